Background: an optimization exercise with open tools, aiming at a short achievable clock period and few clock cycles. Do not read the settings as production practice. Only simulation tests tie the RTL to the original design; equivalence was not proved. Order is by start time. A run may have started before the one above it ended, and the first run may already hold edits. Not every run is shown, and edits may drop behaviour that the tests do not exercise. Power and IR drop assume default switching activity.

--- run.sh ---
#!/bin/bash
# synth_recipe.tcl (not shown) runs the flow's synth.tcl, then flattens the netlist and writes it again
# the make line also repeats each setting of config.mk as NAME=value (left out here)
make -C /OpenROAD-flow-scripts/flow DESIGN_CONFIG=/design/flow/config.mk WORK_HOME=/design/flow/orfs CLKGATE_MAP_FILE= SYNTH_SCRIPT=/design/flow/synth_recipe.tcl finish
--- config.mk ---
export PLATFORM = sky130hd
export DESIGN_NAME = cpuTop
export DESIGN_NICKNAME = cpuTop
export VERILOG_FILES = /design/flow/design.v
export SDC_FILE = /design/flow/constraint.sdc
export NUM_CORES = 4
export LEC_CHECK = 0
export ABC_CLOCK_PERIOD_IN_PS = 2800
export CAP_MARGIN = 20
export CELL_PAD_IN_SITES_DETAIL_PLACEMENT = 1
export CELL_PAD_IN_SITES_GLOBAL_PLACEMENT = 2
export CORE_MARGIN = 2
export CORE_UTILIZATION = 45
export CTS_CLUSTER_DIAMETER = 80
export CTS_CLUSTER_SIZE = 20
export SETUP_SLACK_MARGIN = 4.0
export SLEW_MARGIN = 20
--- constraint.sdc ---
create_clock -name core_clock -period 7.0 [get_ports {clk}]
set_input_delay 1.4000 -clock core_clock [delete_from_list [all_inputs] [get_ports {clk}]]
set_output_delay 1.4000 -clock core_clock [all_outputs]
set_load 0.01 [all_outputs]
--- design.v ---
`default_nettype none
package cpuPkg;
	localparam int dataWidth = 32;
	localparam int regAddrWidth = 5;  
	localparam int constWidth = 15;
	localparam int opcodeWidth = 6;
	localparam int aluOpWidth = 4;
	localparam int opcodeLsb = 26;
	localparam int rsLsb = 20;
	localparam int rtLsb = 15;
	localparam int rdLsb = 10;
	localparam int luiShift = 17;  
	typedef enum logic [opcodeWidth-1:0] {
		opHalt = 6'd0,
		opAlu = 6'd1,
		opAddi = 6'd2,
		opLui = 6'd3,
		opLw = 6'd4,
		opSw = 6'd5
	} opcodeT;
	typedef enum logic [aluOpWidth-1:0] {
		aluAdd = 4'd0,
		aluSub = 4'd1,
		aluAnd = 4'd2,
		aluOr = 4'd3,
		aluXor = 4'd4,
		aluSlt = 4'd5
	} aluOpT;
	typedef enum logic [1:0] {
		fwdReg = 2'd0,
		fwdExec = 2'd1,
		fwdMem = 2'd2,
		fwdWb = 2'd3
	} fwdSelT;
endpackage
`default_nettype wire
`timescale 1ns/1ps
`default_nettype none
module cpuTop #(
	parameter int imemAddrWidth = 6,
	parameter int dmemAddrWidth = 6
) (
	input logic clk,
	input logic reset,
	input logic progWrite,
	input logic [imemAddrWidth-1:0] progAddr,
	input logic [cpuPkg::dataWidth-1:0] progData,
	output logic wbValid,
	output logic [cpuPkg::regAddrWidth-1:0] wbReg,
	output logic [cpuPkg::dataWidth-1:0] wbData,
	output logic cpuDone
);
	localparam int IW = 28;  
	logic rstQ, rstQQ, wrQ;
	logic [5:0] waQ;
	logic [31:0] wdQ;
	logic [63:0] wOH;  
	always_ff @(posedge clk) begin
		rstQ <= reset;
		rstQQ <= rstQ;
		wrQ <= reset & progWrite;
		waQ <= progAddr;
		wdQ <= progData;
		for (int i = 0; i < 64; i++) begin
			wOH[i] <= reset && progWrite && progAddr == 6'(i);
		end
	end
	function automatic logic [IW-1:0] predecode(input logic [31:0] d);
		logic [2:0] kind;
		kind = (d[31:26] > 6'd5) ? 3'd6 : d[28:26];
		predecode = {kind, d[24:20], d[19:15], d[14:0]};
	endfunction
	logic [IW-1:0] imem [64];
	logic [63:0] written, writtenNext;  
	logic periodStart;
	assign periodStart = rstQ && !rstQQ;
	assign writtenNext = wOH | (periodStart ? 64'd0 : written);
	always_ff @(posedge clk) begin
		for (int i = 0; i < 64; i++) begin
			if (wOH[i]) begin
				imem[i] <= predecode(wdQ);
			end
		end
		written <= writtenNext;
	end
	logic [6:0] fp;  
	logic [5:0] fp1;
	logic [7:0] fpLo, fpHi;  
	logic fpWritten;  
	logic fHalted, sv;
	logic [63:0] fetched, fpOH;  
	logic [IW-1:0] fWord;
	logic canFetch, fetchNow, conflict, restart;
	assign fp1 = fp[5:0] + 1'b1;
	always_comb begin
		fWord = '0;
		for (int h = 0; h < 8; h++) begin
			logic [IW-1:0] row;
			row = '0;
			for (int l = 0; l < 8; l++) begin
				row = row | (fpLo[l] ? imem[8 * h + l] : '0);
			end
			fWord = fWord | (fpHi[h] ? row : '0);
		end
	end
	assign canFetch = !fHalted && !fp[6] && (!rstQ || fpWritten);
	assign fetchNow = canFetch && !sv;
	for (genvar i = 0; i < 64; i++) begin : g_fpOH
		assign fpOH[i] = fpHi[i / 8] && fpLo[i % 8] && !fp[6];
	end
	assign conflict = |(wOH & (fetched | (fetchNow ? fpOH : 64'd0)));
	assign restart = rstQ && (!rstQQ || !wrQ || waQ == 6'd0 || conflict);
	localparam int DW = IW + 8;
	function automatic logic [DW-1:0] decodeWord(input logic [IW-1:0] w);
		logic [2:0] kind;
		logic [4:0] dest;
		kind = w[IW-1 -: 3];
		dest = (kind == 3'd1) ? w[14:10] : w[19:15];
		decodeWord = {kind == 3'd1 || kind == 3'd2 || kind == 3'd4 || kind == 3'd5,
			kind == 3'd1 || kind == 3'd5,
			kind == 3'd1 || kind == 3'd2 || kind == 3'd3 || kind == 3'd4,
			dest, w};
	endfunction
	logic dv;
	logic [DW-1:0] dWord, sWord, fDec;
	logic [2:0] dKind;
	logic dSw, dLw, dLui, dAddi, dAlu, dHalt;
	logic [4:0] dRs, dRt, dDest;
	logic [14:0] dImm;
	logic [3:0] dFn;
	logic dUseRs, dUseRt, dWrites, hazard, issue, dLoad;
	assign fDec = decodeWord(fWord);
	assign {dUseRs, dUseRt, dWrites, dDest, dKind, dRs, dRt, dImm} = dWord;
	assign dHalt = dKind == 3'd0;
	assign dAlu = dKind == 3'd1;
	assign dAddi = dKind == 3'd2;
	assign dLui = dKind == 3'd3;
	assign dLw = dKind == 3'd4;
	assign dSw = dKind == 3'd5;
	assign dFn = dImm[3:0];
	logic e1w, e1halt, e1ld, e1st;
	logic [4:0] e1d;
	logic e2w, e2halt, e2ld;
	logic [4:0] e2d;
	logic e3w, e3halt;
	logic [4:0] e3d;
	logic [31:0] e3data;
	assign hazard = (dUseRs && ((e1w && e1d == dRs) || (e2w && e2d == dRs) || (e3w && e3d == dRs))) ||
		(dUseRt && ((e1w && e1d == dRt) || (e2w && e2d == dRt) || (e3w && e3d == dRt)));
	assign issue = dv && !hazard;
	assign dLoad = !dv || !hazard;
	always_ff @(posedge clk) begin
		if (restart) begin
			fp <= '0;
			fpLo <= 8'd1;
			fpHi <= 8'd1;
			fpWritten <= writtenNext[0];
			fHalted <= 1'b0;
			fetched <= '0;
			dv <= 1'b0;
			sv <= 1'b0;
		end else begin
			if (fetchNow) begin
				fp <= fp + 1'b1;
				fpLo <= {fpLo[6:0], fpLo[7]};
				if (fpLo[7]) begin
					fpHi <= {fpHi[6:0], fpHi[7]};
				end
				fpWritten <= writtenNext[fp1];
				fetched <= fetched | fpOH;
				if (fWord[IW-1 -: 3] == 3'd0) begin
					fHalted <= 1'b1;
				end
			end else begin
				fpWritten <= writtenNext[fp[5:0]];
			end
			if (dLoad) begin
				dv <= sv || fetchNow;
				sv <= 1'b0;
			end else if (fetchNow) begin
				sv <= 1'b1;
			end
		end
	end
	always_ff @(posedge clk) begin
		if (fetchNow) begin
			sWord <= fDec;
		end
		if (dLoad) begin
			dWord <= sv ? sWord : fDec;
		end
	end
	logic [31:0] regs [32];
	logic [31:0] rsVal, rtVal;
	logic [31:0] e3wOH;  
	logic restartQ;
	assign rsVal = regs[dRs];
	assign rtVal = regs[dRt];
	always_ff @(posedge clk) begin
		restartQ <= restart;
		for (int i = 0; i < 32; i++) begin
			if (restartQ) begin
				regs[i] <= '0;
			end else if (e3wOH[i]) begin
				regs[i] <= e3data;
			end
		end
	end
	logic [31:0] e1a, e1b, e1sd;
	logic [14:0] e1imm;
	logic e1cin, e1bSign, e1selSum, e1selSlt, e1selAnd, e1selOr, e1selXor, e1selLui;
	always_ff @(posedge clk) begin
		if (restart) begin
			e1w <= 1'b0;
			e1halt <= 1'b0;
			e1st <= 1'b0;
		end else begin
			e1w <= issue && dWrites;
			e1halt <= issue && dHalt;
			e1st <= issue && dSw;
		end
	end
	always_ff @(posedge clk) begin
		e1d <= dDest;
		e1ld <= dLw;
		e1imm <= dImm;
		e1a <= rsVal;
		e1sd <= rtVal;
		e1bSign <= dAlu ? rtVal[31] : dImm[14];
		if (dAlu && (dFn == 4'd1 || dFn == 4'd5)) begin
			e1b <= ~rtVal;
			e1cin <= 1'b1;
		end else begin
			e1b <= dAlu ? rtVal : {{17{dImm[14]}}, dImm};
			e1cin <= 1'b0;
		end
		e1selSum <= dAddi || (dAlu && (dFn == 4'd0 || dFn == 4'd1));
		e1selSlt <= dAlu && dFn == 4'd5;
		e1selAnd <= dAlu && dFn == 4'd2;
		e1selOr <= dAlu && dFn == 4'd3;
		e1selXor <= dAlu && dFn == 4'd4;
		e1selLui <= dLui;
	end
	logic [16:0] e1lo;
	logic [15:0] e1hi0, e1hi1;
	logic [31:0] e1logic;
	logic [7:0] e1byte;
	assign e1lo = {1'b0, e1a[15:0]} + {1'b0, e1b[15:0]} + {16'd0, e1cin};
	assign e1hi0 = e1a[31:16] + e1b[31:16];
	assign e1hi1 = e1a[31:16] + e1b[31:16] + 16'd1;
	assign e1logic = ({32{e1selAnd}} & (e1a & e1b)) | ({32{e1selOr}} & (e1a | e1b)) |
		({32{e1selXor}} & (e1a ^ e1b)) | ({32{e1selLui}} & {e1imm, 17'd0});
	assign e1byte = e1a[7:0] + e1imm[7:0];
	logic [31:0] dmem [64];
	logic [15:0] e2lo, e2hi0, e2hi1;
	logic e2c, e2selSum, e2selSlt, e2aSign, e2bSign;
	logic [31:0] e2logic, e2sd;
	logic [7:0] e2aLo, e2aHi;
	logic [63:0] e2stOH;
	always_ff @(posedge clk) begin
		if (restart) begin
			e2w <= 1'b0;
			e2halt <= 1'b0;
		end else begin
			e2w <= e1w;
			e2halt <= e1halt;
		end
	end
	always_ff @(posedge clk) begin
		e2d <= e1d;
		e2ld <= e1ld;
		e2lo <= e1lo[15:0];
		e2c <= e1lo[16];
		e2hi0 <= e1hi0;
		e2hi1 <= e1hi1;
		e2logic <= e1logic;
		e2selSum <= e1selSum;
		e2selSlt <= e1selSlt;
		e2aSign <= e1a[31];
		e2bSign <= e1bSign;
		e2sd <= e1sd;
		for (int i = 0; i < 8; i++) begin
			e2aLo[i] <= e1byte[4:2] == 3'(i);
			e2aHi[i] <= e1byte[7:5] == 3'(i);
		end
		for (int i = 0; i < 64; i++) begin
			e2stOH[i] <= e1st && e1byte[7:2] == 6'(i);
		end
	end
	always_ff @(posedge clk) begin
		for (int i = 0; i < 64; i++) begin
			if (e2stOH[i]) begin
				dmem[i] <= e2sd;
			end
		end
	end
	logic [31:0] e2sum, e2alu, e2load;
	logic e2lt;
	assign e2sum = {e2c ? e2hi1 : e2hi0, e2lo};
	assign e2lt = (e2aSign != e2bSign) ? e2aSign : e2sum[31];
	assign e2alu = ({32{e2selSum}} & e2sum) | {31'd0, e2selSlt & e2lt} | e2logic;
	always_comb begin
		e2load = '0;
		for (int h = 0; h < 8; h++) begin
			logic [31:0] row;
			row = '0;
			for (int l = 0; l < 8; l++) begin
				row = row | (e2aLo[l] ? dmem[8 * h + l] : '0);
			end
			e2load = e2load | (e2aHi[h] ? row : '0);
		end
	end
	always_ff @(posedge clk) begin
		if (restart) begin
			e3w <= 1'b0;
			e3halt <= 1'b0;
		end else begin
			e3w <= e2w;
			e3halt <= e2halt;
		end
	end
	always_ff @(posedge clk) begin
		e3d <= e2d;
		e3data <= e2ld ? e2load : e2alu;
		for (int i = 0; i < 32; i++) begin
			e3wOH[i] <= e2w && e2d == 5'(i);
		end
	end
	logic [36:0] q [64];
	logic [5:0] wp, rp;
	logic [63:0] wpOH;
	logic [7:0] rpLo, rpHi;
	logic execDone;
	always_ff @(posedge clk) begin
		for (int i = 0; i < 64; i++) begin
			if (e3w && wpOH[i]) begin
				q[i] <= {e3d, e3data};
			end
		end
	end
	logic [1:0] pv, pvAfter;
	logic [36:0] p0, p1, qHead;
	logic took, outAvail, qNonEmpty, refill;
	assign took = wbValid;
	assign pvAfter = pv - {1'b0, took};
	assign outAvail = took ? pv == 2'd2 : pv != 2'd0;
	assign qNonEmpty = wp != rp;
	assign refill = pvAfter != 2'd2 && qNonEmpty;
	always_comb begin
		qHead = '0;
		for (int h = 0; h < 8; h++) begin
			logic [36:0] row;
			row = '0;
			for (int l = 0; l < 8; l++) begin
				row = row | (rpLo[l] ? q[8 * h + l] : '0);
			end
			qHead = qHead | (rpHi[h] ? row : '0);
		end
	end
	always_ff @(posedge clk) begin
		if (restart) begin
			wp <= '0;
			wpOH <= 64'd1;
			rp <= '0;
			rpLo <= 8'd1;
			rpHi <= 8'd1;
			pv <= '0;
			execDone <= 1'b0;
		end else begin
			if (e3w) begin
				wp <= wp + 1'b1;
				wpOH <= {wpOH[62:0], wpOH[63]};
			end
			if (e3halt) begin
				execDone <= 1'b1;
			end
			if (refill) begin
				rp <= rp + 1'b1;
				rpLo <= {rpLo[6:0], rpLo[7]};
				if (rpLo[7]) begin
					rpHi <= {rpHi[6:0], rpHi[7]};
				end
			end
			pv <= pvAfter + {1'b0, refill};
		end
	end
	always_ff @(posedge clk) begin
		if (pvAfter == 2'd0) begin
			p0 <= qHead;
		end else if (pvAfter == 2'd1) begin
			if (took) begin
				p0 <= p1;
			end
			p1 <= qHead;
		end
	end
	always_ff @(posedge clk) begin
		wbValid <= !reset && !restart && outAvail;
		cpuDone <= !reset && !restart && execDone && pvAfter == 2'd0 && !qNonEmpty;
		{wbReg, wbData} <= took ? p1 : p0;
	end
endmodule
`default_nettype wire
==> results.toml, run 1 <==
[final_layout]
nFillCells = 62700
drive_above_1_share_pct = 14.2
fin_nets = 20000
final_cell_count_no_fill = 29100
seqCellArea_sq_mm = 0.228
multi_input_area_sq_mm = 0.0706
areaGrowthSynthToFinish_pct = 12.9

[timing]
clock_skew_ns = 0.0421
worstMarginPinSlew_ns = 1.20
max_slew_margin_pct = 19.2
timing.hold.ws_ns = 0.324
max_freq_mhz = 305
finalSetupViolCount = 0
slew_violations = 0
period_needed_ns = 3.28
setup_tns_ns = 0
setup_slack_ns = 3.72
hold_viol = 0
fin_crit_sh_pct = 46.9
grt_setup_unrepaired = "true"

[detailed_routing]
viasPerCell = 6.77
wirelength_mm = 1250
ant_nets = 0
firstDrtPassIters = 9
drt_iter0_markers = 28400
drc_errors = 0
avgRoutedWirePerCell_um = 43.0
vias = 197000

[worst_setup_path]
r2r_slack_ns = 3.72
cp-end-kind = "register"
cp_top_family = "compound AO/OA/AOI/OAI gates"
crit_buf_inv = 5
setup.worst_path.start_class = "register"
crit_chain = "buf_12, buf_6, buf_16, buf_12, a22oi_2, nand4_1, a222oi_1, a31oi_1, buf_4"
cp.depth = 9
slowest_delay_ns = 1.04
crit_required_ns = 8.01
reg2reg_depth = 9
worstReg2RegEnd = "e3data[29]$_DFF_P_"
arrival_ns = 4.30
path_max_fanout = 8
cpMostUsedCell = "buf_12"
crit_type = "reg -> reg"
timing.rr.start = "e2aLo[5]$_DFF_P_"
cp_slowest_cell = "a222oi_1"

[synthesis]
yosys_most_used_dff = "edfxtp_1"
synthCells = 19600
synth_seq_cells = 8176
yosys-top-cells-area = "edfxtp_1 (63%), dfxtp_1 (12%), a22oi_1 (10%)"
synth_area_per_cell_sq_um = 15.4
synth_edf_count = 6354
synth-async-reset-ratio_pct = 0
ys_seq_area_share_pct = 75.4
yosysTopAreaCell = "edfxtp_1"
ys_warn_count = 5
synth_top_area_share_pct = 63.3
synthDistinctLibCells = 76
syn_nets = 19700
syn_area_sq_mm = 0.301

[clock_network]
clk_path_buf_depth = 4
cts_made_buffers = 522
ctsHoldBuffers = 0
clk_latency_ns = 1.15
htreeDepth = 6
clk_pin_slew_ns = 0.08
cts_tree = "built"
clock_sinks = 8176
ctsRootBufferMaster = "clkbuf_16"

[worst_hold_path]
hold_path_class = "reg -> reg"
min_to = "e2sd[24]$_DFF_P_"
worstHoldStart = "e1sd[24]$_DFF_P_"
hold-path-cell-count = 0

[job]
maxCapViolations = 0

[power_and_ir_drop]
p_leak_nw = 107
power_density_mw_per_mm2 = 342
ir_drop_uv = 291

[place]
io_buffers = 78
routabilityCongestion = 0.852
dp.cells = 27800
preCtsSetupSlack_ns = 2.30
dp_hpwl_mm = 681

[global_routing]
grt_usage_pct = 35.6
grt_pass1_vias = 191000
grt_pass1_wl_mm = 1670
grt_max_degree = 184
antenna_found_initial = 77
grt-ovfl-total = 0

[floorplan]
dieArea_sq_mm = 0.676
dieWidth_um = 822
initial_core_util_pct = 45.1
io_pins = 80
die_y_um = 822
coreArea_sq_mm = 0.667
rows = 300

[outcome]
status = "timing/DRC/antenna clean"
==> power by group <==
part           switching [mW]  internal (mW)  leakage, nW
combinational            18.6           7.33         26.2
sequential               2.23           55.9         73.4
clock                    17.1           15.3         7.84
==> cells in the mapped netlist (62+ instances only) <==
cell      count
a21oi_1     294
a221oi_1    202
a22o_1      200
a22oi_1    3994
a31oi_1      84
and2_1       91
buf_1       266
clkbuf_1   1177
dfxtp_1    1822
edfxtp_1   6354
ha_1         76
inv_1       178
mux2_2      114
mux2i_1    1044
nand2_1     386
nand3_1      92
nand4_1     913
nor2_1     1489
nor3_1       62
o21ai_0      64
xnor2_1      81
==> final cells by class <==
type	instances	area share, %
multi-input cells	9731	20.7
well taps	8909	3.28
repair buffers	1214	3.90
clock buffers	735	4.33
diodes	47	0.0346
flip-flops and latches	8176	67.0
repair inverters	13	0.0614
inverters	182	0.218
clock inverters	138	0.410
==> how the worst max path moves through the flow <==
stage | startpoint | end | slack [ns]
global route | e2aLo[2]$_DFF_P_ | e3data[18]$_DFF_P_ | 3.70
global placement | rstQ$_DFF_P_ | wpOH[0]$_SDFFE_PP1P_ | 2.25
detailed placement | rstQ$_DFF_P_ | wpOH[34]$_SDFFE_PP0P_ | 2.30
floorplan | wdQ[31]$_DFF_P_ | imem[0][25]$_DFFE_PP_ | 4.04
CTS | wbValid$_DFF_P_ | wbValid | 3.76
finish | e2aLo[5]$_DFF_P_ | e3data[29]$_DFF_P_ | 3.72
==> state kept, by name (all words and copies together), names as in the netlist, 32 cells and up <==
name	cells
p0	37
e1b	32
dmem	2048
sWord	36
wpOH	64
q	2368
e2stOH	64
dWord	36
p1	37
e3data	32
e2sd	32
wOH	64
fetched	64
e1sd	32
regs	1024
imem	1792
e3wOH	32
written	64
wbData	32
e1a	32
e2logic	32
==> layout by cell type (no fill, tap or decap), types with 158 or more instances in the layout <==
master / synthesis / routed
clkbuf_1: 1177 / 158
a221oi_1: 202 / 185
nand4_1: 913 / 913
nand2_1: 386 / 372
dfxtp_2: 0 / 237
edfxtp_1: 6354 / 6354
buf_4: 2 / 788
inv_1: 178 / 176
clkbuf_16: 0 / 564
nor2_1: 1489 / 1388
a22o_1: 200 / 197
mux2i_1: 1044 / 1044
a22oi_1: 3994 / 3901
dfxtp_1: 1822 / 1471
a21oi_1: 294 / 255
==> worst register-to-register path: cells and delay by family (launching register included) <==
| kind | cells | cell delay, ns |
|---|---|---|
| buf+inv | 5 | 0.82 |
| flops | 1 | 0.41 |
| compound gates | 3 | 1.37 |
| simple gates | 1 | 0.55 |
==> through the flow <==
step	cell area (sq um)	total power, mW	util, %
2_1_floorplan	301000	68.7	-
3_3_place_gp	315000	81.1	47.2
3_5_place_dp	315000	81.4	47.2
4_1_cts	337000	115	50.5
5_1_grt	340000	119	51.0
6_report	340000	116	51.0
==> per-layer routing <==
| layer | global-route usage (%) | part of all wire (%) | vias to the layer above |
|---|---|---|---|
| li1 | - | - | 78600 |
| met1 | 51.0 | 42 | 106000 |
| met2 | 54.6 | 45 | 10300 |
| met3 | 6.14 | 8.7 | 2114 |
| met4 | 13.8 | 4.6 | 22 |
| met5 | 0.0494 | 0.015 | - |
==> repair_timing <==
item	in CTS	in global routing
setup buffers	286	86
pin swaps	157	129
cloned	40	25
endpoints found under the setup margin	1479	431
resized for setup	691	327
==> cell families after synthesis <==
kind of cell | synth area share (%)
buf+inv | 2.07
xor+xnor | 0.392
simple gates | 5.03
compound gates | 12.8
mux | 3.91
flops | 75.4
fa+ha+maj | 0.336
Testbench counts, summed over its fixed seeds: cycles 78,103.
==> inputs of run 2 (changes only) <==
--- a/config.mk
+++ b/config.mk
@@ -11,7 +11,5 @@
 export CELL_PAD_IN_SITES_GLOBAL_PLACEMENT = 2
 export CORE_MARGIN = 2
 export CORE_UTILIZATION = 45
-export CTS_CLUSTER_DIAMETER = 80
-export CTS_CLUSTER_SIZE = 20
 export SETUP_SLACK_MARGIN = 4.0
 export SLEW_MARGIN = 20
==> run 2 against run 1 <==
Net effect:
- die area unchanged
- clock power increased by 38%
- first-iteration DRC count decreased by 1.6%
- clock skew increased by 0.036 ns
- worst setup slack got worse by 0.069 ns
- via count increased by 1.1%
- synthesized area unchanged
- global-route usage increased by 0.27 points
- power increased by 11%
- critical path depth decreased by 1
- synthesized cell count unchanged
- sequential power about the same
==> results.toml, run 2 <==
[synthesis]
synth_seq_cells = 8176
synth.most_common_cell = "edfxtp_1"
synth_area_per_cell_sq_um = 15.4
synth_edf_count = 6354
synthSimpleGateAreaFrac_pct = 5.03
synth_comb_area_leader = "compound AO/OA/AOI/OAI gates"
ys_warn_count = 5
syn_nets = 19700
synth_top_area_share_pct = 63.3
yosysTopAreaCell = "edfxtp_1"
synth-async-reset-ratio_pct = 0
synthCells = 19600
yosys.area_share.adder_pct = 0.336
synth_xor_xnor_area_share_pct = 0.392
syn_area_sq_mm = 0.301
yosys_most_used_dff = "edfxtp_1"
synth_compound_gate_area_share_pct = 12.8
synthDistinctLibCells = 76
synthTopCellsByCount = "edfxtp_1 (6354), a22oi_1 (3994), dfxtp_1 (1822)"
yosys-top-cells-area = "edfxtp_1 (63%), dfxtp_1 (12%), a22oi_1 (10%)"
synth.area.mux_share_pct = 3.91
ys_seq_area_share_pct = 75.4

[place]
routabilityCongestion = 0.852
preCtsSetupSlack_ns = 2.30
dp_hpwl_mm = 681
placed_cell_area_sq_mm = 0.315
io_buffers = 78

[power_and_ir_drop]
p_leak_nw = 112
power_density_mw_per_mm2 = 367
ir_drop_uv = 271

[timing]
slew_violations = 0
worstMarginPinSlew_ns = 1.33
fin_crit_sh_pct = 47.9
clock_skew_ns = 0.0783
finalSetupViolCount = 0
hold_viol = 0
setup_tns_ns = 0
max_freq_mhz = 298
setup_slack_ns = 3.65
grt_setup_unrepaired = "true"
period_needed_ns = 3.35
max_slew_margin_pct = 10.7

[worst_setup_path]
r2r_slack_ns = 3.65
path_max_fanout = 23
arrival_ns = 4.33
crit_chain = "buf_4, buf_4, buf_6, buf_16, a22oi_1, nand4_1, a222oi_1, a31oi_2"
crit_end = "e3data[28]$_DFF_P_"
setup.worst_path.start_class = "register"
cp_slowest_cell = "nand4_1"
crit_start = "e2aLo[5]$_DFF_P_"
cp-end-kind = "register"
reg2reg_depth = 8
crit_required_ns = 7.98
cpMostUsedCell = "buf_4"
timing.rr.start = "e2aLo[5]$_DFF_P_"
slowest_delay_ns = 0.88
worstReg2RegEnd = "e3data[28]$_DFF_P_"
crit_type = "reg -> reg"

[detailed_routing]
avgRoutedWirePerCell_um = 42.2
firstDrtPassIters = 7
drc_errors = 0
viasPerCell = 6.69
vias = 200000
ant_nets = 0
wirelength_mm = 1260
drt_iter0_markers = 28000

[final_layout]
largest_registers = "q x2368, dmem x2048, imem x1792"
fin_nets = 20200
top_register = "q"
drive_above_1_share_pct = 15.6
mostFrequentLayoutCell = "edfxtp_1"
final_cell_mix = "edfxtp_1 (6354), a22oi_1 (3912), dfxtp_1 (1469)"
largest_register_ff_count = 2368
final_area_sq_mm = 0.350
areaGrowthSynthToFinish_pct = 16.3

[floorplan]
coreArea_sq_mm = 0.667
io_pins = 80
die_y_um = 822
rows = 300
dieWidth_um = 822
initial_core_util_pct = 45.1
dieArea_sq_mm = 0.676

[global_routing]
grt-ovfl-total = 0
grt_pass1_wl_mm = 1690
grt_pass1_vias = 195000
antenna_found_initial = 80
grt_max_degree = 184
grt_usage_pct = 35.9

[clock_network]
clock_sinks = 8176
ctsHoldBuffers = 0
cts_tree = "built"
ctsRootBufferMaster = "clkbuf_16"
htreeDepth = 6
clk_path_buf_depth = 4
clk_latency_ns = 1.23
cts_made_buffers = 843
clk_pin_slew_ns = 0.06

[worst_hold_path]
hold-path-cell-count = 0
hold_path_class = "reg -> reg"

[outcome]
status = "timing/DRC/antenna clean"

[job]
maxCapViolations = 0
[run 2: cell counts after synthesis]
Identical to the previous run, type by type.
[run 2: repair_timing]
| item | CTS | global route |
|---|---|---|
| pin swaps | 160 | 101 |
| setup endpoints to repair | 1461 | 423 |
| gates resized for setup | 681 | 226 |
| cloned | 38 | 24 |
| setup buffers | 255 | 80 |
[run 2: worst min path at each step]
stage	start	endpoint	slack, ns
floorplan	e1bSign$_DFF_P_	e2bSign$_DFF_P_	0.31
finish	e1sd[30]$_DFF_P_	e2sd[30]$_DFF_P_	0.32
global placement	e1sd[2]$_DFF_P_	e2sd[2]$_DFF_P_	0.31
global route	e1sd[8]$_DFF_P_	e2sd[8]$_DFF_P_	0.33
CTS	e1sd[27]$_DFF_P_	e2sd[27]$_DFF_P_	0.32
detailed placement	e1sd[21]$_DFF_P_	e2sd[21]$_DFF_P_	0.31
[run 2: metal layers]
metal	up-vias	part of all wire, %	track usage, %
met4	18	4.5	13.7
met5	-	0.0095	0
met2	10600	45	55.2
li1	79600	-	-
met1	107000	41	50.9
met3	2217	9.1	6.93
[run 2: per-stage QoR]
stage                     util, %  hold WS (ns)  std cells  power [mW]
after global routing         52.5         0.331      29800         132
after global placement       47.2         0.310      27800        81.1
after detailed placement     47.2         0.313      27800        81.4
after floorplan                 -         0.310      19600        68.7
after CTS                    52.1         0.325      29700         128
final                        52.5         0.316      29800         129
[run 2: worst max-delay path, delay by kind of cell, from the launching register on]
| family | cells | cell delay [ns] |
|---|---|---|
| and+or+nand+nor | 1 | 0.88 |
| DFF | 1 | 0.40 |
| buffers and inverters | 4 | 0.64 |
| AOI/OAI and AO/OA | 3 | 1.20 |
[run 2: cell families (layout without fill, tap and decap cells)]
kind of cell,count (synthesis),in the layout
AOI/OAI and AO/OA,5165,5165
xor gates and xnor gates,135,135
adders and majority gates,79,79
buffers and inverters,1651,2957
DFF,8176,8176
muxes,1160,1160
other,0,58
and+or+nand+nor,3191,3192
[run 2: report_power, final]
| part | internal (mW) | switching (mW) |
|---|---|---|
| Combinational | 7.20 | 18.5 |
| Clock | 25.1 | 19.6 |
| Sequential | 56.0 | 2.27 |
[run 2: cell type report]
class                           instances  area, sq um
Fill cell                           62200       317000
Sequential cell                      8176       228000
Multi-Input combinational cell       9731        70300
Clock buffer                         1185        23500
Timing Repair Buffer                 1180        12700
Tap cell                             8909        11100
Clock inverter                        403         3780
Inverter                              182          742
Antenna cell                           58          145
Timing Repair inverter                  7         77.6
==> inputs of run 3 (changes only) <==
--- a/design.v
+++ b/design.v
@@ -92,6 +92,9 @@
 	logic [IW-1:0] fWord;
 	logic canFetch, fetchNow, conflict, restart;
 	assign fp1 = fp[5:0] + 1'b1;
+	logic wAtFp, wAtFp1;
+	assign wAtFp = writtenNext[fp[5:0]];
+	assign wAtFp1 = writtenNext[fp1];
 	always_comb begin
 		fWord = '0;
 		for (int h = 0; h < 8; h++) begin
@@ -108,8 +111,15 @@
 	for (genvar i = 0; i < 64; i++) begin : g_fpOH
 		assign fpOH[i] = fpHi[i / 8] && fpLo[i % 8] && !fp[6];
 	end
-	assign conflict = |(wOH & (fetched | (fetchNow ? fpOH : 64'd0)));
-	assign restart = rstQ && (!rstQQ || !wrQ || waQ == 6'd0 || conflict);
+	logic [63:0] fetchedNext;
+	logic hitQ, wa0Q;
+	assign fetchedNext = fetched | (fetchNow ? fpOH : 64'd0);
+	always_ff @(posedge clk) begin
+		hitQ <= !restart && fetchedNext[progAddr];
+		wa0Q <= progAddr == 6'd0;
+	end
+	assign conflict = wrQ && (hitQ || (waQ == fp[5:0] && !fp[6] && fetchNow));
+	assign restart = rstQ && (!rstQQ || !wrQ || wa0Q || conflict);
 	localparam int DW = IW + 8;
 	function automatic logic [DW-1:0] decodeWord(input logic [IW-1:0] w);
 		logic [2:0] kind;
@@ -144,7 +154,9 @@
 	logic [4:0] e2d;
 	logic e3w, e3halt;
 	logic [4:0] e3d;
-	logic [31:0] e3data;
+	logic [31:0] e3data, e3load, e3alu;
+	logic e3ld;
+	assign e3data = e3ld ? e3load : e3alu;
 	assign hazard = (dUseRs && ((e1w && e1d == dRs) || (e2w && e2d == dRs) || (e3w && e3d == dRs))) ||
 		(dUseRt && ((e1w && e1d == dRt) || (e2w && e2d == dRt) || (e3w && e3d == dRt)));
 	assign issue = dv && !hazard;
@@ -166,13 +178,13 @@
 				if (fpLo[7]) begin
 					fpHi <= {fpHi[6:0], fpHi[7]};
 				end
-				fpWritten <= writtenNext[fp1];
-				fetched <= fetched | fpOH;
+				fpWritten <= wAtFp1;
+				fetched <= fetchedNext;
 				if (fWord[IW-1 -: 3] == 3'd0) begin
 					fHalted <= 1'b1;
 				end
 			end else begin
-				fpWritten <= writtenNext[fp[5:0]];
+				fpWritten <= wAtFp;
 			end
 			if (dLoad) begin
 				dv <= sv || fetchNow;
@@ -321,7 +333,9 @@
 	end
 	always_ff @(posedge clk) begin
 		e3d <= e2d;
-		e3data <= e2ld ? e2load : e2alu;
+		e3ld <= e2ld;
+		e3load <= e2load;
+		e3alu <= e2alu;
 		for (int i = 0; i < 32; i++) begin
 			e3wOH[i] <= e2w && e2d == 5'(i);
 		end
@@ -338,23 +352,20 @@
 			end
 		end
 	end
-	logic [1:0] pv, pvAfter;
-	logic [36:0] p0, p1, qHead;
-	logic took, outAvail, qNonEmpty, refill;
-	assign took = wbValid;
-	assign pvAfter = pv - {1'b0, took};
-	assign outAvail = took ? pv == 2'd2 : pv != 2'd0;
+	logic hv, nv, consume, qNonEmpty, refill;
+	logic [36:0] h, n, qHead;
+	assign consume = !reset && hv;
 	assign qNonEmpty = wp != rp;
-	assign refill = pvAfter != 2'd2 && qNonEmpty;
+	assign refill = qNonEmpty && !(hv && nv && !consume);
 	always_comb begin
 		qHead = '0;
-		for (int h = 0; h < 8; h++) begin
+		for (int r = 0; r < 8; r++) begin
 			logic [36:0] row;
 			row = '0;
 			for (int l = 0; l < 8; l++) begin
-				row = row | (rpLo[l] ? q[8 * h + l] : '0);
+				row = row | (rpLo[l] ? q[8 * r + l] : '0);
 			end
-			qHead = qHead | (rpHi[h] ? row : '0);
+			qHead = qHead | (rpHi[r] ? row : '0);
 		end
 	end
 	always_ff @(posedge clk) begin
@@ -364,7 +375,8 @@
 			rp <= '0;
 			rpLo <= 8'd1;
 			rpHi <= 8'd1;
-			pv <= '0;
+			hv <= 1'b0;
+			nv <= 1'b0;
 			execDone <= 1'b0;
 		end else begin
 			if (e3w) begin
@@ -381,23 +393,30 @@
 					rpHi <= {rpHi[6:0], rpHi[7]};
 				end
 			end
-			pv <= pvAfter + {1'b0, refill};
+			if (consume) begin
+				hv <= nv || refill;
+				nv <= nv && refill;
+			end else if (!hv) begin
+				hv <= refill;
+			end else if (!nv) begin
+				nv <= refill;
+			end
 		end
 	end
 	always_ff @(posedge clk) begin
-		if (pvAfter == 2'd0) begin
-			p0 <= qHead;
-		end else if (pvAfter == 2'd1) begin
-			if (took) begin
-				p0 <= p1;
-			end
-			p1 <= qHead;
+		if (consume) begin
+			h <= nv ? n : qHead;
+			n <= qHead;
+		end else if (!hv) begin
+			h <= qHead;
+		end else if (!nv) begin
+			n <= qHead;
 		end
 	end
 	always_ff @(posedge clk) begin
-		wbValid <= !reset && !restart && outAvail;
-		cpuDone <= !reset && !restart && execDone && pvAfter == 2'd0 && !qNonEmpty;
-		{wbReg, wbData} <= took ? p1 : p0;
+		wbValid <= consume && !restart;
+		cpuDone <= !reset && !restart && execDone && !hv && !qNonEmpty;
+		{wbReg, wbData} <= h;
 	end
 endmodule
 `default_nettype wire
==> config.mk (replaced) <==
export PLATFORM = sky130hd
export DESIGN_NAME = cpuTop
export DESIGN_NICKNAME = cpuTop
export VERILOG_FILES = /design/flow/design.v
export SDC_FILE = /design/flow/constraint.sdc
export NUM_CORES = 4
export LEC_CHECK = 0
export ABC_CLOCK_PERIOD_IN_PS = 2200
export CAP_MARGIN = 20
export CELL_PAD_IN_SITES_DETAIL_PLACEMENT = 1
export CELL_PAD_IN_SITES_GLOBAL_PLACEMENT = 2
export CORE_MARGIN = 2
export CORE_UTILIZATION = 45
export CTS_CLUSTER_DIAMETER = 80
export CTS_CLUSTER_SIZE = 20
export SETUP_SLACK_MARGIN = 4.1
export SLEW_MARGIN = 20
==> run 3 against run 2 <==
Net effect:
- sequential cell count is 35 higher
- via count is 0.36% lower
- core utilization is 1.7 points lower
- sequential share of layout area is 2.5 points higher
- register-to-register slack better by 0.30 ns
- non-clock buffer count is 18 lower
- critical path depth is 5 higher
- combinational power is 36% lower
- clock skew is 0.018 ns lower
- fmax is 9.9% higher
- worst hold slack better by 0.0079 ns
- clock power is 27% lower
==> results.toml, run 3 <==
[final_layout]
areaGrowthSynthToFinish_pct = 12.6
final_cell_count_no_fill = 29200
fin_nets = 20000
final_cell_mix = "edfxtp_1 (6354), a22oi_1 (3997), dfxtp_1 (1542)"
largest_register_ff_count = 2368
largest_registers = "q x2368, dmem x2048, imem x1792"
top_register = "q"
drive_above_1_share_pct = 13.6
mostFrequentLayoutCell = "edfxtp_1"

[clock_network]
clk_pin_slew_ns = 0.08
htreeDepth = 6
cts_tree = "built"
ctsRootBufferMaster = "clkbuf_16"
clk_latency_ns = 1.14
clock_sinks = 8211
cts_made_buffers = 523
clk_path_buf_depth = 4

[power_and_ir_drop]
p_leak_nw = 106
ir_drop_uv = 314
power_density_mw_per_mm2 = 309

[synthesis]
synth_area_per_cell_sq_um = 15.2
synthTopCellsByCount = "edfxtp_1 (6354), a22oi_1 (4134), dfxtp_1 (1857)"
synth_edf_count = 6354
ys_warn_count = 5
yosys-top-cells-area = "edfxtp_1 (64%), dfxtp_1 (12%), a22oi_1 (10%)"
yosysTopAreaCell = "edfxtp_1"
syn_area_sq_mm = 0.300
ys_seq_area_share_pct = 75.9
synth_seq_cells = 8211
synth.most_common_cell = "edfxtp_1"
syn_nets = 19900
synthDistinctLibCells = 88
synth_top_area_share_pct = 63.5
synth-async-reset-ratio_pct = 0
synthCells = 19800
yosys_most_used_dff = "edfxtp_1"

[detailed_routing]
firstDrtPassIters = 6
drt_iter0_markers = 28400
wirelength_mm = 1210
vias = 199000
drc_errors = 0
ant_nets = 0
viasPerCell = 6.81
avgRoutedWirePerCell_um = 41.5

[outcome]
status = "timing/DRC/antenna clean"

[worst_setup_path]
crit_type = "reg -> reg"
crit_required_ns = 7.94
cp-end-kind = "register"
setup.worst_path.start_class = "register"
path_max_fanout = 11
arrival_ns = 3.98

[global_routing]
grt_pass1_wl_mm = 1630
antenna_found_initial = 69
grt_max_degree = 191
grt-ovfl-total = 0
grt_pass1_vias = 192000
grt_usage_pct = 34.7

[timing]
worstMarginPinSlew_ns = 1.23
max_slew_margin_pct = 18.0
setup_tns_ns = 0
finalSetupViolCount = 0
period_needed_ns = 3.05
hold_viol = 0
setup_slack_ns = 3.95
slew_violations = 0
max_freq_mhz = 328
fin_crit_sh_pct = 43.5
grt_setup_unrepaired = "true"
clock_skew_ns = 0.0601

[job]
maxCapViolations = 0

[floorplan]
die_y_um = 821
rows = 300
dieArea_sq_mm = 0.674
dieWidth_um = 821
initial_core_util_pct = 45.1
io_pins = 80
coreArea_sq_mm = 0.666

[place]
preCtsSetupSlack_ns = 2.51
io_buffers = 78
dp.cells = 27900
routabilityCongestion = 0.865
dp_hpwl_mm = 667

[worst_hold_path]
hold_path_class = "reg -> reg"
==> run 3: report_power, final <==
part | internal [mW] | total [mW] | switching, mW
clock | 15.6 | 32.6 | 17.0
sequential | 54.5 | 55.5 | 1.01
combinational | 4.57 | 16.4 | 11.8
==> run 3: worst paths after layout <==
path                                          start                to  slack [ns]  cells past startpoint
worst min-delay path               e1sd[26]$_DFF_P_  e2sd[26]$_DFF_P_        0.32                      0
worst max-delay path            dWord[16]$_DFFE_PP_   e1b[28]$_DFF_P_        3.95                     13
worst min register to register     e1sd[26]$_DFF_P_  e2sd[26]$_DFF_P_        0.32                      0
worst max register to register  dWord[16]$_DFFE_PP_   e1b[28]$_DFF_P_        3.95                     13
==> run 3: worst max-delay path, stage by stage (launching register included) <==
cell and delay [ns]:
edfxtp_1 0.50, buf_6 0.17, buf_8 0.14, nand2b_4 0.19, buf_4 0.15, buf_4 0.14, nor2_4 0.16, buf_4 0.40
a22oi_1 0.17, nand2_1 0.14, nor4_4 0.07, a21oi_4 0.36, xnor2_1 0.16, a21oi_1 0.08
==> run 3: layer usage <==
layer  vias to the layer above  global-route usage [%]  routed length, um
li1                      79700                       -                  -
met2                     10200                    53.1             544000
met4                        14                    10.8              44900
met1                    107000                    51.3             518000
met5                         -                       0                136
met3                      1884                    5.08             103000
==> run 3: cell families (layout without fill, tap and decap cells) <==
family | after synthesis | after routing | synth area share (%)
other | 0 | 46 | 0
XOR/XNOR | 139 | 139 | 0.405
AO/OA/AOI/OAI | 6160 | 6160 | 15.3
buffers and inverters | 1739 | 2199 | 2.25
adder cells (fa/ha/maj) | 78 | 78 | 0.332
flip-flops | 8211 | 8211 | 75.9
AND/OR/NAND/NOR | 3319 | 3321 | 5.34
multiplexers | 133 | 133 | 0.499
==> run 3: per-stage QoR <==
| stage | util (%) | hold slack, ns | cell area (sq um) | power (mW) |
|---|---|---|---|---|
| after floorplan | - | 0.310 | 300000 | 63.3 |
| after global placement | 47.1 | 0.310 | 314000 | 71.0 |
| after detailed placement | 47.1 | 0.313 | 314000 | 71.2 |
| after CTS | 50.3 | 0.330 | 335000 | 104 |
| after global routing | 50.8 | 0.335 | 338000 | 107 |
| final | 50.8 | 0.324 | 338000 | 105 |
==> run 3: cell type report <==
cell class | count | area (sq um)
diodes | 46 | 115
clock inverters | 135 | 1550
inverters | 169 | 679
clock buffers | 733 | 14800
flip-flops and latches | 8211 | 229000
repair buffers | 1162 | 12800
well taps | 8909 | 11100
multi-input cells | 9831 | 68600
fillers | 62600 | 328000
==> run 3: what timing repair did <==
item	in CTS	in global routing
pin swaps	118	91
setup buffers	257	102
resized for setup	702	299
cloned	27	19
setup endpoints to repair	2560	846
hold buffers	0	0
Testbench counts for the RTL of run 3, summed over its fixed seeds: cycles 78,103.
==> inputs of run 4 (changes only) <==
--- a/design.v
+++ b/design.v
@@ -157,8 +157,15 @@
 	logic [31:0] e3data, e3load, e3alu;
 	logic e3ld;
 	assign e3data = e3ld ? e3load : e3alu;
+	logic [5:0] used;
+	logic queueFull;
+	assign queueFull = used[5];
+	logic [5:0] usedUp, usedDown;
+	assign usedUp = used + 1'b1;
+	assign usedDown = used - 1'b1;
 	assign hazard = (dUseRs && ((e1w && e1d == dRs) || (e2w && e2d == dRs) || (e3w && e3d == dRs))) ||
-		(dUseRt && ((e1w && e1d == dRt) || (e2w && e2d == dRt) || (e3w && e3d == dRt)));
+		(dUseRt && ((e1w && e1d == dRt) || (e2w && e2d == dRt) || (e3w && e3d == dRt))) ||
+		(dWrites && queueFull);
 	assign issue = dv && !hazard;
 	assign dLoad = !dv || !hazard;
 	always_ff @(posedge clk) begin
@@ -340,13 +347,14 @@
 			e3wOH[i] <= e2w && e2d == 5'(i);
 		end
 	end
-	logic [36:0] q [64];
+	logic [36:0] q [32];
 	logic [5:0] wp, rp;
-	logic [63:0] wpOH;
-	logic [7:0] rpLo, rpHi;
+	logic [31:0] wpOH;
+	logic [7:0] rpLo;
+	logic [3:0] rpHi;
 	logic execDone;
 	always_ff @(posedge clk) begin
-		for (int i = 0; i < 64; i++) begin
+		for (int i = 0; i < 32; i++) begin
 			if (e3w && wpOH[i]) begin
 				q[i] <= {e3d, e3data};
 			end
@@ -359,7 +367,7 @@
 	assign refill = qNonEmpty && !(hv && nv && !consume);
 	always_comb begin
 		qHead = '0;
-		for (int r = 0; r < 8; r++) begin
+		for (int r = 0; r < 4; r++) begin
 			logic [36:0] row;
 			row = '0;
 			for (int l = 0; l < 8; l++) begin
@@ -371,17 +379,18 @@
 	always_ff @(posedge clk) begin
 		if (restart) begin
 			wp <= '0;
-			wpOH <= 64'd1;
+			wpOH <= 32'd1;
 			rp <= '0;
 			rpLo <= 8'd1;
-			rpHi <= 8'd1;
+			rpHi <= 4'd1;
 			hv <= 1'b0;
 			nv <= 1'b0;
+			used <= '0;
 			execDone <= 1'b0;
 		end else begin
 			if (e3w) begin
 				wp <= wp + 1'b1;
-				wpOH <= {wpOH[62:0], wpOH[63]};
+				wpOH <= {wpOH[30:0], wpOH[31]};
 			end
 			if (e3halt) begin
 				execDone <= 1'b1;
@@ -390,9 +399,14 @@
 				rp <= rp + 1'b1;
 				rpLo <= {rpLo[6:0], rpLo[7]};
 				if (rpLo[7]) begin
-					rpHi <= {rpHi[6:0], rpHi[7]};
+					rpHi <= {rpHi[2:0], rpHi[3]};
 				end
 			end
+			if (issue && dWrites && !refill) begin
+				used <= usedUp;
+			end else if (refill && !(issue && dWrites)) begin
+				used <= usedDown;
+			end
 			if (consume) begin
 				hv <= nv || refill;
 				nv <= nv && refill;
--- a/config.mk
+++ b/config.mk
@@ -10,7 +10,7 @@
 export CELL_PAD_IN_SITES_DETAIL_PLACEMENT = 1
 export CELL_PAD_IN_SITES_GLOBAL_PLACEMENT = 2
 export CORE_MARGIN = 2
-export CORE_UTILIZATION = 45
+export CORE_UTILIZATION = 50
 export CTS_CLUSTER_DIAMETER = 80
 export CTS_CLUSTER_SIZE = 20
 export SETUP_SLACK_MARGIN = 4.1
==> run 4 against run 3 <==
Net effect:
- power down 6.8%
- critical path depth up 1
- design area down 15%
- sequential cell count down 1214
- worst setup slack worse by 0.24 ns
- die area down 23%
- clock power down 23%
- cell count down 16%
- combinational power up 37%
==> results.toml, run 4 <==
[outcome]
status = "timing/DRC/antenna clean"

[final_layout]
largest_register_ff_count = 2048
areaGrowthSynthToFinish_pct = 12.1
final_cell_count_no_fill = 24600
nFillCells = 47300
top_register = "dmem"
largest_registers = "dmem x2048, imem x1792, q x1184"
fin_nets = 17700
final_cell_mix = "edfxtp_1 (5170), a22oi_1 (3279), dfxtp_1 (1511)"
drive_above_1_share_pct = 13.8
final_area_sq_mm = 0.288
mostFrequentLayoutCell = "edfxtp_1"

[floorplan]
rows = 263
coreArea_sq_mm = 0.513
initial_core_util_pct = 50.2
dieWidth_um = 721
dieArea_sq_mm = 0.520
die_y_um = 721
io_pins = 80

[job]
maxCapViolations = 0

[timing]
clock_skew_ns = 0.0877
worstMarginPinSlew_ns = 1.29
max_slew_margin_pct = 13.9
finalSetupViolCount = 0
grt_setup_unrepaired = "true"
hold_viol = 0
period_needed_ns = 3.28
fin_crit_sh_pct = 46.9
max_freq_mhz = 304
slew_violations = 0
setup_tns_ns = 0

[detailed_routing]
avgRoutedWirePerCell_um = 40.6
drc_errors = 0
drt_iter0_markers = 24500
viasPerCell = 7.08
vias = 174000
ant_nets = 0
firstDrtPassIters = 8
wirelength_mm = 999

[clock_network]
clk_path_buf_depth = 4
ctsRootBufferMaster = "clkbuf_16"
clock_sinks = 6997
clk_pin_slew_ns = 0.09
ctsHoldBuffers = 0
clk_latency_ns = 1.06
cts_made_buffers = 403
cts_tree = "built"
htreeDepth = 5

[global_routing]
grt_use_met3_pct = 6.45
grt-busiest-layer = "met2"
grt_pass1_vias = 171000
grt_usage_pct = 37.2
antenna_found_initial = 65
grt_max_degree = 205
use_met1_pct = 52.4
globalRouteMet2Util_pct = 57.4
grt-ovfl-total = 0
grt_pass1_wl_mm = 1370

[worst_setup_path]
crit_chain = "buf_12, buf_4, buf_6, buf_12, or3_4, buf_4, nor2_4, buf_6, a21oi_1, nand4_1, nor3_2, a21oi_2, xnor2_1, a21oi_1"
crit_required_ns = 7.86
slowest_delay_ns = 0.45
cp_slowest_cell = "or3_4"
crit_buf_inv = 6
crit_start = "dWord[18]$_DFFE_PP_"
path_max_fanout = 17
cp-end-kind = "register"
arrival_ns = 4.14
cp_top_family = "buffers and inverters"
r2r_slack_ns = 3.72
setup.worst_path.start_class = "register"
timing.rr.start = "dWord[18]$_DFFE_PP_"
crit_type = "reg -> reg"

[synthesis]
yosys-top-cells-area = "edfxtp_1 (60%), dfxtp_1 (14%), a22oi_1 (9.9%)"
synthTopCellsByCount = "edfxtp_1 (5170), a22oi_1 (3391), dfxtp_1 (1827)"
synthCells = 17500
yosys_most_used_dff = "edfxtp_1"
synth_edf_count = 5170
synth_seq_cells = 6997
syn_area_sq_mm = 0.257
synth_top_area_share_pct = 60.4
synthDistinctLibCells = 78
yosysTopAreaCell = "edfxtp_1"
syn_nets = 17600
synth.most_common_cell = "edfxtp_1"
ys_seq_area_share_pct = 74.6
synth_area_per_cell_sq_um = 14.7
ys_warn_count = 5
synth-async-reset-ratio_pct = 0

[power_and_ir_drop]
ir_drop_uv = 277
swShare_pct = 32.9
clkPwrFrac_pct = 25.8
p_leak_nw = 91.2
p_sw_mw = 32.1
p_int_mw = 65.4
power_frac_comb_pct = 23.1
power_density_mw_per_mm2 = 338
p_seq_share_pct = 51.1

[place]
routabilityCongestion = 0.899
io_buffers = 78
dp.cells = 23400
placed_cell_area_sq_mm = 0.267
dp_hpwl_mm = 532

[worst_hold_path]
hold_path_class = "reg -> reg"
worstHoldStart = "h[21]$_DFFE_PP_"
[run 4: cell types whose count changed after synthesis, sizes merged, moves of 59 or more]
cell,change
a22oi,-743
nor2,-59
a21oi,-110
a31oi,+69
buf,-119
nand4,-150
edfxtp,-1184
[run 4: path summary, 6_finish.rpt]
path | depth (start not counted) | end
worst max-delay path | 14 | e1b[18]$_DFF_P_
worst min-delay path | 0 | wbData[21]$_DFF_P_
worst max register to register | 14 | e1b[18]$_DFF_P_
worst min register to register | 0 | wbData[21]$_DFF_P_
[run 4: layout make-up]
type,instances,area [sq um],share of cell area [%]
timing repair inverter,5,41.3,0.0143
multi-input combinational,8883,62600,21.7
antenna,64,160,0.0556
timing repair buffer,1076,11900,4.12
tap,6757,8450,2.93
clock buffer,622,11100,3.87
sequential,6997,192000,66.8
clock inverter,67,873,0.303
inverter,161,633,0.220
[run 4: cell families after synthesis]
logic type      share of synthesized area (%)
simple gates                             5.64
flops                                    74.6
buf+inv                                  2.37
xor+xnor                                0.491
mux                                     0.545
compound gates                           15.9
fa+ha+maj                               0.419
[run 4: worst register-to-register path: stages, from the launching register on]
cell	delay [ns]
edfxtp_1	0.44
buf_12	0.16
buf_4	0.13
buf_6	0.13
buf_12	0.15
or3_4	0.46
buf_4	0.17
nor2_4	0.18
buf_6	0.39
a21oi_1	0.15
nand4_1	0.14
nor3_2	0.06
a21oi_2	0.27
xnor2_1	0.17
a21oi_1	0.13
[run 4: timing repair]
| action | in CTS | in global routing |
|---|---|---|
| hold endpoints to repair | 0 | 0 |
| setup buffers | 321 | 120 |
| resized for setup | 837 | 300 |
| pin swaps | 183 | 181 |
| gates cloned | 25 | 9 |
| endpoints found under the setup margin | 1049 | 195 |
[run 4: per-layer routing]
metal / part of all wire, % / vias to the layer above
met5: 0.026 / -
met4: 5.0 / 32
met3: 9.4 / 2133
met2: 45 / 10200
met1: 40 / 92000
li1: - / 70000
[run 4: stage by stage]
step / setup WS (ns) / total power, mW / hold slack (ns) / utilization [%]
floorplan: 3.72 / 59.4 / 0.310 / -
global placement: 2.40 / 69.8 / 0.309 / 52.1
detailed placement: 2.42 / 70.1 / 0.313 / 52.1
CTS: 3.72 / 96.3 / 0.313 / 55.6
global route: 3.55 / 99.7 / 0.322 / 56.2
finish: 3.72 / 97.5 / 0.324 / 56.2
[run 4: power by group through the flow]
stage / combinational (mW) / clock, mW / sequential (mW)
floorplan: 9.86 / 0 / 49.6
global placement: 19.0 / 0 / 50.8
detailed placement: 19.3 / 0 / 50.8
CTS: 21.1 / 25.4 / 49.8
global route: 23.1 / 26.7 / 49.9
finish: 22.5 / 25.2 / 49.8
Testbench counts for the RTL of run 4, summed over its fixed seeds: cycles 78,103.
==> inputs of run 5 (changes only) <==
--- a/design.v
+++ b/design.v
@@ -157,12 +157,10 @@
 	logic [31:0] e3data, e3load, e3alu;
 	logic e3ld;
 	assign e3data = e3ld ? e3load : e3alu;
-	logic [5:0] used;
+	logic [5:0] wp, rp, used;
 	logic queueFull;
+	assign used = (wp - rp) + 6'(e1w) + 6'(e2w) + 6'(e3w);
 	assign queueFull = used[5];
-	logic [5:0] usedUp, usedDown;
-	assign usedUp = used + 1'b1;
-	assign usedDown = used - 1'b1;
 	assign hazard = (dUseRs && ((e1w && e1d == dRs) || (e2w && e2d == dRs) || (e3w && e3d == dRs))) ||
 		(dUseRt && ((e1w && e1d == dRt) || (e2w && e2d == dRt) || (e3w && e3d == dRt))) ||
 		(dWrites && queueFull);
@@ -348,7 +346,6 @@
 		end
 	end
 	logic [36:0] q [32];
-	logic [5:0] wp, rp;
 	logic [31:0] wpOH;
 	logic [7:0] rpLo;
 	logic [3:0] rpHi;
@@ -385,7 +382,6 @@
 			rpHi <= 4'd1;
 			hv <= 1'b0;
 			nv <= 1'b0;
-			used <= '0;
 			execDone <= 1'b0;
 		end else begin
 			if (e3w) begin
@@ -402,11 +398,6 @@
 					rpHi <= {rpHi[2:0], rpHi[3]};
 				end
 			end
-			if (issue && dWrites && !refill) begin
-				used <= usedUp;
-			end else if (refill && !(issue && dWrites)) begin
-				used <= usedDown;
-			end
 			if (consume) begin
 				hv <= nv || refill;
 				nv <= nv && refill;
==> run 5 against run 4 <==
Net effect:
- synthesized area hardly changed
- die area barely moved
- power rose by 0.90%
- synthesized cell count about the same
- global-route usage is 0.77 points higher
- non-clock buffer count is 15 higher
- register-to-register slack better by 0.04 ns
- wire length rose by 2.3%
==> results.toml, run 5 <==
[outcome]
status = "timing/DRC/antenna clean"

[timing]
grt_setup_unrepaired = "true"
worstMarginPinSlew_ns = 1.24
slew_violations = 0
period_needed_ns = 3.24
max_freq_mhz = 309
setup_tns_ns = 0
fin_crit_sh_pct = 46.3
clock_skew_ns = 0.0875
hold_viol = 0
setup_slack_ns = 3.76
finalSetupViolCount = 0
max_slew_margin_pct = 17.1

[power_and_ir_drop]
p_leak_nw = 91.0
ir_drop_uv = 277
power_density_mw_per_mm2 = 341

[clock_network]
clk_pin_slew_ns = 0.09
cts_made_buffers = 404
clk_path_buf_depth = 4
clock_sinks = 6991
cts_tree = "built"
ctsRootBufferMaster = "clkbuf_16"
htreeDepth = 5
clk_latency_ns = 1.08

[synthesis]
synth_area_per_cell_sq_um = 14.7
synth.most_common_cell = "edfxtp_1"
yosysTopAreaCell = "edfxtp_1"
yosys_most_used_dff = "edfxtp_1"
synth_top_area_share_pct = 60.4
yosys-top-cells-area = "edfxtp_1 (60%), dfxtp_1 (14%), a22oi_1 (10%)"
synth_seq_cells = 6991
synthDistinctLibCells = 98
ys_warn_count = 5
syn_area_sq_mm = 0.257
synthTopCellsByCount = "edfxtp_1 (5170), a22oi_1 (3470), dfxtp_1 (1821)"
synthCells = 17500
syn_nets = 17600
synth_edf_count = 5170
ys_seq_area_share_pct = 74.6
synth-async-reset-ratio_pct = 0

[detailed_routing]
firstDrtPassIters = 7
viasPerCell = 7.11
ant_nets = 0
drc_errors = 0
wirelength_mm = 1020
drt_iter0_markers = 27100
avgRoutedWirePerCell_um = 41.5
vias = 175000

[worst_setup_path]
cp-end-kind = "register"
crit_required_ns = 7.55
path_max_fanout = 35
arrival_ns = 3.78
timing.rr.start = "e2aLo[4]$_DFF_P_"
reg2reg_depth = 6
setup.worst_path.start_class = "register"
crit_type = "reg -> reg"
r2r_slack_ns = 3.76
worstReg2RegEnd = "e3load[14]$_DFF_P_"

[floorplan]
rows = 263
dieArea_sq_mm = 0.520
die_y_um = 721
initial_core_util_pct = 50.1
io_pins = 80
coreArea_sq_mm = 0.513
dieWidth_um = 721

[final_layout]
largest_register_ff_count = 2048
nFillCells = 47200
final_cell_mix = "edfxtp_1 (5170), a22oi_1 (3288), dfxtp_1 (1513)"
drive_above_1_share_pct = 14.0
top_register = "dmem"
largest_registers = "dmem x2048, imem x1792, q x1184"
mostFrequentLayoutCell = "edfxtp_1"
fin_nets = 17700
areaGrowthSynthToFinish_pct = 12.2

[global_routing]
grt_usage_pct = 38.0
grt_pass1_vias = 169000
grt_pass1_wl_mm = 1390
grt_max_degree = 218
grt-ovfl-total = 0
antenna_found_initial = 72

[worst_hold_path]
min_to = "e2sd[3]$_DFF_P_"
worstHoldStart = "e1sd[3]$_DFF_P_"
hold_path_class = "reg -> reg"
hold-path-cell-count = 0

[job]
maxCapViolations = 0

[place]
routabilityCongestion = 0.891
dp_hpwl_mm = 539
io_buffers = 78
preCtsSetupSlack_ns = 1.92
## run 5: cell count changes in the layout (fill, tap and decap cells not counted), moves of 19 or more
| cell | before | now |
|---|---|---|
| nand2_1 | 245 | 264 |
| dfxtp_2 | 226 | 204 |
| a22oi_2 | 112 | 182 |
| a31oi_1 | 92 | 139 |
| and3_1 | 68 | 19 |
## run 5: logic make-up (layout without fill, tap and decap cells)
family	count (synthesis)	count (layout)	synth area share [%]
other	0	46	0
AOI/OAI and AO/OA	5488	5489	15.9
muxes	126	126	0.574
adders and majority gates	92	92	0.458
buffers and inverters	1594	1958	2.43
and+or+nand+nor	3034	3036	5.59
DFF	6991	6991	74.6
xor gates and xnor gates	135	135	0.460
## run 5: critical path, cell delays in order (launching register included)
cell,delay (ns)
dfxtp_4,0.44
buf_4,0.19
buf_12,0.16
a22oi_2,0.20
nand4_1,0.20
a22oi_2,0.54
nand4_1,0.92
## run 5: through the flow
step | instances | instance area, sq um | power [mW] | hold WS [ns] | utilization, %
CTS | 24400 | 285000 | 96.7 | 0.265 | 55.6
finish | 24600 | 289000 | 98.3 | 0.287 | 56.3
detailed placement | 23400 | 267000 | 69.9 | 0.313 | 52.1
floorplan | 17500 | 257000 | 58.8 | 0.310 | -
global placement | 23400 | 267000 | 69.6 | 0.311 | 52.0
global route | 24600 | 288000 | 100 | 0.273 | 56.3
## run 5: what timing repair did
action                                  4_1_cts  5_1_grt
pin swaps                                   152      214
setup buffers                               312      130
hold buffers                                  0        0
endpoints found under the setup margin     1038      416
cloned                                       38       20
resized for setup                           695      349
## run 5: worst max-delay path by stage
stage | start | depth (start not counted) | slack, ns | end
final | e2aLo[4]$_DFF_P_ | 6 | 3.76 | e3load[14]$_DFF_P_
after global routing | e2w$_SDFF_PP0_ | 16 | 3.67 | sv$_SDFFE_PP0P_
after CTS | e2w$_SDFF_PP0_ | 15 | 3.77 | dWord[31]$_DFFE_PP_
after detailed placement | sv$_SDFFE_PP0P_ | 10 | 1.92 | hitQ$_DFF_P_
after global placement | sv$_SDFFE_PP0P_ | 10 | 2.04 | hitQ$_DFF_P_
after floorplan | progAddr[1] | 10 | 4.06 | hitQ$_DFF_P_
## run 5: final cells by class
class                           count  area [sq um]  share of cell area (%)
Sequential cell                  6991        192000                    66.7
Clock inverter                     74           992                   0.344
Tap cell                         6757          8450                    2.93
Multi-Input combinational cell   8878         62400                    21.6
Timing Repair inverter             10          71.3                  0.0247
Clock buffer                      615         11200                    3.87
Antenna cell                       46           115                  0.0399
Timing Repair Buffer             1091         12300                    4.28
Inverter                          168           701                   0.243
## run 5: report_power, final
part           internal [mW]  switching, mW
clock                   11.4           14.0
combinational           6.63           17.2
sequential              47.4           1.70
## run 5: per-layer routing
metal	vias up	part of all wire [%]	track usage [%]
met4	42	5.1	16.0
met2	10400	45	58.4
met3	2255	10	7.38
met1	92500	40	53.2
li1	70000	-	-
met5	-	0.029	0
Testbench counts for the RTL of run 5, summed over its fixed seeds: cycles 78,103.
==> inputs of run 6 (changes only) <==
--- a/design.v
+++ b/design.v
@@ -157,10 +157,13 @@
 	logic [31:0] e3data, e3load, e3alu;
 	logic e3ld;
 	assign e3data = e3ld ? e3load : e3alu;
-	logic [5:0] wp, rp, used;
+	logic [5:0] wp, rp, used, usedQ;
 	logic queueFull;
 	assign used = (wp - rp) + 6'(e1w) + 6'(e2w) + 6'(e3w);
-	assign queueFull = used[5];
+	always_ff @(posedge clk) begin
+		usedQ <= used;
+	end
+	assign queueFull = usedQ >= 6'd31;
 	assign hazard = (dUseRs && ((e1w && e1d == dRs) || (e2w && e2d == dRs) || (e3w && e3d == dRs))) ||
 		(dUseRt && ((e1w && e1d == dRt) || (e2w && e2d == dRt) || (e3w && e3d == dRt))) ||
 		(dWrites && queueFull);
@@ -225,7 +228,7 @@
 	end
 	logic [31:0] e1a, e1b, e1sd;
 	logic [14:0] e1imm;
-	logic e1cin, e1bSign, e1selSum, e1selSlt, e1selAnd, e1selOr, e1selXor, e1selLui;
+	logic e1sub, e1bSign, e1selSum, e1selSlt, e1selAnd, e1selOr, e1selXor, e1selLui;
 	always_ff @(posedge clk) begin
 		if (restart) begin
 			e1w <= 1'b0;
@@ -244,13 +247,8 @@
 		e1a <= rsVal;
 		e1sd <= rtVal;
 		e1bSign <= dAlu ? rtVal[31] : dImm[14];
-		if (dAlu && (dFn == 4'd1 || dFn == 4'd5)) begin
-			e1b <= ~rtVal;
-			e1cin <= 1'b1;
-		end else begin
-			e1b <= dAlu ? rtVal : {{17{dImm[14]}}, dImm};
-			e1cin <= 1'b0;
-		end
+		e1b <= dAlu ? rtVal : {{17{dImm[14]}}, dImm};
+		e1sub <= dAlu && (dFn == 4'd1 || dFn == 4'd5);
 		e1selSum <= dAddi || (dAlu && (dFn == 4'd0 || dFn == 4'd1));
 		e1selSlt <= dAlu && dFn == 4'd5;
 		e1selAnd <= dAlu && dFn == 4'd2;
@@ -258,19 +256,22 @@
 		e1selXor <= dAlu && dFn == 4'd4;
 		e1selLui <= dLui;
 	end
-	logic [16:0] e1lo;
-	logic [15:0] e1hi0, e1hi1;
+	logic [16:0] e1loA, e1loS;
+	logic [15:0] e1hiA0, e1hiA1, e1hiS0, e1hiS1;
 	logic [31:0] e1logic;
 	logic [7:0] e1byte;
-	assign e1lo = {1'b0, e1a[15:0]} + {1'b0, e1b[15:0]} + {16'd0, e1cin};
-	assign e1hi0 = e1a[31:16] + e1b[31:16];
-	assign e1hi1 = e1a[31:16] + e1b[31:16] + 16'd1;
+	assign e1loA = {1'b0, e1a[15:0]} + {1'b0, e1b[15:0]};
+	assign e1loS = {1'b0, e1a[15:0]} + {1'b0, ~e1b[15:0]} + 17'd1;
+	assign e1hiA0 = e1a[31:16] + e1b[31:16];
+	assign e1hiA1 = e1a[31:16] + e1b[31:16] + 16'd1;
+	assign e1hiS0 = e1a[31:16] + ~e1b[31:16];
+	assign e1hiS1 = e1a[31:16] + ~e1b[31:16] + 16'd1;
 	assign e1logic = ({32{e1selAnd}} & (e1a & e1b)) | ({32{e1selOr}} & (e1a | e1b)) |
 		({32{e1selXor}} & (e1a ^ e1b)) | ({32{e1selLui}} & {e1imm, 17'd0});
 	assign e1byte = e1a[7:0] + e1imm[7:0];
 	logic [31:0] dmem [64];
-	logic [15:0] e2lo, e2hi0, e2hi1;
-	logic e2c, e2selSum, e2selSlt, e2aSign, e2bSign;
+	logic [15:0] e2loA, e2loS, e2hiA0, e2hiA1, e2hiS0, e2hiS1;
+	logic e2cA, e2cS, e2sub, e2selSum, e2selSlt, e2aSign, e2bSign;
 	logic [31:0] e2logic, e2sd;
 	logic [7:0] e2aLo, e2aHi;
 	logic [63:0] e2stOH;
@@ -286,10 +287,15 @@
 	always_ff @(posedge clk) begin
 		e2d <= e1d;
 		e2ld <= e1ld;
-		e2lo <= e1lo[15:0];
-		e2c <= e1lo[16];
-		e2hi0 <= e1hi0;
-		e2hi1 <= e1hi1;
+		e2loA <= e1loA[15:0];
+		e2cA <= e1loA[16];
+		e2loS <= e1loS[15:0];
+		e2cS <= e1loS[16];
+		e2hiA0 <= e1hiA0;
+		e2hiA1 <= e1hiA1;
+		e2hiS0 <= e1hiS0;
+		e2hiS1 <= e1hiS1;
+		e2sub <= e1sub;
 		e2logic <= e1logic;
 		e2selSum <= e1selSum;
 		e2selSlt <= e1selSlt;
@@ -313,7 +319,7 @@
 	end
 	logic [31:0] e2sum, e2alu, e2load;
 	logic e2lt;
-	assign e2sum = {e2c ? e2hi1 : e2hi0, e2lo};
+	assign e2sum = e2sub ? {e2cS ? e2hiS1 : e2hiS0, e2loS} : {e2cA ? e2hiA1 : e2hiA0, e2loA};
 	assign e2lt = (e2aSign != e2bSign) ? e2aSign : e2sum[31];
 	assign e2alu = ({32{e2selSum}} & e2sum) | {31'd0, e2selSlt & e2lt} | e2logic;
 	always_comb begin
==> run 6 against run 5 <==
Net effect:
- via count rose by 1.1%
- synthesized cell count rose by 0.76%
- fmax rose by 1.7%
- non-clock buffer count fell by 19
- largest cell class unchanged
- largest power group unchanged
- still clean
- critical path depth rose by 3
==> results.toml, run 6 <==
[synthesis]
ys_seq_area_share_pct = 74.3
yosys-top-cells-area = "edfxtp_1 (60%), dfxtp_1 (14%), a22oi_1 (9.2%)"
synthCells = 17600
yosysTopAreaCell = "edfxtp_1"
synth_area_per_cell_sq_um = 14.7
synth_top_area_share_pct = 59.9
synth_seq_cells = 7043
syn_nets = 17800
synth-async-reset-ratio_pct = 0
synth.most_common_cell = "edfxtp_1"
yosys_most_used_dff = "edfxtp_1"
synthDistinctLibCells = 79
synth_edf_count = 5170
synthTopCellsByCount = "edfxtp_1 (5170), a22oi_1 (3170), dfxtp_1 (1873)"
syn_area_sq_mm = 0.259
ys_warn_count = 5

[power_and_ir_drop]
power_density_mw_per_mm2 = 331
p_leak_nw = 92.2
ir_drop_uv = 403
total_power_mw = 96.8

[worst_setup_path]
arrival_ns = 4.16
crit_required_ns = 7.98
setup.worst_path.start_class = "register"
path_max_fanout = 6
slowest_delay_ns = 0.63
cp_slowest_cell = "mux4_1"
cp-end-kind = "register"
crit_chain = "or2_4, or3_4, inv_16, mux2i_4, buf_12, mux4_1, or4_1, o211ai_1, a211o_1"
crit_type = "reg -> reg"

[outcome]
status = "timing/DRC/antenna clean"

[final_layout]
drive_above_1_share_pct = 14.3
final_cell_mix = "edfxtp_1 (5170), a22oi_1 (3005), dfxtp_1 (1554)"
nFillCells = 47600
fin_nets = 17800
top_register = "dmem"
finish.utilization_pct = 56.6
mostFrequentLayoutCell = "edfxtp_1"
areaGrowthSynthToFinish_pct = 12.8
largest_register_ff_count = 2048
largest_registers = "dmem x2048, imem x1792, q x1184"

[detailed_routing]
firstDrtPassIters = 9
viasPerCell = 7.10
drc_errors = 0
avgRoutedWirePerCell_um = 41.6
drt_iter0_markers = 27800
vias = 177000
wirelength_mm = 1040
ant_nets = 0

[place]
io_buffers = 78
routabilityCongestion = 0.880
dp_hpwl_mm = 539

[floorplan]
dieArea_sq_mm = 0.524
die_y_um = 724
initial_core_util_pct = 50.2
coreArea_sq_mm = 0.517
rows = 264
io_pins = 80
dieWidth_um = 724

[clock_network]
ctsRootBufferMaster = "clkbuf_16"
ctsHoldBuffers = 0
cts_made_buffers = 410
clk_latency_ns = 1.10
htreeDepth = 5
cts_tree = "built"
clk_path_buf_depth = 4
clk_pin_slew_ns = 0.09
clock_sinks = 7043

[worst_hold_path]
hold_path_class = "reg -> reg"

[timing]
max_freq_mhz = 314
hold_viol = 0
worstMarginPinSlew_ns = 1.21
fin_crit_sh_pct = 45.5
max_slew_margin_pct = 19.1
period_needed_ns = 3.18
setup_tns_ns = 0
finalSetupViolCount = 0
slew_violations = 0
clock_skew_ns = 0.107
timing.hold.ws_ns = 0.291
grt_setup_unrepaired = "true"

[job]
maxCapViolations = 0

[global_routing]
antenna_found_initial = 98
grt-ovfl-total = 0
grt_max_degree = 199
grt_usage_pct = 38.2
grt_pass1_vias = 170000
grt_pass1_wl_mm = 1400
## run 6: path summary, 6_finish.rpt
| check | from | endpoint | slack (ns) | depth (start not counted) |
|---|---|---|---|---|
| min | e1ld$_DFF_P_ | e2ld$_DFF_P_ | 0.29 | 0 |
| min reg2reg | e1ld$_DFF_P_ | e2ld$_DFF_P_ | 0.29 | 0 |
| max | fHalted$_SDFFE_PP0P_ | fpWritten$_DFF_P_ | 3.82 | 9 |
| max reg2reg | fHalted$_SDFFE_PP0P_ | fpWritten$_DFF_P_ | 3.82 | 9 |
## run 6: cell families (layout without fill, tap and decap cells)
group,count (synthesis),after routing,synth area share (%)
mux,156,156,0.698
compound gates,5515,5515,16.0
buf+inv,1641,2001,2.39
simple gates,2960,2962,5.42
other cells,0,72,0
fa+ha+maj,126,126,0.625
xor+xnor,152,152,0.516
flops,7043,7043,74.3
## run 6: stage by stage
step	std cells	area, sq um	setup slack (ns)
3_5_place_dp	23600	269000	2.37
5_1_grt	24900	292000	3.77
3_3_place_gp	23600	269000	2.42
4_1_cts	24700	289000	3.83
6_report	24900	292000	3.82
2_1_floorplan	17600	259000	4.10
## run 6: what timing repair did
action | in CTS | in global routing
pin swaps | 214 | 234
setup buffers | 287 | 160
resized for setup | 864 | 370
cloned | 46 | 20
endpoints found under the setup margin | 758 | 316
## run 6: worst max-delay path, delay by kind of cell, from the launching register on
kind | cells | cell delay (ns)
buf+inv | 2 | 0.27
simple gates | 3 | 1.19
flops | 1 | 0.36
compound gates | 2 | 0.36
mux | 2 | 0.90
## run 6: final cells by class
cell class	count	area, sq um	share of cell area [%]
inverter	206	805	0.275
multi-input combinational	8911	64300	22.0
sequential	7043	193000	66.1
timing repair inverter	5	50.0	0.0171
clock inverter	87	1330	0.455
antenna	72	180	0.0616
tap	6916	8650	2.96
clock buffer	631	11300	3.87
timing repair buffer	1072	12400	4.23
## run 6: per-layer routing
layer / GRT usage (%) / vias up / wire length [um]
li1: - / 70600 / -
met1: 53.7 / 92800 / 411000
met2: 58.2 / 11300 / 463000
met3: 7.98 / 2420 / 112000
met4: 15.4 / 44 / 50800
met5: 0.0458 / - / 290
## run 6: power by group
part,leakage [nW],total [mW],internal [mW],switching [mW]
registers,62.9,48.7,47.1,1.54
clock network,6.05,26.1,11.8,14.3
logic,23.2,22.0,6.52,15.5
total,92.2,96.8,65.4,31.3
Testbench counts for the RTL of run 6, summed over its fixed seeds: cycles 78,103.
==> inputs of run 7 (changes only) <==
--- a/config.mk
+++ b/config.mk
@@ -5,7 +5,7 @@
 export SDC_FILE = /design/flow/constraint.sdc
 export NUM_CORES = 4
 export LEC_CHECK = 0
-export ABC_CLOCK_PERIOD_IN_PS = 2200
+export ABC_CLOCK_PERIOD_IN_PS = 2000
 export CAP_MARGIN = 20
 export CELL_PAD_IN_SITES_DETAIL_PLACEMENT = 1
 export CELL_PAD_IN_SITES_GLOBAL_PLACEMENT = 2
@@ -13,5 +13,5 @@
 export CORE_UTILIZATION = 50
 export CTS_CLUSTER_DIAMETER = 80
 export CTS_CLUSTER_SIZE = 20
-export SETUP_SLACK_MARGIN = 4.1
+export SETUP_SLACK_MARGIN = 4.35
 export SLEW_MARGIN = 20
==> run 7 against run 6 <==
Net effect:
- wire length grew 3.2%
- cell count grew 1.4%
- largest power group unchanged
- clock power is essentially flat
- global-route usage grew 1.0 points
- register-to-register slack lost 0.12 ns
- clock-buffer cell count shrank 11
- first-iteration DRC count shrank 1.8%
- non-clock buffer count grew 380
- combinational power grew 8%
==> results.toml, run 7 <==
[worst_setup_path]
setup.worst_path.start_class = "register"
cp-end-kind = "register"
arrival_ns = 3.85
crit_required_ns = 7.55
path_max_fanout = 6
r2r_slack_ns = 3.70
crit_type = "reg -> reg"

[clock_network]
clk_path_buf_depth = 4
cts_made_buffers = 407
htreeDepth = 5
ctsHoldBuffers = 0
ctsRootBufferMaster = "clkbuf_16"
cts_tree = "built"
clock_sinks = 7043
clk_latency_ns = 1.07
clk_pin_slew_ns = 0.09

[detailed_routing]
drt_iter0_markers = 27300
viasPerCell = 7.17
vias = 181000
avgRoutedWirePerCell_um = 42.3
ant_nets = 0
wirelength_mm = 1070
drc_errors = 0
firstDrtPassIters = 9

[floorplan]
dieWidth_um = 724
dieArea_sq_mm = 0.524
die_y_um = 724
rows = 264
coreArea_sq_mm = 0.517
initial_core_util_pct = 50.2
io_pins = 80

[synthesis]
yosysTopAreaCell = "edfxtp_1"
synthDistinctLibCells = 79
synth_area_per_cell_sq_um = 14.7
synthCells = 17600
syn_nets = 17800
synth_edf_count = 5170
yosys_most_used_dff = "edfxtp_1"
synthTopCellsByCount = "edfxtp_1 (5170), a22oi_1 (3170), dfxtp_1 (1873)"
synth_top_area_share_pct = 59.9
synth_seq_cells = 7043
yosys-top-cells-area = "edfxtp_1 (60%), dfxtp_1 (14%), a22oi_1 (9.2%)"
ys_warn_count = 5
ys_seq_area_share_pct = 74.3
synth.most_common_cell = "edfxtp_1"
synth-async-reset-ratio_pct = 0
syn_area_sq_mm = 0.259

[final_layout]
final_cell_mix = "edfxtp_1 (5170), a22oi_1 (2841), dfxtp_1 (1546)"
areaGrowthSynthToFinish_pct = 15.9
largest_register_ff_count = 2048
fin_nets = 18200
final_cell_count_no_fill = 25300
nFillCells = 47200
drive_above_1_share_pct = 18.3
top_register = "dmem"
finish.utilization_pct = 58.2
largest_registers = "dmem x2048, imem x1792, q x1184"
mostFrequentLayoutCell = "edfxtp_1"

[global_routing]
grt_max_degree = 198
grt_pass1_vias = 173000
antenna_found_initial = 96
grt_usage_pct = 39.2
grt-ovfl-total = 0
grt_pass1_wl_mm = 1430

[place]
dp.cells = 23700
io_buffers = 78
dp_hpwl_mm = 543
routabilityCongestion = 0.879

[power_and_ir_drop]
p_leak_nw = 95.6
ir_drop_uv = 307
power_density_mw_per_mm2 = 327

[timing]
max_slew_margin_pct = 1.30
hold_viol = 0
setup_tns_ns = 0
period_needed_ns = 3.30
grt_setup_unrepaired = "true"
max_freq_mhz = 303
clock_skew_ns = 0.0779
timing.hold.ws_ns = 0.321
worstMarginPinSlew_ns = 1.48
slew_violations = 0
finalSetupViolCount = 0
fin_crit_sh_pct = 47.2

[job]
maxCapViolations = 0

[outcome]
status = "timing/DRC/antenna clean"

[worst_hold_path]
hold_path_class = "reg -> reg"
-- run 7: cell types whose count changed in the layout (fill, tap and decap cells not counted), moves of 19 or more --
cell and delta:
a221oi_2 +86, a22oi_1 -164, buf_6 +111, a22oi_2 +164
buf_8 +34, buf_16 +65, a221oi_1 -87, inv_1 -19
buf_4 +95, buf_12 +64
-- run 7: worst paths after layout --
path / start / end / cells after the start
hold reg to reg: e2ld$_DFF_P_ / e3ld$_DFF_P_ / 0
hold / removal: e2ld$_DFF_P_ / e3ld$_DFF_P_ / 0
setup reg to reg: e2aLo[5]$_DFF_P_ / e3load[14]$_DFF_P_ / 8
setup / recovery: e2aLo[5]$_DFF_P_ / e3load[14]$_DFF_P_ / 8
-- run 7: worst max-delay path, stage by stage, from the launching register on --
cell and delay (ns):
dfxtp_4 0.37, buf_16 0.15, buf_16 0.19, buf_16 0.17, buf_12 0.13, a22oi_2 0.11, nand4_1 0.25, a22oi_2 0.46
nand4_1 0.87
-- run 7: stage by stage --
stage               instance area [sq um]  power, mW  setup WS [ns]
floorplan                          260000       57.6           4.14
global placement                   269000       67.1           2.30
detailed placement                 269000       67.4           2.23
CTS                                294000       96.3           3.84
global route                       300000        100           3.77
finish                             301000       98.3           3.70
-- run 7: kinds of logic after synthesis --
logic type	Yosys count	share of synthesized area (%)
compound gates	5515	16.0
flops	7043	74.3
simple gates	2960	5.42
mux	156	0.698
xor+xnor	152	0.516
buf+inv	1641	2.39
fa+ha+maj	126	0.625
-- run 7: layout make-up --
class,instances,area (sq um),share of cell area [%]
multi-input combinational,8918,66900,22.3
tap,6916,8650,2.88
inverter,206,843,0.281
clock inverter,76,1070,0.357
timing repair inverter,7,71.3,0.0237
antenna,61,153,0.0508
sequential,7043,193000,64.4
timing repair buffer,1452,18300,6.08
clock buffer,620,11200,3.72
-- run 7: repair_timing --
action,4_1_cts,5_1_grt
gates resized for setup,1430,645
setup endpoints to repair,1459,532
endpoints found under the hold margin,0,0
pin swaps,475,480
gates cloned,96,38
setup buffers,526,230
-- run 7: routing by layer --
layer | track usage (%) | vias to the layer above | share of wire [%]
met3 | 8.60 | 2830 | 11
met2 | 59.2 | 11900 | 44
met5 | 0.0916 | - | 0.047
met1 | 54.8 | 95300 | 39
li1 | - | 71400 | -
met4 | 17.2 | 54 | 5.5
-- run 7: power by group --
part           switching, mW  internal [mW]
clock network           14.3           11.5
logic                   16.3           7.54
registers               1.62           47.1
==> inputs of run 8 (changes only) <==
--- a/design.v
+++ b/design.v
@@ -228,7 +228,7 @@
 	end
 	logic [31:0] e1a, e1b, e1sd;
 	logic [14:0] e1imm;
-	logic e1sub, e1bSign, e1selSum, e1selSlt, e1selAnd, e1selOr, e1selXor, e1selLui;
+	logic e1cin, e1bSign, e1selSum, e1selSlt, e1selAnd, e1selOr, e1selXor, e1selLui;
 	always_ff @(posedge clk) begin
 		if (restart) begin
 			e1w <= 1'b0;
@@ -247,8 +247,13 @@
 		e1a <= rsVal;
 		e1sd <= rtVal;
 		e1bSign <= dAlu ? rtVal[31] : dImm[14];
-		e1b <= dAlu ? rtVal : {{17{dImm[14]}}, dImm};
-		e1sub <= dAlu && (dFn == 4'd1 || dFn == 4'd5);
+		if (dAlu && (dFn == 4'd1 || dFn == 4'd5)) begin
+			e1b <= ~rtVal;
+			e1cin <= 1'b1;
+		end else begin
+			e1b <= dAlu ? rtVal : {{17{dImm[14]}}, dImm};
+			e1cin <= 1'b0;
+		end
 		e1selSum <= dAddi || (dAlu && (dFn == 4'd0 || dFn == 4'd1));
 		e1selSlt <= dAlu && dFn == 4'd5;
 		e1selAnd <= dAlu && dFn == 4'd2;
@@ -256,22 +261,19 @@
 		e1selXor <= dAlu && dFn == 4'd4;
 		e1selLui <= dLui;
 	end
-	logic [16:0] e1loA, e1loS;
-	logic [15:0] e1hiA0, e1hiA1, e1hiS0, e1hiS1;
+	logic [16:0] e1lo;
+	logic [15:0] e1hi0, e1hi1;
 	logic [31:0] e1logic;
 	logic [7:0] e1byte;
-	assign e1loA = {1'b0, e1a[15:0]} + {1'b0, e1b[15:0]};
-	assign e1loS = {1'b0, e1a[15:0]} + {1'b0, ~e1b[15:0]} + 17'd1;
-	assign e1hiA0 = e1a[31:16] + e1b[31:16];
-	assign e1hiA1 = e1a[31:16] + e1b[31:16] + 16'd1;
-	assign e1hiS0 = e1a[31:16] + ~e1b[31:16];
-	assign e1hiS1 = e1a[31:16] + ~e1b[31:16] + 16'd1;
+	assign e1lo = {1'b0, e1a[15:0]} + {1'b0, e1b[15:0]} + {16'd0, e1cin};
+	assign e1hi0 = e1a[31:16] + e1b[31:16];
+	assign e1hi1 = e1a[31:16] + e1b[31:16] + 16'd1;
 	assign e1logic = ({32{e1selAnd}} & (e1a & e1b)) | ({32{e1selOr}} & (e1a | e1b)) |
 		({32{e1selXor}} & (e1a ^ e1b)) | ({32{e1selLui}} & {e1imm, 17'd0});
 	assign e1byte = e1a[7:0] + e1imm[7:0];
 	logic [31:0] dmem [64];
-	logic [15:0] e2loA, e2loS, e2hiA0, e2hiA1, e2hiS0, e2hiS1;
-	logic e2cA, e2cS, e2sub, e2selSum, e2selSlt, e2aSign, e2bSign;
+	logic [15:0] e2lo, e2hi0, e2hi1;
+	logic e2c, e2selSum, e2selSlt, e2aSign, e2bSign;
 	logic [31:0] e2logic, e2sd;
 	logic [7:0] e2aLo, e2aHi;
 	logic [63:0] e2stOH;
@@ -287,15 +289,10 @@
 	always_ff @(posedge clk) begin
 		e2d <= e1d;
 		e2ld <= e1ld;
-		e2loA <= e1loA[15:0];
-		e2cA <= e1loA[16];
-		e2loS <= e1loS[15:0];
-		e2cS <= e1loS[16];
-		e2hiA0 <= e1hiA0;
-		e2hiA1 <= e1hiA1;
-		e2hiS0 <= e1hiS0;
-		e2hiS1 <= e1hiS1;
-		e2sub <= e1sub;
+		e2lo <= e1lo[15:0];
+		e2c <= e1lo[16];
+		e2hi0 <= e1hi0;
+		e2hi1 <= e1hi1;
 		e2logic <= e1logic;
 		e2selSum <= e1selSum;
 		e2selSlt <= e1selSlt;
@@ -319,7 +316,7 @@
 	end
 	logic [31:0] e2sum, e2alu, e2load;
 	logic e2lt;
-	assign e2sum = e2sub ? {e2cS ? e2hiS1 : e2hiS0, e2loS} : {e2cA ? e2hiA1 : e2hiA0, e2loA};
+	assign e2sum = {e2c ? e2hi1 : e2hi0, e2lo};
 	assign e2lt = (e2aSign != e2bSign) ? e2aSign : e2sum[31];
 	assign e2alu = ({32{e2selSum}} & e2sum) | {31'd0, e2selSlt & e2lt} | e2logic;
 	always_comb begin
==> config.mk (replaced) <==
export PLATFORM = sky130hd
export DESIGN_NAME = cpuTop
export DESIGN_NICKNAME = cpuTop
export VERILOG_FILES = /design/flow/design.v
export SDC_FILE = /design/flow/constraint.sdc
export NUM_CORES = 4
export LEC_CHECK = 0
export ABC_CLOCK_PERIOD_IN_PS = 2200
export CAP_MARGIN = 20
export CELL_PAD_IN_SITES_DETAIL_PLACEMENT = 1
export CELL_PAD_IN_SITES_GLOBAL_PLACEMENT = 2
export CORE_MARGIN = 2
export CORE_UTILIZATION = 45
export CTS_CLUSTER_DIAMETER = 80
export CTS_CLUSTER_SIZE = 20
export SETUP_SLACK_MARGIN = 4.1
export SLEW_MARGIN = 20
==> run 8 against run 7 <==
Net effect:
- still clean
- die area increased by 10%
- via count shrank 3.9%
- sequential cell count is 46 lower
- wire length is 0.57% lower
- sequential power up 2%
- power grew 2.7%
- clock skew shrank 0.011 ns
- largest power group unchanged
- highest routed layer unchanged
==> results.toml, run 8 <==
[clock_network]
cts_made_buffers = 419
clk_pin_slew_ns = 0.09
cts_tree = "built"
clk_path_buf_depth = 4
clk_latency_ns = 1.09
ctsRootBufferMaster = "clkbuf_16"
clock_sinks = 6997
ctsHoldBuffers = 0
htreeDepth = 5

[place]
io_buffers = 78
preCtsSetupSlack_ns = 2.11
placed_cell_area_sq_mm = 0.268
routabilityCongestion = 0.868
dp_hpwl_mm = 553

[worst_hold_path]
hold_path_class = "reg -> reg"
hold-path-cell-count = 0

[job]
maxCapViolations = 0

[timing]
period_needed_ns = 3.30
clock_skew_ns = 0.0665
grt_setup_unrepaired = "true"
max_freq_mhz = 303
hold_viol = 0
setup_tns_ns = 0
setup_slack_ns = 3.70
finalSetupViolCount = 0
worstMarginPinSlew_ns = 1.20
fin_crit_sh_pct = 47.1
max_slew_margin_pct = 19.7
slew_violations = 0

[detailed_routing]
viasPerCell = 6.82
wirelength_mm = 1060
avgRoutedWirePerCell_um = 41.6
vias = 174000
firstDrtPassIters = 6
drt_iter0_markers = 24500
ant_nets = 0
drc_errors = 0

[synthesis]
synth_area_per_cell_sq_um = 14.8
synthCells = 17300
synth-async-reset-ratio_pct = 0
synth_seq_cells = 6997
ys_seq_area_share_pct = 74.7
syn_nets = 17500
synth_top_area_share_pct = 60.5
ys_warn_count = 5
synthDistinctLibCells = 83
synth_edf_count = 5170
synthTopCellsByCount = "edfxtp_1 (5170), a22oi_1 (3339), dfxtp_1 (1827)"
synth.most_common_cell = "edfxtp_1"
yosys-top-cells-area = "edfxtp_1 (60%), dfxtp_1 (14%), a22oi_1 (9.8%)"
yosysTopAreaCell = "edfxtp_1"
yosys_most_used_dff = "edfxtp_1"
syn_area_sq_mm = 0.257

[power_and_ir_drop]
swShare_pct = 33.4
clkPwrFrac_pct = 26.3
power_density_mw_per_mm2 = 343
p_sw_mw = 33.7
power_frac_comb_pct = 24.7
p_int_mw = 67.2
ir_drop_uv = 263
p_seq_share_pct = 49.0
p_leak_nw = 93.0

[floorplan]
die_y_um = 759
rows = 277
coreArea_sq_mm = 0.569
io_pins = 80
initial_core_util_pct = 45.1
dieWidth_um = 759
dieArea_sq_mm = 0.577

[worst_setup_path]
crit_required_ns = 7.60
setup.worst_path.start_class = "register"
crit_type = "reg -> reg"
path_max_fanout = 5
reg2reg_depth = 8
arrival_ns = 3.90
cp-end-kind = "register"

[global_routing]
grt_pass1_wl_mm = 1430
grt_pass1_vias = 168000
antenna_found_initial = 90
grt-ovfl-total = 0
grt_usage_pct = 35.4
grt_max_degree = 196

[final_layout]
largest_register_ff_count = 2048
fin_nets = 17800
top_register = "dmem"
largest_registers = "dmem x2048, imem x1792, q x1184"
areaGrowthSynthToFinish_pct = 14.7
mostFrequentLayoutCell = "edfxtp_1"
final_cell_mix = "edfxtp_1 (5170), a22oi_1 (3052), dfxtp_1 (1516)"
drive_above_1_share_pct = 16.3
finish.utilization_pct = 51.8
final_area_sq_mm = 0.295

[outcome]
status = "timing/DRC/antenna clean"
run 8: per-layer routing:
| layer | share of wire (%) | GRT usage (%) | vias to the layer above |
|---|---|---|---|
| li1 | - | - | 70200 |
| met1 | 42 | 50.5 | 93000 |
| met2 | 45 | 54.8 | 9215 |
| met3 | 9.0 | 6.18 | 1910 |
| met4 | 4.4 | 13.1 | 40 |
| met5 | 0.031 | 0 | - |
run 8: worst max-delay path: stages, from the launching register on:
cell     delay, ns
dfxtp_4       0.38
buf_12        0.15
buf_12        0.13
buf_16        0.13
buf_4         0.14
a22oi_2       0.13
nand4_1       0.23
a22oi_2       0.62
nand4_1       0.89
run 8: cells by family (layout without fill, tap and decap cells):
group / after synthesis / count (layout) / share of synthesized area (%)
mux: 135 / 135 / 0.644
flops: 6997 / 6997 / 74.7
other cells: 0 / 55 / 0
fa+ha+maj: 94 / 94 / 0.472
xor+xnor: 138 / 138 / 0.478
compound gates: 5447 / 5448 / 15.9
buf+inv: 1581 / 2231 / 2.36
simple gates: 2935 / 2937 / 5.40
run 8: power groups by stage:
stage               Clock (mW)  Sequential [mW]  Combinational [mW]
floorplan                    0             49.6                9.04
global placement             0             50.5                19.3
detailed placement           0             50.6                19.5
CTS                       26.8             49.4                23.2
global route              28.0             49.6                25.5
finish                    26.5             49.5                25.0
run 8: stage by stage:
step | std cells | hold WS [ns] | total power, mW
finish | 25600 | 0.312 | 101
global route | 25500 | 0.308 | 103
CTS | 25300 | 0.308 | 99.4
detailed placement | 24100 | 0.314 | 70.0
global placement | 24100 | 0.313 | 69.8
floorplan | 17300 | 0.310 | 58.7
run 8: what timing repair did:
item	in CTS	in global routing
resized for setup	997	464
pin swaps	275	360
setup buffers	457	160
hold endpoints to repair	0	0
endpoints found under the setup margin	924	447
cloned	74	27
run 8: path summary, 6_finish.rpt:
check	end	start	slack (ns)
setup / recovery	e3load[19]$_DFF_P_	e2aLo[4]$_DFF_P_	3.70
hold / removal	e2sd[14]$_DFF_P_	e1sd[14]$_DFF_P_	0.31
setup reg to reg	e3load[19]$_DFF_P_	e2aLo[4]$_DFF_P_	3.70
hold reg to reg	e2sd[14]$_DFF_P_	e1sd[14]$_DFF_P_	0.31
run 8: cell type report:
cell class	instances	area [sq um]
timing repair inverter	14	108
inverter	154	659
sequential	6997	192000
multi-input combinational	8752	63000
clock buffer	628	11600
tap	7533	9430
fill	53300	274000
clock inverter	108	1240
timing repair buffer	1327	15900
antenna	55	138
Testbench counts for the RTL of run 8, summed over its fixed seeds: cycles 78,103.
==> inputs of run 9 (changes only) <==
--- a/design.v
+++ b/design.v
@@ -157,16 +157,8 @@
 	logic [31:0] e3data, e3load, e3alu;
 	logic e3ld;
 	assign e3data = e3ld ? e3load : e3alu;
-	logic [5:0] wp, rp, used, usedQ;
-	logic queueFull;
-	assign used = (wp - rp) + 6'(e1w) + 6'(e2w) + 6'(e3w);
-	always_ff @(posedge clk) begin
-		usedQ <= used;
-	end
-	assign queueFull = usedQ >= 6'd31;
 	assign hazard = (dUseRs && ((e1w && e1d == dRs) || (e2w && e2d == dRs) || (e3w && e3d == dRs))) ||
-		(dUseRt && ((e1w && e1d == dRt) || (e2w && e2d == dRt) || (e3w && e3d == dRt))) ||
-		(dWrites && queueFull);
+		(dUseRt && ((e1w && e1d == dRt) || (e2w && e2d == dRt) || (e3w && e3d == dRt)));
 	assign issue = dv && !hazard;
 	assign dLoad = !dv || !hazard;
 	always_ff @(posedge clk) begin
@@ -348,13 +340,13 @@
 			e3wOH[i] <= e2w && e2d == 5'(i);
 		end
 	end
-	logic [36:0] q [32];
-	logic [31:0] wpOH;
-	logic [7:0] rpLo;
-	logic [3:0] rpHi;
+	logic [36:0] q [64];
+	logic [5:0] wp, rp;
+	logic [63:0] wpOH;
+	logic [7:0] rpLo, rpHi;
 	logic execDone;
 	always_ff @(posedge clk) begin
-		for (int i = 0; i < 32; i++) begin
+		for (int i = 0; i < 64; i++) begin
 			if (e3w && wpOH[i]) begin
 				q[i] <= {e3d, e3data};
 			end
@@ -367,7 +359,7 @@
 	assign refill = qNonEmpty && !(hv && nv && !consume);
 	always_comb begin
 		qHead = '0;
-		for (int r = 0; r < 4; r++) begin
+		for (int r = 0; r < 8; r++) begin
 			logic [36:0] row;
 			row = '0;
 			for (int l = 0; l < 8; l++) begin
@@ -379,17 +371,17 @@
 	always_ff @(posedge clk) begin
 		if (restart) begin
 			wp <= '0;
-			wpOH <= 32'd1;
+			wpOH <= 64'd1;
 			rp <= '0;
 			rpLo <= 8'd1;
-			rpHi <= 4'd1;
+			rpHi <= 8'd1;
 			hv <= 1'b0;
 			nv <= 1'b0;
 			execDone <= 1'b0;
 		end else begin
 			if (e3w) begin
 				wp <= wp + 1'b1;
-				wpOH <= {wpOH[30:0], wpOH[31]};
+				wpOH <= {wpOH[62:0], wpOH[63]};
 			end
 			if (e3halt) begin
 				execDone <= 1'b1;
@@ -398,7 +390,7 @@
 				rp <= rp + 1'b1;
 				rpLo <= {rpLo[6:0], rpLo[7]};
 				if (rpLo[7]) begin
-					rpHi <= {rpHi[2:0], rpHi[3]};
+					rpHi <= {rpHi[6:0], rpHi[7]};
 				end
 			end
 			if (consume) begin
--- a/config.mk
+++ b/config.mk
@@ -10,7 +10,7 @@
 export CELL_PAD_IN_SITES_DETAIL_PLACEMENT = 1
 export CELL_PAD_IN_SITES_GLOBAL_PLACEMENT = 2
 export CORE_MARGIN = 2
-export CORE_UTILIZATION = 45
+export CORE_UTILIZATION = 42
 export CTS_CLUSTER_DIAMETER = 80
 export CTS_CLUSTER_SIZE = 20
 export SETUP_SLACK_MARGIN = 4.1
==> run 9 against run 8 <==
Net effect:
- global-route usage down 2.6 points
- largest power group unchanged
- non-clock buffer count down 163
- sequential power up 13%
==> results.toml, run 9 <==
[clock_network]
ctsHoldBuffers = 0
clk_pin_slew_ns = 0.09
htreeDepth = 6
cts_tree = "built"
clk_latency_ns = 1.13
clock_sinks = 8211
clk_path_buf_depth = 4
cts_made_buffers = 535
ctsRootBufferMaster = "clkbuf_16"

[worst_setup_path]
setup.worst_path.start_class = "register"
cp_slowest_cell = "buf_4"
arrival_ns = 3.93
slowest_delay_ns = 0.57
crit_required_ns = 7.93
cp.depth = 9
crit_chain = "buf_4, buf_4, or3b_4, nor2_4, buf_4, a22o_1, a221oi_1, nand3_1, o32a_1"
cp_top_family = "buffers and inverters"
reg2reg_depth = 9
crit_start = "dWord[23]$_DFFE_PP_"
crit_buf_inv = 3
crit_type = "reg -> reg"
path_max_fanout = 19
cp-end-kind = "register"
cpMostUsedCell = "buf_4"
timing.rr.start = "dWord[23]$_DFFE_PP_"

[synthesis]
yosys-top-cells-area = "edfxtp_1 (64%), dfxtp_1 (12%), a22oi_1 (10%)"
synthTopCellsByCount = "edfxtp_1 (6354), a22oi_1 (4134), dfxtp_1 (1857)"
syn_nets = 19900
synth_area_per_cell_sq_um = 15.2
synth_seq_cells = 8211
synthCells = 19800
ys_seq_area_share_pct = 75.9
synthDistinctLibCells = 88
syn_area_sq_mm = 0.300
ys_warn_count = 5
yosysTopAreaCell = "edfxtp_1"
synth_top_area_share_pct = 63.5
synth.most_common_cell = "edfxtp_1"
synth-async-reset-ratio_pct = 0
yosys_most_used_dff = "edfxtp_1"
synth_edf_count = 6354

[place]
routabilityCongestion = 0.860
dp.cells = 28500
dp_hpwl_mm = 680
io_buffers = 78

[timing]
max_freq_mhz = 333
slew_violations = 0
grt_setup_unrepaired = "true"
clock_skew_ns = 0.0613
hold_viol = 0
fin_crit_sh_pct = 42.9
worstMarginPinSlew_ns = 1.23
setup_tns_ns = 0
period_needed_ns = 3.00
max_slew_margin_pct = 17.9
finalSetupViolCount = 0

[power_and_ir_drop]
p_sw_mw = 30.1
ir_drop_uv = 262
clkPwrFrac_pct = 31.7
power_frac_comb_pct = 15.2
p_int_mw = 74.8
p_leak_nw = 106
swShare_pct = 28.7
power_density_mw_per_mm2 = 310
p_seq_share_pct = 53.1

[detailed_routing]
drc_errors = 0
firstDrtPassIters = 6
viasPerCell = 6.63
wirelength_mm = 1230
drt_iter0_markers = 27300
avgRoutedWirePerCell_um = 41.3
vias = 198000
ant_nets = 0

[global_routing]
grt_max_degree = 190
grt_usage_pct = 32.9
grt_pass1_wl_mm = 1670
grt_pass1_vias = 192000
antenna_found_initial = 87
grt-ovfl-total = 0

[final_layout]
final_cell_mix = "edfxtp_1 (6354), a22oi_1 (4021), dfxtp_1 (1532)"
nFillCells = 67900
finish.utilization_pct = 47.5
largest_registers = "q x2368, dmem x2048, imem x1792"
largest_register_ff_count = 2368
mostFrequentLayoutCell = "edfxtp_1"
fin_nets = 20000
top_register = "q"
drive_above_1_share_pct = 13.6
areaGrowthSynthToFinish_pct = 12.7
final_cell_count_no_fill = 29900

[floorplan]
coreArea_sq_mm = 0.713
initial_core_util_pct = 42.1
dieWidth_um = 850
dieArea_sq_mm = 0.722
rows = 310
die_y_um = 850
io_pins = 80

[worst_hold_path]
hold_path_class = "reg -> reg"
hold-path-cell-count = 0
worstHoldStart = "e1sd[29]$_DFF_P_"

[outcome]
status = "timing/DRC/antenna clean"

[job]
maxCapViolations = 0
[run 9: cell count changes in the layout (fill, tap and decap cells not counted), sizes merged, moves of 100 or more]
| cell | change |
|---|---|
| a21oi | +141 |
| buf | -150 |
| a22oi | +795 |
| edfxtp | +1184 |
| nand4 | +135 |
| a31oi | -100 |
[run 9: worst reg2reg max path: cells and delay by family, from the launching register on]
family	cells	cell delay, ns
flops	1	0.41
buf+inv	3	0.90
simple gates	3	0.69
compound gates	3	0.86
[run 9: cell type report]
| class | count | area (sq um) | share of cell area [%] |
|---|---|---|---|
| Tap cell | 9516 | 11900 | 3.52 |
| Multi-Input combinational cell | 9829 | 68100 | 20.1 |
| Clock buffer | 732 | 14900 | 4.40 |
| Sequential cell | 8211 | 229000 | 67.5 |
| Clock inverter | 184 | 1880 | 0.554 |
| Timing Repair Buffer | 1164 | 12300 | 3.63 |
| Antenna cell | 60 | 150 | 0.0444 |
| Inverter | 169 | 686 | 0.203 |
[run 9: metrics by stage]
stage	hold WS, ns	total power, mW	setup slack (ns)	cell area, sq um
2_1_floorplan	0.310	63.3	4.11	300000
3_3_place_gp	0.310	71.2	2.49	315000
3_5_place_dp	0.313	71.4	2.49	315000
4_1_cts	0.309	105	3.92	336000
5_1_grt	0.317	108	3.94	338000
6_report	0.311	105	4.00	339000
[run 9: cell families after synthesis]
family          after synthesis  share of synthesized area [%]
buf+inv                    1739                           2.25
compound gates             6160                           15.3
mux                         133                          0.499
xor+xnor                    139                          0.405
flops                      8211                           75.9
simple gates               3319                           5.34
fa+ha+maj                    78                          0.332
[run 9: final timing paths]
path / slack, ns / to
min: 0.31 / e2sd[29]$_DFF_P_
max: 4.00 / e1a[14]$_DFF_P_
min reg2reg: 0.31 / e2sd[29]$_DFF_P_
max reg2reg: 4.00 / e1a[14]$_DFF_P_
[run 9: power by group through the flow]
| stage | registers [mW] | clock network [mW] | logic, mW |
|---|---|---|---|
| 2_1_floorplan | 56.3 | 0 | 6.99 |
| 3_3_place_gp | 56.9 | 0 | 14.4 |
| 3_5_place_dp | 56.9 | 0 | 14.5 |
| 4_1_cts | 55.7 | 33.7 | 15.6 |
| 5_1_grt | 55.8 | 35.3 | 16.6 |
| 6_report | 55.7 | 33.2 | 16.0 |
[run 9: routing by layer]
metal	vias to the layer above	global-route usage (%)	wire length, um
met5	-	0	175
met4	28	9.47	43100
met3	1829	4.43	95900
met2	9490	50.8	554000
met1	107000	48.7	539000
li1	79800	-	-
[run 9: timing repair]
item,in CTS,in global routing
setup buffers,248,87
cloned,26,9
resized for setup,680,191
endpoints found under the setup margin,1712,583
pin swaps,114,66
Testbench counts for the RTL of run 9, summed over its fixed seeds: cycles 78,103.
==> inputs of run 10 (changes only) <==
--- a/config.mk
+++ b/config.mk
@@ -10,7 +10,7 @@
 export CELL_PAD_IN_SITES_DETAIL_PLACEMENT = 1
 export CELL_PAD_IN_SITES_GLOBAL_PLACEMENT = 2
 export CORE_MARGIN = 2
-export CORE_UTILIZATION = 42
+export CORE_UTILIZATION = 38
 export CTS_CLUSTER_DIAMETER = 80
 export CTS_CLUSTER_SIZE = 20
 export SETUP_SLACK_MARGIN = 4.1
==> run 10 against run 9 <==
Net effect:
- core utilization shrank 4.5 points
- wire length is 1.9% lower
- synthesized cell count unchanged
- worst setup slack lost 0.057 ns
- sequential share of layout area about the same
- clock-buffer cell count is 7 higher
- via count fell by 0.95%
- sequential power hardly changed
- clock power shrank 2%
- global-route usage fell by 3.7 points
- sequential cell count did not move
- first-iteration DRC count fell by 1.9%
- critical path type unchanged
==> results.toml, run 10 <==
[worst_setup_path]
crit_type = "reg -> reg"
cp-end-kind = "register"
crit_required_ns = 7.84
arrival_ns = 3.90
setup.worst_path.start_class = "register"
path_max_fanout = 33
reg2reg_depth = 5

[timing]
slew_violations = 0
clock_skew_ns = 0.102
finalSetupViolCount = 0
max_slew_margin_pct = 20.4
fin_crit_sh_pct = 43.7
max_freq_mhz = 327
worstMarginPinSlew_ns = 1.19
hold_viol = 0
grt_setup_unrepaired = "true"
timing.hold.ws_ns = 0.323
period_needed_ns = 3.06
setup_tns_ns = 0
setup_slack_ns = 3.94

[power_and_ir_drop]
swShare_pct = 28.7
p_leak_nw = 105
p_sw_mw = 30.0
p_seq_share_pct = 53.5
power_density_mw_per_mm2 = 308
p_int_mw = 74.3
power_frac_comb_pct = 15.2
ir_drop_uv = 258
clkPwrFrac_pct = 31.3

[floorplan]
rows = 326
die_y_um = 893
dieWidth_um = 893
io_pins = 80
dieArea_sq_mm = 0.797
initial_core_util_pct = 38.1
coreArea_sq_mm = 0.788

[clock_network]
cts_made_buffers = 525
clk_latency_ns = 1.17
htreeDepth = 6
ctsRootBufferMaster = "clkbuf_16"
clk_pin_slew_ns = 0.09
cts_tree = "built"
clock_sinks = 8211
ctsHoldBuffers = 0
clk_path_buf_depth = 4

[synthesis]
synthDistinctLibCells = 88
synthTopCellsByCount = "edfxtp_1 (6354), a22oi_1 (4134), dfxtp_1 (1857)"
syn_nets = 19900
ys_warn_count = 5
synthCells = 19800
yosysTopAreaCell = "edfxtp_1"
ys_seq_area_share_pct = 75.9
synth-async-reset-ratio_pct = 0
synth_edf_count = 6354
syn_area_sq_mm = 0.300
synth_seq_cells = 8211
synth.most_common_cell = "edfxtp_1"
synth_area_per_cell_sq_um = 15.2
yosys_most_used_dff = "edfxtp_1"
synth_top_area_share_pct = 63.5
yosys-top-cells-area = "edfxtp_1 (64%), dfxtp_1 (12%), a22oi_1 (10%)"

[detailed_routing]
drt_iter0_markers = 26800
vias = 196000
avgRoutedWirePerCell_um = 39.4
viasPerCell = 6.39
ant_nets = 0
wirelength_mm = 1210
drc_errors = 0
firstDrtPassIters = 6

[final_layout]
fin_nets = 19900
largest_register_ff_count = 2368
final_cell_mix = "edfxtp_1 (6354), a22oi_1 (4047), dfxtp_1 (1530)"
drive_above_1_share_pct = 12.9
largest_registers = "q x2368, dmem x2048, imem x1792"
mostFrequentLayoutCell = "edfxtp_1"
areaGrowthSynthToFinish_pct = 12.7
top_register = "q"
final_cell_count_no_fill = 30700

[global_routing]
grt_use_met3_pct = 3.63
grt_pass1_wl_mm = 1640
grt_max_degree = 161
grt_usage_pct = 29.1
globalRouteMet2Util_pct = 45.0
grt_pass1_vias = 193000
grt-busiest-layer = "met2"
use_met1_pct = 43.3
antenna_found_initial = 79
grt-ovfl-total = 0

[job]
maxCapViolations = 0

[worst_hold_path]
hold-path-cell-count = 0
hold_path_class = "reg -> reg"

[place]
routabilityCongestion = 0.848
preCtsSetupSlack_ns = 2.44
dp_hpwl_mm = 668
dp.cells = 29400
io_buffers = 78

[outcome]
status = "timing/DRC/antenna clean"
[run 10: cell counts after synthesis]
Identical to the previous run, type by type.
[run 10: final cells by class]
type	instances	area (sq um)
repair inverters	2	17.5
inverters	169	682
repair buffers	1091	11700
multi-input cells	9830	67900
clock buffers	739	14700
flip-flops and latches	8211	229000
diodes	31	77.6
fillers	76900	449000
clock inverters	138	1620
well taps	10500	13100
[run 10: routing by layer]
metal  part of all wire [%]  vias up
li1                       -    79600
met1                     44   106000
met2                     45     8869
met3                    7.3     1675
met4                    3.3       18
met5                 0.0094        -
[run 10: what timing repair did]
action	4_1_cts	5_1_grt
setup buffers	267	64
resized for setup	658	187
setup endpoints to repair	1967	456
pin swaps	127	88
gates cloned	20	9
[run 10: path summary, 6_finish.rpt]
| kind | start | to | slack [ns] |
|---|---|---|---|
| worst max register to register | e2aLo[6]$_DFF_P_ | e3load[16]$_DFF_P_ | 3.94 |
| worst min-delay path | e1sd[13]$_DFF_P_ | e2sd[13]$_DFF_P_ | 0.32 |
| worst max-delay path | e2aLo[6]$_DFF_P_ | e3load[16]$_DFF_P_ | 3.94 |
| worst min register to register | e1sd[13]$_DFF_P_ | e2sd[13]$_DFF_P_ | 0.32 |
[run 10: cell families after synthesis]
logic type | count (synthesis) | synth area share [%]
xor+xnor | 139 | 0.405
flops | 8211 | 75.9
buf+inv | 1739 | 2.25
fa+ha+maj | 78 | 0.332
simple gates | 3319 | 5.34
mux | 133 | 0.499
compound gates | 6160 | 15.3
[run 10: power by group through the flow]
stage | logic, mW | clock network [mW] | registers (mW)
finish | 15.8 | 32.7 | 55.8
global route | 16.5 | 34.8 | 55.9
CTS | 15.4 | 33.2 | 55.8
detailed placement | 14.2 | 0 | 57.1
global placement | 14.1 | 0 | 57.1
floorplan | 6.99 | 0 | 56.3
[run 10: critical path, cell delays in order, from the launching register on]
cell and delay [ns]:
dfxtp_4 0.53, buf_16 0.27, a22oi_1 0.23, nand4_1 0.14, a22oi_1 0.81, nand4_1 0.59
[run 10: stage by stage]
step | power (mW) | util, % | cell area [sq um]
after floorplan | 63.3 | - | 300000
after global routing | 107 | 43.0 | 338000
after detailed placement | 71.3 | 40.0 | 315000
after global placement | 71.2 | 40.0 | 315000
after CTS | 104 | 42.7 | 337000
final | 104 | 43.0 | 338000
==> inputs of run 11 (changes only) <==
--- a/config.mk
+++ b/config.mk
@@ -10,8 +10,8 @@
 export CELL_PAD_IN_SITES_DETAIL_PLACEMENT = 1
 export CELL_PAD_IN_SITES_GLOBAL_PLACEMENT = 2
 export CORE_MARGIN = 2
-export CORE_UTILIZATION = 38
+export CORE_UTILIZATION = 42
 export CTS_CLUSTER_DIAMETER = 80
 export CTS_CLUSTER_SIZE = 20
-export SETUP_SLACK_MARGIN = 4.1
+export SETUP_SLACK_MARGIN = 4.2
 export SLEW_MARGIN = 20
==> run 11 against run 10 <==
Net effect:
- global-route usage up 3.6 points
- worst hold slack improved by 0.0038 ns
- synthesized cell count did not move
- cell count is 2.2% lower
- register-to-register slack better by 0.03 ns
- sequential cell count stayed put
- sequential power about the same
- first-iteration DRC count up 0.15%
- power increased by 1.3%
- via count is 1.5% higher
==> results.toml, run 11 <==
[worst_setup_path]
cp_slowest_cell = "dfxtp_4"
cp_top_family = "flip-flops"
path_max_fanout = 1
crit_buf_inv = 1
crit_chain = "buf_6"
cp-end-kind = "output port"
setup.worst_path.start_class = "register"
arrival_ns = 1.69
slowest_delay_ns = 0.43
crit_type = "reg -> out"
r2r_slack_ns = 3.97
crit_required_ns = 5.60

[power_and_ir_drop]
swShare_pct = 28.7
clkPwrFrac_pct = 31.7
p_sw_mw = 30.3
p_int_mw = 75.3
power_frac_comb_pct = 15.7
p_leak_nw = 108
power_density_mw_per_mm2 = 308
ir_drop_uv = 288
p_seq_share_pct = 52.7

[synthesis]
syn_nets = 19900
yosys_most_used_dff = "edfxtp_1"
yosysTopAreaCell = "edfxtp_1"
syn_area_sq_mm = 0.300
yosys-top-cells-area = "edfxtp_1 (64%), dfxtp_1 (12%), a22oi_1 (10%)"
synth_edf_count = 6354
synth.most_common_cell = "edfxtp_1"
synth_seq_cells = 8211
synth_top_area_share_pct = 63.5
synth_area_per_cell_sq_um = 15.2
synthTopCellsByCount = "edfxtp_1 (6354), a22oi_1 (4134), dfxtp_1 (1857)"
ys_warn_count = 5
synthCells = 19800
synthDistinctLibCells = 88
ys_seq_area_share_pct = 75.9
synth-async-reset-ratio_pct = 0

[final_layout]
largest_register_ff_count = 2368
nFillCells = 67800
top_register = "q"
mostFrequentLayoutCell = "edfxtp_1"
multi_input_area_sq_mm = 0.0693
final_area_sq_mm = 0.343
largest_registers = "q x2368, dmem x2048, imem x1792"
seqCellArea_sq_mm = 0.229
final_cell_mix = "edfxtp_1 (6354), a22oi_1 (3917), dfxtp_1 (1539)"
drive_above_1_share_pct = 15.3
areaGrowthSynthToFinish_pct = 14.2
fin_nets = 20200

[timing]
clock_skew_ns = 0.0436
period_needed_ns = 3.09
max_freq_mhz = 324
max_slew_margin_pct = 22.7
slew_violations = 0
grt_setup_unrepaired = "true"
hold_viol = 0
worstMarginPinSlew_ns = 1.16
setup_tns_ns = 0
fin_crit_sh_pct = 44.1
finalSetupViolCount = 0

[global_routing]
antenna_found_initial = 68
grt_pass1_wl_mm = 1660
grt_pass1_vias = 193000
grt_usage_pct = 32.7
grt_max_degree = 183
grt-ovfl-total = 0

[floorplan]
die_y_um = 850
coreArea_sq_mm = 0.713
dieWidth_um = 850
rows = 310
initial_core_util_pct = 42.1
dieArea_sq_mm = 0.722
io_pins = 80

[place]
io_buffers = 78
dp_hpwl_mm = 680
placed_cell_area_sq_mm = 0.315
routabilityCongestion = 0.866

[detailed_routing]
ant_nets = 0
drc_errors = 0
firstDrtPassIters = 6
vias = 199000
wirelength_mm = 1240
drt_iter0_markers = 26800
viasPerCell = 6.63
avgRoutedWirePerCell_um = 41.2

[clock_network]
cts_made_buffers = 534
clk_path_buf_depth = 4
cts_tree = "built"
clk_pin_slew_ns = 0.08
clk_latency_ns = 1.15
htreeDepth = 6
clock_sinks = 8211
ctsRootBufferMaster = "clkbuf_16"

[outcome]
status = "timing/DRC/antenna clean"

[worst_hold_path]
hold_path_class = "reg -> reg"

[job]
maxCapViolations = 0
## run 11: cell counts after synthesis
No cell type changed its count.
## run 11: routing by layer
| metal | global-route usage (%) | part of all wire [%] | routed length (um) |
|---|---|---|---|
| met1 | 49.1 | 44 | 546000 |
| met2 | 50.3 | 45 | 554000 |
| met3 | 4.26 | 7.7 | 94900 |
| met4 | 8.92 | 3.4 | 41500 |
| met5 | 0 | 0.0070 | 86 |
## run 11: power by group through the flow
stage | sequential [mW] | combinational [mW] | clock, mW
final | 55.6 | 16.5 | 33.5
after global routing | 55.7 | 17.2 | 35.5
after CTS | 55.6 | 15.8 | 34.0
after detailed placement | 56.8 | 14.4 | 0
after global placement | 56.8 | 14.3 | 0
after floorplan | 56.3 | 6.99 | 0
## run 11: logic make-up after synthesis
family,synth area share [%]
XOR/XNOR,0.405
multiplexers,0.499
flip-flops,75.9
AND/OR/NAND/NOR,5.34
buffers and inverters,2.25
AO/OA/AOI/OAI,15.3
adder cells (fa/ha/maj),0.332
## run 11: layout make-up
type,instances,share of cell area (%)
well taps,9516,3.47
repair buffers,1336,4.47
repair inverters,1,0.00255
inverters,169,0.195
clock inverters,184,0.608
flip-flops and latches,8211,66.7
multi-input cells,9831,20.2
clock buffers,731,4.34
diodes,44,0.0321
## run 11: worst paths after layout
| kind | start | endpoint | cells past startpoint |
|---|---|---|---|
| max reg2reg | fpLo[1]$_SDFFE_PP0P_ | dWord[35]$_DFFE_PP_ | 10 |
| max | wbValid$_DFF_P_ | wbValid | 1 |
| min reg2reg | e1sd[20]$_DFF_P_ | e2sd[20]$_DFF_P_ | 0 |
| min | e1sd[20]$_DFF_P_ | e2sd[20]$_DFF_P_ | 0 |
## run 11: stage by stage
stage                     total power, mW  hold slack, ns  util (%)  std cells  worst slack (ns)
after floorplan                      63.3           0.310         -      19800              4.12
after global placement               71.1           0.310      44.2      28500              2.37
after detailed placement             71.2           0.313      44.2      28500              2.39
after CTS                             105           0.329      47.5      29800              3.83
after global routing                  108           0.335      48.1      30000              3.86
final                                 106           0.327      48.1      30000              3.91
## run 11: repair_timing
action                                  4_1_cts  5_1_grt
endpoints found under the setup margin     2685     1043
pin swaps                                   178      296
setup buffers                               315      162
hold buffers                                  0        0
gates resized for setup                     850      504
gates cloned                                 31       25

re-timing with driven ports:
Ports are ideal in the flow. The routed layouts listed here were re-timed in OpenROAD.
Step 1: set_driving_cell puts a clkbuf_16 on clk and a buf_2 on each other input, an assumption about the parent block.
Step 2, shift: input delay + t, output delay - t, t = (earliest + latest rising clock arrival at the registers) / 2. This alone moves slack from input paths to output paths.
a / b / c = ideal ports / drivers / drivers and shift; a / b = the first two.
| run | t, ns | slack for setup (ns) | worst slew at a driven data input, ns |
|---|---|---|---|
| run 1 | 1.292 | 3.718 / 3.665 / 3.214 | 0.11 |
| run 2 | 1.317 | 3.650 / 3.650 / 3.190 | 0.11 |
| run 3 | 1.239 | 3.952 / 3.830 / 3.093 | 0.13 |
| run 4 | 1.156 | 3.716 / 3.716 / 2.793 | 0.35 |
| run 5 | 1.163 | 3.760 / 3.760 / 2.731 | 0.08 |
| run 6 | 1.183 | 3.816 / 3.816 / 3.101 | 0.05 |
| run 7 | 1.179 | 3.699 / 3.699 / 3.014 | 0.38 |
| run 8 | 1.195 | 3.704 / 3.704 / 3.061 | 0.05 |
| run 9 | 1.231 | 4.000 / 3.870 / 3.093 | 0.13 |
| run 10 | 1.280 | 3.943 / 3.824 / 2.961 | 0.39 |
| run 11 | 1.256 | 3.914 / 3.782 / 3.064 | 0.20 |
After both steps setup and hold are still met in every run listed. For run 5, which loses most, drivers alone change the setup slack by 0.000 ns; drivers and shift together by -1.029 ns.
